Source: an optimization exercise on an open RTL-to-GDS flow (aim: small area and a short achievable clock period). Production flows keep margins and buffers that such runs may drop. Where RTL was checked, it was by simulation tests only, not by an equivalence proof against the original. Order is by start time. A run may have started before the one above it ended, and the first run may already hold edits. Not every run is shown, and edits may drop behaviour that the tests do not exercise. Only the layout flow was run in runs 2, 3, 7, 9, 12 and 15; the RTL was not checked for function there. Power figures rest on the tool's default switching activity, not on a simulated workload.

===== design.v =====
module drp_responder #(
    parameter int LATENCY = 4    
) (
    input  logic        clk,
    input  logic        rst,
    input  logic        den,
    input  logic        dwe,
    input  logic [6:0]  daddr,
    input  logic [15:0] di,
    output logic [15:0] drp_do,
    output logic        drdy,
    input  logic        sample_valid,
    input  logic [5:0]  sample_chan,
    input  logic [11:0] sample_data,
    output logic        proto_err
);
    typedef enum logic {
        IDLE = 1'b0,
        BUSY = 1'b1
    } state_t;
    localparam logic [3:0] CNT_LOAD = 4'(LATENCY - 1);
    state_t      state;
    state_t      state_nxt;
    logic [3:0]  cnt;
    logic [3:0]  cnt_nxt;
    logic [127:0][15:0] regs;
    logic [6:0]  h_addr;
    logic        h_we;
    logic [15:0] h_di;
    logic [15:0] h_rdata;
    logic        accept;
    logic        violate;
    always_ff @(posedge clk) begin
        if (rst) begin
            state <= IDLE;
            cnt   <= 4'd0;
        end else begin
            state <= state_nxt;
            cnt   <= cnt_nxt;
        end
    end
    always_comb begin
        state_nxt = state;
        cnt_nxt   = cnt;
        unique case (state)
            IDLE: begin
                if (den) begin
                    state_nxt = BUSY;
                    cnt_nxt   = CNT_LOAD;
                end
            end
            BUSY: begin
                if (cnt != 4'd0) begin
                    cnt_nxt = cnt - 4'd1;
                end else begin
                    state_nxt = IDLE;
                end
            end
            default: begin
                state_nxt = IDLE;
                cnt_nxt   = 4'd0;
            end
        endcase
    end
    always_comb begin
        accept  = (state == IDLE) && den;
        violate = (state == BUSY) && den;
        drdy    = (state == BUSY) && (cnt == 4'd0);
        drp_do  = (drdy && !h_we) ? h_rdata : 16'h0000;
    end
    always_ff @(posedge clk) begin
        if (rst) begin
            h_addr  <= 7'd0;
            h_we    <= 1'b0;
            h_di    <= 16'h0000;
            h_rdata <= 16'h0000;
        end else if (accept) begin
            h_addr  <= daddr;
            h_we    <= dwe;
            h_di    <= di;
            h_rdata <= regs[daddr];
        end
    end
    for (genvar g = 0; g < 128; g++) begin : g_regs
        if (g < 64) begin : g_meas
            always_ff @(posedge clk) begin
                if (rst) begin
                    regs[g] <= 16'h0000;
                end else if (sample_valid && (sample_chan == 6'(g))) begin
                    regs[g] <= {sample_data, 4'b0000};
                end
            end
        end else begin : g_cfg
            always_ff @(posedge clk) begin
                if (rst) begin
                    regs[g] <= 16'h0000;
                end else if (drdy && h_we && (h_addr == 7'(g))) begin
                    regs[g] <= h_di;
                end
            end
        end
    end
    always_ff @(posedge clk) begin
        if (rst) begin
            proto_err <= 1'b0;
        end else if (violate) begin
            proto_err <= 1'b1;
        end
    end
endmodule

===== constraint.sdc =====
create_clock -name core_clock -period 4.0 [get_ports {clk}]
set_input_delay 0.8000 -clock core_clock [delete_from_list [all_inputs] [get_ports {clk}]]
set_output_delay 0.8000 -clock core_clock [all_outputs]
set_load 0.01 [all_outputs]

===== run.sh =====
#!/bin/bash
# synth_recipe.tcl (not shown) runs the flow's synth.tcl, then flattens the netlist and writes it again
# the make line also repeats each setting of config.mk as NAME=value (left out here)
make -C /OpenROAD-flow-scripts/flow DESIGN_CONFIG=/design/flow/config.mk WORK_HOME=/design/flow/orfs CLKGATE_MAP_FILE= SYNTH_SCRIPT=/design/flow/synth_recipe.tcl finish

===== config.mk =====
export PLATFORM = sky130hd
export DESIGN_NAME = drp_responder
export DESIGN_NICKNAME = drp_responder
export VERILOG_FILES = /design/flow/design.v
export SDC_FILE = /design/flow/constraint.sdc
export NUM_CORES = 4
export LEC_CHECK = 0
export CAP_MARGIN = 20
export CORE_MARGIN = 2
export CORE_UTILIZATION = 40
export SLEW_MARGIN = 20

==> results.toml, run 1 <==
[route]
dr.pass1.iters = 6
vias_per_cell = 5.798
wire_per_inst_um = 23.74
drt-initial-drc-count = 8543
finalWirelength_um = 279800
route.detailed.drc = 0
ant_nets = 0
via_count = 68332

[logic_synthesis]
ys_types = 64
synth_cells = 9218
synth_area_um2 = 80010
syn_nets = 9265
ys_ff_latch = 1838
syn_area_per_cell_um2 = 8.680
synthArstFlopShare_pct = 0
ys_warn_count = 1
synth_enable_flop_cells = 0
synth-seq-area-share_pct = 45.99
synth_ff_type = "dfxtp_1"

[die]
die_w_um = 451.3
pin_count = 64
initial_core_util_pct = 40.16
dieArea_um2 = 203600
rows = 164
coreArea_um2 = 199200
die_h_um = 451.3

[power]
switching_share_pct = 24.06
pwr_density_cell_nw_per_um2 = 432.9
total_power_mw = 39.01
power_leakage_nw = 29.04
power_frac_seq_pct = 47.5
power_switching_mw = 9.383
irDropWorstVdd_mv = 0.5236
combPwrFrac_pct = 5.5
p_clk_share_pct = 47.0
p_int_mw = 29.62

[sta]
skew_ns = 0.03709
layout_setup_ws_ns = 0.2326
slew_headroom_pct = 19.38
setup_violations = 0
period_minus_slack_ns = 3.767
grt_setup_unrepaired = "false"
post-route-period-util_pct = 94.19
slew_violations = 0
hold_viol_final = 0
fmax_ghz = 0.2654
tightest_slew_ns = 1.209
hold_ws_ns = 0.4216

[clock_tree]
clkTransAtPathRegs_ns = 0.06
cts_num_sinks = 1838
cts_root_buf = "clkbuf_16"
cts_hold_buffers = 0
postCtsSetupRepairBufs = 0
htree_levels = 4
cts_tree = "done"
clock_latency_ns = 0.85
cts_resized = 0
cts_made_buffers = 188
clockBufferDepth = 3

[placement]
port_buffers = 63
dpl_worst_slack_ns = -0.2952
gp_congestion = 0.9157
hpwl_um = 178400

[flow_run]
maxCapViolCount = 0

[critical_path]
cp.required_ns = 3.20
cp_max_fo = 12
cp.arrival_ns = 2.97
worstSetupStartpoint = "cnt[0]"
cp-start-kind = "flop"
cp-end-kind = "primary output"
crit_type = "reg -> out"
crit-reg2reg-launch = "cnt[0]"

[min_path]
hp-start = "sample_data[6]"
hold_class = "in -> reg"

[outcome]
status = "complete, no violations"

[grt]
grt_pass1_wl_um = 416400
antenna_found_initial = 16
grt_pass1_vias = 64593
grt_max_degree = 238
grt_overflow = 0
grtUsageTotal_pct = 26.59

[final_layout]
syn_to_final_growth_pct = 12.61
fin_nets = 9022
drive_gt1_share_pct = 13.91
kinds of logic after synthesis:
group                    share of synthesized area, %
multiplexers                                    18.49
AND/OR/NAND/NOR                                 17.68
buffers and inverters                           5.035
flip-flops                                      45.99
AO/OA/AOI/OAI                                   12.79
adder cells (fa/ha/maj)                       0.01563
power groups by stage:
stage	registers (mW)	logic (mW)	clock network [mW]
finish	18.5	2.14	18.3
CTS	18.5	2.10	18.6
floorplan	18.8	1.33	0
detailed placement	18.9	2.10	0
global route	18.5	2.22	19.3
global placement	18.9	2.08	0
layout by cell type (no fill, tap or decap), drive strengths merged, types with 13 or more instances in the layout:
| master | instances |
|---|---|
| nor3 | 18 |
| dfxtp | 1838 |
| bufinv | 16 |
| nor2 | 469 |
| nand2b | 15 |
| mux4 | 427 |
| nor2b | 17 |
| mux2i | 482 |
| a32oi | 15 |
| o22ai | 22 |
| o21ai | 262 |
| a211oi | 18 |
| a22oi | 65 |
| buf | 435 |
| a21oi | 1535 |
| inv | 13 |
| nand2 | 2757 |
| clkbuf | 277 |
| clkinv | 38 |
| mux2 | 29 |
| a221oi | 13 |
| nand3 | 213 |
| and2 | 22 |
| clkdlybuf4s50 | 44 |
cell usage after synthesis (all sizes together), types with 22 or more instances:
| cell | count | area (µm²) |
|---|---|---|
| a21oi | 1535 | 7682 |
| clkbuf | 659 | 2475 |
| and2 | 22 | 137.6 |
| nand2 | 2757 | 10350 |
| mux4 | 427 | 9647 |
| o21ai | 262 | 1311 |
| o22ai | 22 | 143.9 |
| mux2i | 482 | 4825 |
| mux2 | 29 | 326.6 |
| nand3 | 213 | 1066 |
| buf | 253 | 1535 |
| a22oi | 65 | 488.0 |
| dfxtp | 1838 | 36800 |
| nor2 | 469 | 1878 |
critical path, cell delays in order, from the launching register on:
cell and delay, ns:
dfxtp_1 0.33, inv_1 0.07, ha_1 0.19, nand2b_1 0.09, nor3b_1 0.28, nor2b_2 0.24, buf_4 0.23, and2_1 0.15
clkdlybuf4s50_1 0.55
metal layers:
metal | part of all wire (%) | wire length, µm | track usage (%)
met1 | 40 | 113100 | 35.16
met2 | 45 | 126900 | 41.72
met3 | 8.7 | 24450 | 4.681
met4 | 5.4 | 15240 | 13.43
met5 | 0.049 | 136 | 0
state kept, by name (all words and copies together) (netlist names):
name       count
h_di          16
regs        1792
h_we           1
h_addr         7
state          1
h_rdata       16
proto_err      1
cnt            4
path summary, 6_finish.rpt:
| check | end | slack [ns] | depth (start not counted) |
|---|---|---|---|
| min reg2reg | regs[1261] | 0.45 | 2 |
| max reg2reg | regs[1159] | 0.73 | 9 |
| max | drp_do[7] | 0.23 | 8 |
| min | regs[874] | 0.42 | 3 |
per-stage QoR:
step	utilization [%]	TNS, ns	cell area (µm²)	instances
global route	45.22	0	90100	11784
CTS	45.21	0	90080	11781
global placement	41.99	-0.3406	83670	11441
floorplan	-	0	80010	9218
detailed placement	41.99	-0.3529	83670	11441
finish	45.22	0	90100	11786
area by class of cell:
cell class                      count  area (µm²)
Clock buffer                      277        5562
Clock inverter                     63       844.6
Tap cell                         2656        3323
Sequential cell                  1838       36820
Multi-Input combinational cell   6463       39270
Inverter                            5       23.77
Fill cell                       18876      109100
Antenna cell                        5       12.51
Timing Repair Buffer              479        4243
==> run 2: changes to the inputs <==
==> design.v (replaced) <==
module drp_responder #(
    parameter int LATENCY = 4    
) (
    input  logic        clk,
    input  logic        rst,
    input  logic        den,
    input  logic        dwe,
    input  logic [6:0]  daddr,
    input  logic [15:0] di,
    output logic [15:0] drp_do,
    output logic        drdy,
    input  logic        sample_valid,
    input  logic [5:0]  sample_chan,
    input  logic [11:0] sample_data,
    output logic        proto_err
);
    logic        p1, p2, p3;
    logic        busy, accept;
    logic [6:0]  a_r;
    logic        we_r;
    logic [15:0] di_r;
    logic        s_v;
    logic [5:0]  s_ch;
    logic [11:0] s_d;
    logic        rst_r;
    logic [11:0] meas [64];
    logic [15:0] cfg  [64];
    logic [15:0] rd_data;
    logic [15:0] h_rdata;
    assign busy   = p1 | p2 | p3 | drdy;
    assign accept = den & ~busy & ~rst;
    always_ff @(posedge clk) begin
        if (rst) begin
            p1        <= 1'b0;
            p2        <= 1'b0;
            p3        <= 1'b0;
            drdy      <= 1'b0;
            proto_err <= 1'b0;
            s_v       <= 1'b0;
        end else begin
            p1        <= accept;
            p2        <= p1;
            p3        <= p2;
            drdy      <= p3;
            proto_err <= proto_err | (den & busy);
            s_v       <= sample_valid;
        end
    end
    always_ff @(posedge clk) begin
        rst_r <= rst;
        a_r   <= daddr;
        we_r  <= dwe;
        di_r  <= di;
        s_ch  <= sample_chan;
        s_d   <= sample_data;
    end
    assign rd_data = a_r[6] ? cfg[a_r[5:0]] : {meas[a_r[5:0]], 4'b0000};
    always_ff @(posedge clk) begin
        if (p1) h_rdata <= we_r ? 16'h0000 : rd_data;
    end
    always_ff @(posedge clk) begin
        if (rst || !p3) drp_do <= 16'h0000;
        else            drp_do <= h_rdata;
    end
    logic [11:0] m_wd;
    logic [15:0] c_wd;
    assign m_wd = rst_r ? 12'h000 : s_d;
    assign c_wd = rst_r ? 16'h0000 : di_r;
    for (genvar g = 0; g < 64; g++) begin : g_regs
        logic m_ld, c_ld;
        assign m_ld = rst_r | (s_v && s_ch == 6'(g));
        assign c_ld = rst_r | (p1 && we_r && a_r == 7'(64 + g));
        always_ff @(posedge clk) begin
            if (m_ld) meas[g] <= m_wd;
        end
        always_ff @(posedge clk) begin
            if (c_ld) cfg[g] <= c_wd;
        end
    end
endmodule
==> run 2 against run 1 <==
Now fails the layout checks on negative setup slack; highest routed layer unchanged; via count is 33% lower; total power increased by 11%; combinational power increased by 18%; sequential power rose by 28%.
==> results.toml, run 2 <==
[outcome]
status = "failed layout checks"
so.violations = "negative setup slack"

[critical_path]
cp_max_fo = 13
critPathBufInv = 3
crit_slowest_cell = "nor4_1"
crit_family = "simple AND/OR/NAND/NOR gates"
cp-end-kind = "flop"
cp_cell_sequence = "nand2b_2 > buf_4 > nor2_4 > buf_4 > a22oi_1 > nand4_1 > nor4_1 > buf_4 > and3_1 > o22ai_1"
max_stage_delay_ns = 0.71
crit_type = "reg -> reg"
reg2reg_to = "h_rdata[11]"
cp-start-kind = "flop"
crit-reg2reg-launch = "a_r[4]"
cp.required_ns = 4.55
cp.arrival_ns = 4.66
cp_common_cell = "buf_4"
r2r_setup_slack_ns = -0.11
ff2ff_path_depth = 10
crit_cells = 10

[placement]
hpwl_um = 181800
port_buffers = 63
dpl_worst_slack_ns = -0.3739
gp_congestion = 0.9777

[die]
die_h_um = 417.1
coreArea_um2 = 169500
pin_count = 64
die_w_um = 417.1
dieArea_um2 = 174000
rows = 151
initial_core_util_pct = 40.28

[clock_tree]
postCtsSetupRepairBufs = 0
htree_levels = 4
cts_hold_buffers = 0
cts_root_buf = "clkbuf_16"
clockBufferDepth = 3
cts_made_buffers = 179
cts_num_sinks = 1873
cts_resized = 2
clkTransAtPathRegs_ns = 0.06
clock_latency_ns = 0.84
cts_tree = "done"

[grt]
grtUsageMet2_pct = 47.56
grt_pass1_wl_um = 378000
grt-busiest-layer = "met2"
grt_use_met3_pct = 11.40
grtUsageTotal_pct = 32.70
grt_max_degree = 65
gr-usage-met1_pct = 40.88
grt_overflow = 0
antenna_found_initial = 15
grt_pass1_vias = 41750

[logic_synthesis]
yosysTopAreaCell = "edfxtp_1"
synth_cells = 3909
syn_area_per_cell_um2 = 17.46
synth_enable_flop_cells = 1808
synthArstFlopShare_pct = 0
synth-seq-area-share_pct = 81.44
synth_commonest_cells = "edfxtp_1, a22oi_1, nand2_1"
synth_ff_type = "edfxtp_1"
synth.area.top_cells = "edfxtp_1, a22oi_1, nand2_1"
ys_ff_latch = 1873
synth_area_um2 = 68260
syn_nets = 3955
synth.top_cell.area_share_pct = 79.53
ys_warn_count = 3
yosysMostFrequentCell = "edfxtp_1"
ys_types = 63

[power]
irDropWorstVdd_mv = 0.5019
power_leakage_nw = 27.44
pwr_density_cell_nw_per_um2 = 532.3

[flow_run]
maxCapViolCount = 0

[sta]
tightest_slew_ns = 1.248
slew_violations = 0
skew_ns = 0.02915
hold_viol_final = 0
setup_violations = 1
period_minus_slack_ns = 4.105
layout_setup_ws_ns = -0.1054
slew_headroom_pct = 16.56
fmax_ghz = 0.2436
tns_ns = -0.1054
post-route-period-util_pct = 102.6
grt_setup_unrepaired = "false"

[route]
wire_per_inst_um = 43.16
dr.pass1.iters = 6
route.detailed.drc = 0
drt-initial-drc-count = 9375
via_count = 45464
finalWirelength_um = 289800
vias_per_cell = 6.771
ant_nets = 0

[final_layout]
top_register = "cfg"
largestRegisters = "cfg x1024, meas x768"
syn_to_final_growth_pct = 18.66
mostFrequentLayoutCells = "edfxtp_1, a22oi_1, nand2_1"
fillers = 14082
drive_gt1_share_pct = 18.19
fin_nets = 4386
largest_reg_flops = 1024
layout_commonest_cell = "edfxtp_1"

[min_path]
hp-start = "sample_data[0]"
hold_depth = 1
worstHoldEndpoint = "s_d[0]"
hold_class = "in -> reg"
## run 2: cell count changes after synthesis, moves of 548 or more
| cell | change |
|---|---|
| a21oi_1 | -1507 |
| edfxtp_1 | +1808 |
| dfxtp_1 | -1773 |
| nand2_1 | -2393 |
| a22oi_1 | +716 |
| clkbuf_1 | -548 |
## run 2: cell families after synthesis
logic type             Yosys count  share of synthesized area [%]
buffers and inverters          217                          1.468
AO/OA/AOI/OAI                  969                          10.55
AND/OR/NAND/NOR                826                          6.171
flip-flops                    1873                          81.44
multiplexers                    24                         0.3739
## run 2: routing by layer
metal / wire (µm) / vias to the layer above
li1: - / 16937
met1: 94610 / 22740
met2: 122900 / 4620
met3: 46610 / 1147
met4: 25610 / 20
met5: 160 / -
## run 2: worst register-to-register path, delay by kind of cell, from the launching register on
| kind | cells | cell delay, ns |
|---|---|---|
| AO/OA/AOI/OAI | 2 | 0.57 |
| buffers and inverters | 3 | 0.78 |
| flip-flops | 1 | 0.47 |
| AND/OR/NAND/NOR | 5 | 2.01 |
## run 2: worst max-delay path by stage
| stage | from | endpoint |
|---|---|---|
| final | a_r[4] | h_rdata[11] |
| after global routing | a_r[2] | h_rdata[14] |
| after CTS | a_r[2] | h_rdata[7] |
| after detailed placement | a_r[2] | h_rdata[7] |
| after global placement | a_r[2] | h_rdata[7] |
| after floorplan | rst_r | cfg[0][0] |
## run 2: power by group
group	total [mW]	switching, mW	internal (mW)	leakage (nW)
logic	2.52	1.98	0.543	6.65
registers	23.7	0.463	23.2	18.0
clock network	16.9	7.46	9.44	2.81
## run 2: layout make-up
class | count | area (µm²) | share of cell area (%)
Sequential cell | 1873 | 55600 | 68.64
Clock inverter | 88 | 835.8 | 1.032
Tap cell | 2218 | 2775 | 3.426
Inverter | 2 | 10.01 | 0.01236
Antenna cell | 10 | 25.02 | 0.03089
Clock buffer | 240 | 4896 | 6.044
Multi-Input combinational cell | 1819 | 12510 | 15.45
Timing Repair Buffer | 465 | 4345 | 5.365
## run 2: metrics by stage
step / hold WS, ns / util, % / std cells / total power, mW / cell area [µm²]
after detailed placement: 0.4393 / 44.35 / 6375 / 26.46 / 75160
after global routing: 0.4033 / 47.78 / 6705 / 43.84 / 80980
after global placement: 0.4405 / 44.31 / 6371 / 26.39 / 75090
after floorplan: 0.4203 / - / 3909 / 24.80 / 68260
after CTS: 0.3705 / 47.74 / 6703 / 42.91 / 80910
final: 0.3980 / 47.80 / 6715 / 43.11 / 81000
==> run 3: changes to the inputs <==
--- a/design.v
+++ b/design.v
@@ -16,7 +16,8 @@
 );
     logic        p1, p2, p3;
     logic        busy, accept;
-    logic [6:0]  a_r;
+    logic [7:0]  a_hi;       
+    logic [15:0] a_lo;       
     logic        we_r;
     logic [15:0] di_r;
     logic        s_v;
@@ -48,13 +49,26 @@
     end
     always_ff @(posedge clk) begin
         rst_r <= rst;
-        a_r   <= daddr;
+        a_hi  <= 8'b1 << daddr[6:4];
+        a_lo  <= 16'b1 << daddr[3:0];
         we_r  <= dwe;
         di_r  <= di;
         s_ch  <= sample_chan;
         s_d   <= sample_data;
     end
-    assign rd_data = a_r[6] ? cfg[a_r[5:0]] : {meas[a_r[5:0]], 4'b0000};
+    always_comb begin
+        rd_data = 16'h0000;
+        for (int j = 0; j < 4; j++) begin
+            logic [15:0] gm, gc;
+            gm = 16'h0000;
+            gc = 16'h0000;
+            for (int i = 0; i < 16; i++) begin
+                gm = gm | ({16{a_lo[i]}} & {meas[16*j + i], 4'b0000});
+                gc = gc | ({16{a_lo[i]}} & cfg[16*j + i]);
+            end
+            rd_data = rd_data | ({16{a_hi[j]}} & gm) | ({16{a_hi[4 + j]}} & gc);
+        end
+    end
     always_ff @(posedge clk) begin
         if (p1) h_rdata <= we_r ? 16'h0000 : rd_data;
     end
@@ -69,7 +83,7 @@
     for (genvar g = 0; g < 64; g++) begin : g_regs
         logic m_ld, c_ld;
         assign m_ld = rst_r | (s_v && s_ch == 6'(g));
-        assign c_ld = rst_r | (p1 && we_r && a_r == 7'(64 + g));
+        assign c_ld = rst_r | (p1 && we_r && a_hi[4 + g / 16] && a_lo[g % 16]);
         always_ff @(posedge clk) begin
             if (m_ld) meas[g] <= m_wd;
         end
--- a/config.mk
+++ b/config.mk
@@ -7,5 +7,6 @@
 export LEC_CHECK = 0
 export CAP_MARGIN = 20
 export CORE_MARGIN = 2
-export CORE_UTILIZATION = 40
+export CORE_UTILIZATION = 55
+export SETUP_SLACK_MARGIN = 1.8
 export SLEW_MARGIN = 20
==> run 3 against run 2 <==
Now clean on timing, DRC and antenna; sequential cell count is 17 higher; design area is 0.61% lower; critical endpoint is now h_rdata[4]; utilization is 18 points higher; sequential power hardly changed.
==> results.toml, run 3 <==
[placement]
hpwl_um = 113900
port_buffers = 63
gp_congestion = 0.8859
place_area_um2 = 71020
dpl_worst_slack_ns = 1.001

[outcome]
status = "complete, no violations"

[logic_synthesis]
synthArstFlopShare_pct = 0
syn_area_per_cell_um2 = 19.56
ys_warn_count = 3
syn_nets = 3520
yosysTopAreaCell = "edfxtp_1"
ys_ff_latch = 1890
synth_ff_type = "edfxtp_1"
synth_cells = 3474
synth_commonest_cells = "edfxtp_1, a221oi_1, a22o_1"
synth.area.top_cells = "edfxtp_1, a221oi_1, a22o_1"
synth-seq-area-share_pct = 82.31
ys_types = 33
synth_enable_flop_cells = 1808
synth.top_cell.area_share_pct = 79.90
yosysMostFrequentCell = "edfxtp_1"
synth_area_um2 = 67950

[die]
rows = 128
dieArea_um2 = 126400
die_h_um = 355.5
initial_core_util_pct = 55.61
pin_count = 64
die_w_um = 355.5
coreArea_um2 = 122200

[critical_path]
reg2reg_to = "h_rdata[4]"
crit-reg2reg-launch = "a_lo[1]"
r2r_setup_slack_ns = 1.41
cp.required_ns = 4.53
cp_cell_sequence = "buf_12 > a22o_1 > a221oi_4 > nand4_1 > a22oi_2 > a41oi_1"
cp-end-kind = "flop"
cp_max_fo = 7
crit_slowest_cell = "a22oi_2"
max_stage_delay_ns = 0.48
crit_type = "reg -> reg"
cp-start-kind = "flop"
ff2ff_path_depth = 6
cp.arrival_ns = 3.12

[clock_tree]
clkTransAtPathRegs_ns = 0.07
cts_tree = "done"
cts_root_buf = "clkbuf_16"
htree_levels = 4
clockBufferDepth = 3
cts_num_sinks = 1890
cts_made_buffers = 185
clock_latency_ns = 0.82

[power]
irDropWorstVdd_mv = 0.5041
power_leakage_nw = 27.03
power_frac_seq_pct = 55.3
power_switching_mw = 9.694
p_clk_share_pct = 38.6
p_int_mw = 33.63
pwr_density_cell_nw_per_um2 = 538.2
total_power_mw = 43.33
combPwrFrac_pct = 6.1
switching_share_pct = 22.37

[grt]
grt_overflow = 0
grt_pass1_wl_um = 294300
antenna_found_initial = 11
grt_max_degree = 81
grtUsageTotal_pct = 33.61
grt_pass1_vias = 37342

[sta]
slew_violations = 0
grt_setup_unrepaired = "true"
period_minus_slack_ns = 2.590
tightest_slew_ns = 1.139
hold_ws_ns = 0.4300
slew_headroom_pct = 23.70
post-route-period-util_pct = 64.75
hold_viol_final = 0
fmax_ghz = 0.3861
setup_violations = 0
layout_setup_ws_ns = 1.410
skew_ns = 0.02608
tns_ns = 0

[final_layout]
fillers = 7933
layout_commonest_cell = "edfxtp_1"
syn_to_final_growth_pct = 18.48
largest_reg_flops = 1024
fin_nets = 3791
mostFrequentLayoutCells = "edfxtp_1, a22o_1, a221oi_1"
drive_gt1_share_pct = 22.95
top_register = "cfg"
largestRegisters = "cfg x1024, meas x768"
design_area_um2 = 80510

[route]
ant_nets = 0
drt-initial-drc-count = 6178
vias_per_cell = 7.073
route.detailed.drc = 0
wire_per_inst_um = 38.80
via_count = 39122
dr.pass1.iters = 6
finalWirelength_um = 214600

[min_path]
hold_depth = 1
hp-start = "di[11]"
worstHoldEndpoint = "di_r[11]"
hold_class = "in -> reg"

[flow_run]
maxCapViolCount = 0
[run 3: cells by family (layout without fill, tap and decap cells)]
logic type / after synthesis / after routing / synth area share (%)
flip-flops: 1890 / 1890 / 82.31
AO/OA/AOI/OAI: 1098 / 1098 / 13.76
buffers and inverters: 253 / 674 / 1.889
AND/OR/NAND/NOR: 233 / 242 / 2.038
other: 0 / 2 / 0
[run 3: how the worst max path moves through the flow]
stage | startpoint | to | slack [ns] | cells after the start
5_1_grt | a_lo[1] | h_rdata[4] | 1.47 | 6
6_report | a_lo[1] | h_rdata[4] | 1.41 | 6
3_5_place_dp | a_lo[1] | h_rdata[4] | 1.00 | 5
3_3_place_gp | a_lo[1] | h_rdata[4] | 1.0 | 5
2_1_floorplan | rst_r | cfg[0][10] | 1.18 | 3
4_1_cts | a_lo[1] | h_rdata[4] | 1.51 | 6
[run 3: what timing repair did]
item                       in CTS  in global routing
hold buffers                    0                  0
setup endpoints to repair    1542                578
gates resized for setup       328                106
setup buffers                  84                 23
gates cloned                   10                  9
pin swaps                      73                 73
[run 3: critical path: cells and delay by family, from the launching register on]
kind	cells	cell delay, ns
compound gates	4	1.16
flops	1	0.47
simple gates	1	0.43
buf+inv	1	0.22
[run 3: layout make-up]
cell class / count / area, µm² / share of cell area (%)
Antenna cell: 2 / 5.005 / 0.006217
Clock buffer: 252 / 5127 / 6.369
Clock inverter: 94 / 674.4 / 0.8377
Multi-Input combinational cell: 1340 / 12600 / 15.65
Sequential cell: 1890 / 56000 / 69.56
Tap cell: 1625 / 2033 / 2.525
Timing Repair Buffer: 328 / 4068 / 5.053
[run 3: per-layer routing]
metal / vias to the layer above / wire, µm / GRT usage, %
li1: 15632 / - / -
met1: 20492 / 79340 / 45.71
met2: 2579 / 103300 / 53.69
met3: 411 / 22200 / 6.904
met4: 8 / 9693 / 13.48
met5: - / 52 / 0
[run 3: power by group through the flow]
| stage | sequential, mW | clock (mW) | combinational [mW] |
|---|---|---|---|
| 4_1_cts | 23.9 | 16.8 | 2.50 |
| 5_1_grt | 24.1 | 17.6 | 2.70 |
| 2_1_floorplan | 24.1 | 0 | 1.13 |
| 3_5_place_dp | 24.4 | 0 | 2.16 |
| 3_3_place_gp | 24.3 | 0 | 2.11 |
| 6_report | 24.0 | 16.7 | 2.63 |
[run 3: per-stage QoR]
step | util, % | cells
3_5_place_dp | 58.12 | 5054
6_report | 65.88 | 5531
3_3_place_gp | 58.03 | 5050
4_1_cts | 65.16 | 5494
2_1_floorplan | - | 3474
5_1_grt | 65.88 | 5529
==> run 4: changes to the inputs <==
--- a/design.v
+++ b/design.v
@@ -56,21 +56,32 @@
         s_ch  <= sample_chan;
         s_d   <= sample_data;
     end
+    logic [7:0]  g_sel;
+    logic [11:0] gm_r [4];
+    logic [15:0] gc_r [4];
+    assign g_sel = we_r ? 8'h00 : a_hi;
+    always_ff @(posedge clk) begin
+        for (int j = 0; j < 4; j++) begin
+            logic [11:0] gm;
+            logic [15:0] gc;
+            gm = 12'h000;
+            gc = 16'h0000;
+            for (int i = 0; i < 16; i++) begin
+                gm = gm | ({12{a_lo[i]}} & meas[16*j + i]);
+                gc = gc | ({16{a_lo[i]}} & cfg[16*j + i]);
+            end
+            gm_r[j] <= {12{g_sel[j]}} & gm;
+            gc_r[j] <= {16{g_sel[4 + j]}} & gc;
+        end
+    end
     always_comb begin
         rd_data = 16'h0000;
         for (int j = 0; j < 4; j++) begin
-            logic [15:0] gm, gc;
-            gm = 16'h0000;
-            gc = 16'h0000;
-            for (int i = 0; i < 16; i++) begin
-                gm = gm | ({16{a_lo[i]}} & {meas[16*j + i], 4'b0000});
-                gc = gc | ({16{a_lo[i]}} & cfg[16*j + i]);
-            end
-            rd_data = rd_data | ({16{a_hi[j]}} & gm) | ({16{a_hi[4 + j]}} & gc);
+            rd_data = rd_data | {gm_r[j], 4'b0000} | gc_r[j];
         end
     end
     always_ff @(posedge clk) begin
-        if (p1) h_rdata <= we_r ? 16'h0000 : rd_data;
+        if (p2) h_rdata <= rd_data;
     end
     always_ff @(posedge clk) begin
         if (rst || !p3) drp_do <= 16'h0000;
--- a/config.mk
+++ b/config.mk
@@ -8,5 +8,7 @@
 export CAP_MARGIN = 20
 export CORE_MARGIN = 2
 export CORE_UTILIZATION = 55
-export SETUP_SLACK_MARGIN = 1.8
+export CTS_BUF_LIST = sky130_fd_sc_hd__clkbuf_8
+export CTS_CLUSTER_SIZE = 30
+export SETUP_SLACK_MARGIN = 2.0
 export SLEW_MARGIN = 20
==> run 4 against run 3 <==
Still clean; total power fell by 0.29%; register-to-register slack better by 0.43 ns; sequential power up 5%; largest cell class unchanged.
==> results.toml, run 4 <==
[outcome]
status = "complete, no violations"

[logic_synthesis]
synth-seq-area-share_pct = 82.54
syn_nets = 3715
synth.top_cell.area_share_pct = 77.03
syn_area_per_cell_um2 = 19.21
synth_commonest_cells = "edfxtp_1, a22o_1, a221oi_1"
synth.area.top_cells = "edfxtp_1, dfxtp_1, a22o_1"
synth_area_um2 = 70480
yosysTopAreaCell = "edfxtp_1"
synth_ff_type = "edfxtp_1"
synth_cells = 3669
ys_ff_latch = 2002
ys_warn_count = 5
yosysMostFrequentCell = "edfxtp_1"
ys_types = 32
synth_enable_flop_cells = 1808
synthArstFlopShare_pct = 0

[final_layout]
largestRegisters = "cfg x1024, meas x768, gc_r x64"
fin_cells = 5843
seqCellArea_um2 = 58300
top_register = "cfg"
syn_to_final_growth_pct = 14.07
fin_nets = 3988
largest_reg_flops = 1024
mostFrequentLayoutCells = "edfxtp_1, clkbuf_8, a22o_1"
drive_gt1_share_pct = 19.20
fillers = 8722
design_area_um2 = 80400
layout_commonest_cell = "edfxtp_1"
multi_input_area_um2 = 11870

[placement]
gp_congestion = 0.8624
port_buffers = 63
dp_cells = 5227
place_area_um2 = 73130
hpwl_um = 109300

[power]
total_power_mw = 43.20
irDropWorstVdd_mv = 0.4184
pwr_density_cell_nw_per_um2 = 537.3
power_leakage_nw = 27.10

[critical_path]
cp-start-kind = "flop"
crit_type = "reg -> out"
cp.required_ns = 3.20
crit_slowest_cell = "dfxtp_4"
critPathBufInv = 1
r2r_setup_slack_ns = 1.84
crit-reg2reg-launch = "s_ch[3]"
max_stage_delay_ns = 0.38
cp-end-kind = "primary output"
ff2ff_path_depth = 2
reg2reg_to = "meas[47][6]"
cp.arrival_ns = 1.50
crit_family = "flip-flops"
cp_max_fo = 1
cp_cell_sequence = "buf_6"

[die]
coreArea_um2 = 127400
rows = 131
die_h_um = 362.0
pin_count = 64
dieArea_um2 = 131000
initial_core_util_pct = 55.34
die_w_um = 362.0

[grt]
grtUsageTotal_pct = 29.04
grt_max_degree = 98
antenna_found_initial = 15
grt_pass1_wl_um = 270000
grt_overflow = 0
grt_pass1_vias = 38056

[min_path]
hold_depth = 1
worstHoldEndpoint = "di_r[12]"
hp-start = "di[12]"
hold_class = "in -> reg"

[route]
dr.pass1.iters = 10
ant_nets = 0
drt-initial-drc-count = 4792
via_count = 38772
route.detailed.drc = 0
finalWirelength_um = 194400
vias_per_cell = 6.636
wire_per_inst_um = 33.28

[sta]
setup_violations = 0
slew_headroom_pct = 19.28
slew_violations = 0
tightest_slew_ns = 1.200
tns_ns = 0
skew_ns = 0.05841
grt_setup_unrepaired = "true"
hold_viol_final = 0
post-route-period-util_pct = 57.51
fmax_ghz = 0.4347
period_minus_slack_ns = 2.300

[clock_tree]
cts_made_buffers = 325
cts_hold_buffers = 0
cts_tree = "done"
cts_root_buf = "clkbuf_8"
cts_num_sinks = 2002
htree_levels = 5
clock_latency_ns = 1.01
clockBufferDepth = 4
clkTransAtPathRegs_ns = 0.06

[flow_run]
maxCapViolCount = 0
run 4: changes by cell type after synthesis, moves of 41 or more:
| cell | before | now |
|---|---|---|
| a221oi_1 | 443 | 295 |
| a22oi_1 | 65 | 224 |
| dfxtp_1 | 82 | 194 |
| and3_1 | 6 | 118 |
| a31oi_1 | 1 | 112 |
| a22o_1 | 443 | 336 |
| a221oi_2 | 0 | 41 |
| nand4_1 | 112 | 1 |
run 4: worst max path at each step:
stage,startpoint,end,slack (ns),cells after the start
final,drp_do[3],drp_do[3],1.70,1
after global routing,drp_do[2],drp_do[2],1.64,1
after detailed placement,rst,drp_do[9],1.24,3
after floorplan,rst_r,cfg[0][0],1.38,2
after global placement,rst,drp_do[2],1.26,3
after CTS,drp_do[3],drp_do[3],1.61,1
run 4: cell families after synthesis:
family          after synthesis  synth area share, %
buf+inv                     252                1.653
simple gates                278                2.345
flops                      2002                82.54
compound gates             1137                13.46
run 4: cell type report:
| class | instances | share of cell area (%) |
|---|---|---|
| sequential | 2002 | 72.51 |
| multi-input combinational | 1420 | 14.76 |
| clock buffer | 344 | 5.889 |
| timing repair buffer | 193 | 2.887 |
| tap | 1662 | 2.586 |
| clock inverter | 219 | 1.360 |
| antenna | 3 | 0.009337 |
run 4: per-stage QoR:
stage	util (%)	hold WS, ns	setup slack (ns)
2_1_floorplan	-	0.4203	1.377
3_3_place_gp	57.38	0.4446	1.265
3_5_place_dp	57.42	0.4299	1.242
4_1_cts	62.64	0.1576	1.606
5_1_grt	63.13	0.1902	1.639
6_report	63.13	0.2486	1.700
run 4: report_power, final:
part           leakage (nW)  total [mW]  internal (mW)  switching, mW
Clock                  3.42        16.1           8.42           7.64
Combinational          4.65        2.07          0.595           1.48
Sequential             19.0        25.1           24.5          0.536
run 4: repair_timing:
action | 4_1_cts | 5_1_grt
setup endpoints to repair | 1895 | 1914
cloned | 5 | 0
pin swaps | 2 | 5
setup buffers | 27 | 17
endpoints found under the hold margin | 0 | 0
gates resized for setup | 228 | 79
run 4: per-layer routing:
metal  track usage, %  part of all wire (%)  vias up
met5                0                 0.042        -
met3            6.928                    11      330
li1                 -                     -    16124
met1            42.62                    41    20077
met2            43.82                    46     2229
met4            8.325                   2.6       12
==> run 5: changes to the inputs <==
--- a/config.mk
+++ b/config.mk
@@ -8,7 +8,5 @@
 export CAP_MARGIN = 20
 export CORE_MARGIN = 2
 export CORE_UTILIZATION = 55
-export CTS_BUF_LIST = sky130_fd_sc_hd__clkbuf_8
-export CTS_CLUSTER_SIZE = 30
 export SETUP_SLACK_MARGIN = 2.0
 export SLEW_MARGIN = 20
==> run 5 against run 4 <==
Design area rose by 0.17%; clock power rose by 8%; first-iteration DRC count grew 6.7%; non-clock buffer count decreased by 8; global-route usage is 0.37 points lower; total power grew 3.1%; synthesized cell count unchanged; critical path depth unchanged; synthesized area did not move; wire length fell by 1.8%; utilization up 0.11 points; clock skew fell by 0.036 ns.
==> results.toml, run 5 <==
[outcome]
status = "complete, no violations"

[logic_synthesis]
synth_area_um2 = 70480
syn_area_per_cell_um2 = 19.21
synth-compound-area-share_pct = 13.46
yosysMostFrequentCell = "edfxtp_1"
yosysTopAreaCell = "edfxtp_1"
synth_commonest_cells = "edfxtp_1, a22o_1, a221oi_1"
synth_cells = 3669
synth_enable_flop_cells = 1808
synth.top_cell.area_share_pct = 77.03
ys_warn_count = 5
ys_types = 32
yosys.area_share.simple_pct = 2.345
synth.area.top_cells = "edfxtp_1, dfxtp_1, a22o_1"
ys_ff_latch = 2002
synthMuxAreaShare_pct = 0
syn_nets = 3715
synth-seq-area-share_pct = 82.54
synth-xor-area-share_pct = 0
synth_comb_area_leader = "compound AO/OA/AOI/OAI gates"
synthArstFlopShare_pct = 0
synth_ff_type = "edfxtp_1"
synth_adder_area_share_pct = 0

[critical_path]
cp-end-kind = "primary output"
max_stage_delay_ns = 0.40
cp_cell_sequence = "clkbuf_2"
cp-start-kind = "flop"
crit_slowest_cell = "dfxtp_4"
cp.required_ns = 3.20
crit_family = "flip-flops"
crit_path_end = "drdy"
reg2reg_to = "meas[63][0]"
critPathBufInv = 1
cp.arrival_ns = 1.35
r2r_setup_slack_ns = 1.88
crit_cells = 1
cp_max_fo = 2
crit_type = "reg -> out"
worstSetupStartpoint = "drdy"
crit-reg2reg-launch = "s_ch[3]"
ff2ff_path_depth = 2

[clock_tree]
clockBufferDepth = 3
cts_made_buffers = 192
cts_num_sinks = 2002
cts_hold_buffers = 0
clock_latency_ns = 0.81
cts_root_buf = "clkbuf_16"
htree_levels = 4
cts_tree = "done"
clkTransAtPathRegs_ns = 0.06

[grt]
grt_overflow = 0
grt_max_degree = 98
grtUsageTotal_pct = 28.67
antenna_found_initial = 14
grt_pass1_vias = 36942
grt_pass1_wl_um = 266700

[final_layout]
fin_nets = 3847
top_register = "cfg"
mostFrequentLayoutCells = "edfxtp_1, a22o_1, a221oi_1"
largest_reg_flops = 1024
syn_to_final_growth_pct = 14.27
fin_cells = 5633
largestRegisters = "cfg x1024, meas x768, gc_r x64"
multi_input_area_um2 = 11830
design_area_um2 = 80540
fillers = 8624
seqCellArea_um2 = 58290
drive_gt1_share_pct = 17.04
layout_commonest_cell = "edfxtp_1"

[route]
finalWirelength_um = 191000
ant_nets = 0
vias_per_cell = 6.754
drt-initial-drc-count = 5114
wire_per_inst_um = 33.91
via_count = 38043
dr.pass1.iters = 5
route.detailed.drc = 0

[die]
coreArea_um2 = 127400
dieArea_um2 = 131000
rows = 131
die_w_um = 362.0
pin_count = 64
die_h_um = 362.0
initial_core_util_pct = 55.34

[placement]
hpwl_um = 109300
place_area_um2 = 73130
dp_cells = 5227
port_buffers = 63
dpl_worst_slack_ns = 1.242
gp_congestion = 0.8624

[sta]
grt_setup_unrepaired = "true"
post-route-period-util_pct = 53.83
layout_setup_ws_ns = 1.847
tightest_slew_ns = 1.091
hold_viol_final = 0
slew_headroom_pct = 26.62
period_minus_slack_ns = 2.153
tns_ns = 0
hold_ws_ns = 0.4324
slew_violations = 0
skew_ns = 0.02201
setup_violations = 0
fmax_ghz = 0.4644

[power]
power_leakage_nw = 26.64
switching_share_pct = 21.11
p_clk_share_pct = 39.1
power_switching_mw = 9.404
combPwrFrac_pct = 4.6
power_frac_seq_pct = 56.2
pwr_density_cell_nw_per_um2 = 553.2
irDropWorstVdd_mv = 0.5132
p_int_mw = 35.15

[flow_run]
maxCapViolCount = 0

[min_path]
hold_class = "reg -> reg"
-- run 5: changes by cell type in the layout (fill, tap and decap cells not counted), moves of 3 or more --
cell       before  now
buf_4          61   55
buf_8           0    3
clkbuf_8      344   19
o21bai_2        4    7
inv_1         113    0
buf_12         42   38
o21bai_4       16   13
clkinv_1       61   39
clkbuf_16       0  203
clkbuf_1        0   51
-- run 5: kinds of logic after synthesis --
logic type / after synthesis
buf+inv: 252
simple gates: 278
compound gates: 1137
flops: 2002
-- run 5: area by class of cell --
cell class / count / share of cell area, %
antenna: 5 / 0.01553
multi-input combinational: 1420 / 14.68
sequential: 2002 / 72.37
clock inverter: 86 / 0.7348
timing repair buffer: 185 / 2.740
clock buffer: 273 / 6.870
tap: 1662 / 2.582
-- run 5: stage by stage --
step	utilization (%)	total power [mW]
after floorplan	-	26.36
after global placement	57.38	27.25
after detailed placement	57.42	27.41
after CTS	62.88	44.73
after global routing	63.23	45.80
final	63.24	44.56
-- run 5: worst min path at each step --
stage                    from          to  slack, ns  cells past startpoint
2_1_floorplan      h_rdata[0]   drp_do[0]       0.42                      1
3_3_place_gp       h_rdata[3]   drp_do[3]       0.44                      1
3_5_place_dp       h_rdata[0]   drp_do[0]       0.43                      1
4_1_cts        sample_data[7]      s_d[7]       0.38                      1
5_1_grt                di[10]    di_r[10]       0.41                      1
6_report          h_rdata[10]  drp_do[10]       0.43                      1
-- run 5: per-layer routing --
| metal | vias to the layer above | track usage (%) | wire length [µm] |
|---|---|---|---|
| met5 | - | 0 | 53 |
| met2 | 2047 | 43.62 | 88010 |
| met4 | 8 | 8.023 | 5111 |
| met1 | 19891 | 42.68 | 78290 |
| met3 | 271 | 5.632 | 19540 |
| li1 | 15826 | - | - |
-- run 5: timing repair --
action	CTS	global route
resized for setup	229	76
pin swaps	1	2
hold endpoints to repair	0	0
setup buffers	25	12
endpoints found under the setup margin	1899	2220
gates cloned	5	0
-- run 5: power by group through the flow --
| stage | Clock [mW] | Sequential (mW) | Combinational [mW] |
|---|---|---|---|
| 2_1_floorplan | 0 | 25.3 | 1.08 |
| 3_3_place_gp | 0 | 25.5 | 1.80 |
| 3_5_place_dp | 0 | 25.5 | 1.87 |
| 4_1_cts | 17.7 | 25.1 | 1.99 |
| 5_1_grt | 18.4 | 25.2 | 2.16 |
| 6_report | 17.4 | 25.1 | 2.05 |
==> run 6: changes to the inputs <==
--- a/config.mk
+++ b/config.mk
@@ -8,5 +8,7 @@
 export CAP_MARGIN = 20
 export CORE_MARGIN = 2
 export CORE_UTILIZATION = 55
+export CTS_CLUSTER_DIAMETER = 200
+export CTS_CLUSTER_SIZE = 30
 export SETUP_SLACK_MARGIN = 2.0
 export SLEW_MARGIN = 20
==> run 6 against run 5 <==
Register-to-register slack better by 0.12 ns; critical path depth unchanged; largest power group unchanged; sequential share of layout area up 3.5 points.
==> results.toml, run 6 <==
[outcome]
status = "complete, no violations"

[logic_synthesis]
synth_area_um2 = 70480
synth_ff_type = "edfxtp_1"
yosysMostFrequentCell = "edfxtp_1"
synth_enable_flop_cells = 1808
synth.area.top_cells = "edfxtp_1, dfxtp_1, a22o_1"
yosysTopAreaCell = "edfxtp_1"
synthArstFlopShare_pct = 0
syn_nets = 3715
synth_cells = 3669
synth_commonest_cells = "edfxtp_1, a22o_1, a221oi_1"
synth-seq-area-share_pct = 82.54
syn_area_per_cell_um2 = 19.21
ys_types = 32
ys_warn_count = 5
ys_ff_latch = 2002
synth.top_cell.area_share_pct = 77.03

[sta]
hold_viol_final = 0
grt_setup_unrepaired = "true"
tns_ns = 0
slew_violations = 0
skew_ns = 0.04395
slew_headroom_pct = 26.98
period_minus_slack_ns = 2.008
tightest_slew_ns = 1.085
post-route-period-util_pct = 50.20
setup_violations = 0
fmax_ghz = 0.4981

[route]
vias_per_cell = 6.889
dr.pass1.iters = 8
wire_per_inst_um = 34.99
ant_nets = 0
route.detailed.drc = 0
drt-initial-drc-count = 5582
via_count = 37351
finalWirelength_um = 189700

[power]
pwr_density_cell_nw_per_um2 = 479.3
total_power_mw = 36.82
power_leakage_nw = 24.76
irDropWorstVdd_mv = 0.3340

[final_layout]
fillers = 8967
layout_commonest_cell = "edfxtp_1"
mostFrequentLayoutCells = "edfxtp_1, a22o_1, a221oi_1"
largestRegisters = "cfg x1024, meas x768, gc_r x64"
top_register = "cfg"
drive_gt1_share_pct = 13.12
seqCellArea_um2 = 58300
multi_input_area_um2 = 11830
fin_nets = 3742
syn_to_final_growth_pct = 8.989
fin_cells = 5422
largest_reg_flops = 1024

[clock_tree]
cts_made_buffers = 76
htree_levels = 3
clockBufferDepth = 3
cts_tree = "done"
cts_root_buf = "clkbuf_16"
cts_num_sinks = 2002
cts_hold_buffers = 0
clkTransAtPathRegs_ns = 0.11
clock_latency_ns = 0.71

[grt]
grtUsageTotal_pct = 28.08
grt_pass1_wl_um = 262100
grt_pass1_vias = 35586
antenna_found_initial = 14
grt_max_degree = 98
grt_overflow = 0

[placement]
dp_cells = 5227
gp_congestion = 0.8624
port_buffers = 63
hpwl_um = 109300

[flow_run]
maxCapViolCount = 0

[die]
die_w_um = 362.0
dieArea_um2 = 131000
die_h_um = 362.0
pin_count = 64
initial_core_util_pct = 55.34
coreArea_um2 = 127400
rows = 131

[critical_path]
cp.required_ns = 3.20
crit_type = "reg -> out"
crit_family = "flip-flops"
cp_max_fo = 1
max_stage_delay_ns = 0.38
cp-start-kind = "flop"
critPathBufInv = 1
cp_cell_sequence = "buf_6"
cp.arrival_ns = 1.21
crit_slowest_cell = "dfxtp_4"
cp-end-kind = "primary output"

[min_path]
hold_class = "reg -> reg"
## run 6: through the flow
step | area [µm²] | utilization [%] | hold slack, ns | setup WS, ns
floorplan | 70580 | - | 0.4203 | 1.377
detailed placement | 73130 | 57.42 | 0.4299 | 1.242
global route | 76810 | 60.31 | 0.4813 | 1.925
CTS | 76180 | 59.82 | 0.4590 | 1.773
finish | 76820 | 60.32 | 0.4539 | 1.992
global placement | 73080 | 57.38 | 0.4446 | 1.265
## run 6: what timing repair did
| action | CTS | global route |
|---|---|---|
| setup endpoints to repair | 1934 | 1745 |
| setup buffers | 24 | 24 |
| resized for setup | 228 | 74 |
| gates cloned | 5 | 0 |
| pin swaps | 0 | 5 |
## run 6: power breakdown
part	total, mW	switching (mW)	internal [mW]
Sequential	25.0	0.530	24.5
Combinational	2.07	1.47	0.597
Clock	9.74	5.94	3.80
## run 6: final timing paths
path         cells past startpoint     endpoint        from  slack [ns]
max                              1    drp_do[3]   drp_do[3]        1.99
min                              1    drp_do[3]  h_rdata[3]        0.45
min reg2reg                      1    drp_do[3]  h_rdata[3]        0.45
max reg2reg                      3  cfg[44][12]       rst_r        2.00
## run 6: layout make-up
cell class | instances | share of cell area (%)
Tap cell | 1662 | 2.707
Clock buffer | 137 | 2.857
Antenna cell | 3 | 0.009772
Clock inverter | 2 | 0.02280
Sequential cell | 2002 | 75.89
Timing Repair Buffer | 196 | 3.119
Multi-Input combinational cell | 1420 | 15.40
## run 6: kinds of logic (layout without fill, tap and decap cells)
logic type	Yosys count	after routing	share of synthesized area (%)
and+or+nand+nor	278	283	2.345
other	0	3	0
DFF	2002	2002	82.54
AOI/OAI and AO/OA	1137	1137	13.46
buffers and inverters	252	335	1.653
## run 6: layer usage
layer / up-vias / track usage [%] / wire length [µm]
met3: 261 / 3.976 / 18190
met1: 19696 / 42.89 / 78890
li1: 15454 / - / -
met5: - / 0 / 89
met4: 14 / 6.789 / 5148
met2: 1926 / 43.23 / 87380
==> run 7: changes to the inputs <==
--- a/design.v
+++ b/design.v
@@ -15,36 +15,37 @@
     output logic        proto_err
 );
     logic        p1, p2, p3;
-    logic        busy, accept;
+    logic        busy, accept;   
     logic [7:0]  a_hi;       
     logic [15:0] a_lo;       
     logic        we_r;
     logic [15:0] di_r;
-    logic        s_v;
-    logic [5:0]  s_ch;
+    logic [3:0]  s_hi;       
+    logic [15:0] s_lo;       
     logic [11:0] s_d;
     logic        rst_r;
     logic [11:0] meas [64];
     logic [15:0] cfg  [64];
     logic [15:0] rd_data;
     logic [15:0] h_rdata;
-    assign busy   = p1 | p2 | p3 | drdy;
     assign accept = den & ~busy & ~rst;
     always_ff @(posedge clk) begin
         if (rst) begin
+            busy      <= 1'b0;
             p1        <= 1'b0;
             p2        <= 1'b0;
             p3        <= 1'b0;
             drdy      <= 1'b0;
             proto_err <= 1'b0;
-            s_v       <= 1'b0;
+            s_hi      <= 4'h0;
         end else begin
+            busy      <= accept | p1 | p2 | p3;
             p1        <= accept;
             p2        <= p1;
             p3        <= p2;
             drdy      <= p3;
             proto_err <= proto_err | (den & busy);
-            s_v       <= sample_valid;
+            s_hi      <= sample_valid ? 4'b1 << sample_chan[5:4] : 4'h0;
         end
     end
     always_ff @(posedge clk) begin
@@ -53,7 +54,7 @@
         a_lo  <= 16'b1 << daddr[3:0];
         we_r  <= dwe;
         di_r  <= di;
-        s_ch  <= sample_chan;
+        s_lo  <= 16'b1 << sample_chan[3:0];
         s_d   <= sample_data;
     end
     logic [7:0]  g_sel;
@@ -93,7 +94,7 @@
     assign c_wd = rst_r ? 16'h0000 : di_r;
     for (genvar g = 0; g < 64; g++) begin : g_regs
         logic m_ld, c_ld;
-        assign m_ld = rst_r | (s_v && s_ch == 6'(g));
+        assign m_ld = rst_r | (s_hi[g / 16] && s_lo[g % 16]);
         assign c_ld = rst_r | (p1 && we_r && a_hi[4 + g / 16] && a_lo[g % 16]);
         always_ff @(posedge clk) begin
             if (m_ld) meas[g] <= m_wd;
==> flow/run.sh (new file) <==
#!/bin/bash
set -euo pipefail
bash standard.sh MATCH_CELL_FOOTPRINT=0 finish > flow_standard.log 2>&1
==> standard.sh (new file) <==
#!/bin/bash
# synth_recipe.tcl (not shown) runs the flow's synth.tcl, then flattens the netlist and writes it again
# the make line also repeats each setting of config.mk as NAME=value (left out here)
make -C /OpenROAD-flow-scripts/flow DESIGN_CONFIG=/design/flow/config.mk WORK_HOME=/design/flow/orfs CLKGATE_MAP_FILE= SYNTH_SCRIPT=/design/flow/synth_recipe.tcl "${@:-finish}"
removed: run.sh
==> run 7 against run 6 <==
Register-to-register slack got worse by 0.03 ns; utilization rose by 0.24 points; sequential cell count rose by 14; synthesized area rose by 0.36%; clock-buffer cell count rose by 3; critical endpoint is now gc_r[1][3]; highest routed layer unchanged.
==> results.toml, run 7 <==
[power]
power_leakage_nw = 25.17
pwr_density_cell_nw_per_um2 = 482.6
total_power_mw = 37.27
irDropWorstVdd_mv = 0.4014

[logic_synthesis]
ys_ff_latch = 2016
synth-seq-area-share_pct = 82.64
yosysTopAreaCell = "edfxtp_1"
synthArstFlopShare_pct = 0
yosys.area_share.simple_pct = 2.280
ys_warn_count = 5
synth.area.top_cells = "edfxtp_1, dfxtp_1, a22o_1"
synth_cells = 3684
synth_ff_type = "edfxtp_1"
synth-compound-area-share_pct = 13.42
synth_comb_area_leader = "compound AO/OA/AOI/OAI gates"
synth_commonest_cells = "edfxtp_1, a22o_1, a221oi_1"
synth_enable_flop_cells = 1808
synth-xor-area-share_pct = 0
synth.top_cell.area_share_pct = 76.76
synth_adder_area_share_pct = 0
syn_nets = 3730
synthMuxAreaShare_pct = 0
yosysMostFrequentCell = "edfxtp_1"
synth_area_um2 = 70730
ys_types = 26
syn_area_per_cell_um2 = 19.20

[critical_path]
cp-start-kind = "flop"
cp_max_fo = 11
crit_type = "reg -> reg"
cp.required_ns = 4.58
cp.arrival_ns = 2.61
cp-end-kind = "flop"

[die]
pin_count = 64
die_w_um = 362.6
initial_core_util_pct = 55.47
coreArea_um2 = 127500
dieArea_um2 = 131500
die_h_um = 362.6
rows = 131

[route]
finalWirelength_um = 202200
wire_per_inst_um = 36.94
vias_per_cell = 6.908
route.detailed.drc = 0
via_count = 37812
dr.pass1.iters = 6
drt-initial-drc-count = 5826
ant_nets = 0

[sta]
setup_violations = 0
post-route-period-util_pct = 50.63
fmax_ghz = 0.4938
grt_setup_unrepaired = "true"
slew_headroom_pct = 21.92
hold_viol_final = 0
layout_setup_ws_ns = 1.975
tightest_slew_ns = 1.160
period_minus_slack_ns = 2.025
hold_ws_ns = 0.4499
slew_violations = 0
skew_ns = 0.04399
tns_ns = 0

[grt]
grt_pass1_wl_um = 277700
grt_max_degree = 65
grt_pass1_vias = 35957
antenna_found_initial = 5
grt_overflow = 0
grtUsageTotal_pct = 30.44

[final_layout]
fin_nets = 3794
final_util_pct = 60.56
largest_reg_flops = 1024
mostFrequentLayoutCells = "edfxtp_1, a22o_1, a221oi_1"
largestRegisters = "cfg x1024, meas x768, gc_r x64"
syn_to_final_growth_pct = 9.175
top_register = "cfg"
design_area_um2 = 77220
fin_cells = 5474
drive_gt1_share_pct = 12.99
layout_commonest_cell = "edfxtp_1"

[outcome]
status = "complete, no violations"

[placement]
place_area_um2 = 73630
hpwl_um = 117700
dpl_worst_slack_ns = 1.246
gp_congestion = 0.8593
dp_cells = 5254
port_buffers = 63

[clock_tree]
htree_levels = 3
cts_num_sinks = 2016
clkTransAtPathRegs_ns = 0.11
cts_root_buf = "clkbuf_16"
clockBufferDepth = 3
cts_tree = "done"
clock_latency_ns = 0.71
cts_made_buffers = 77

[min_path]
hold_class = "reg -> reg"

[flow_run]
maxCapViolCount = 0
-- run 7: layout make-up --
| class | count | area (µm²) |
|---|---|---|
| antenna | 2 | 5.005 |
| clock buffer | 140 | 2248 |
| clock inverter | 1 | 30.03 |
| fill | 9008 | 50300 |
| multi-input combinational | 1422 | 11710 |
| sequential | 2016 | 58540 |
| tap | 1662 | 2079 |
| timing repair buffer | 231 | 2614 |
-- run 7: critical path, cell delays in order (launching register included) --
cell	delay [ns]
dfxtp_4	0.38
buf_12	0.15
buf_4	0.23
a22o_1	0.27
a221oi_2	0.26
and3_4	0.27
a31oi_1	0.08
buf_4	0.22
-- run 7: metal layers --
metal | up-vias | part of all wire, % | GRT usage, %
met2 | 2117 | 46 | 47.21
met5 | - | 0.0099 | 0
met1 | 19858 | 40 | 43.96
met4 | 2 | 3.9 | 10.29
met3 | 266 | 10 | 5.635
li1 | 15569 | - | -
-- run 7: kinds of logic after synthesis --
family	Yosys count
buffers and inverters	255
flip-flops	2016
AO/OA/AOI/OAI	1138
AND/OR/NAND/NOR	275
-- run 7: where the power goes --
part / switching, mW / internal [mW] / leakage (nW) / total [mW]
clock: 6.03 / 3.90 / 1.08 / 9.93
sequential: 0.546 / 24.6 / 19.1 / 25.2
combinational: 1.55 / 0.611 / 4.95 / 2.16
total: 8.13 / 29.1 / 25.2 / 37.3
-- run 7: path summary, 6_finish.rpt --
| check | end | from | cells past startpoint | slack (ns) |
|---|---|---|---|---|
| worst max-delay path | gc_r[1][3] | a_lo[6] | 7 | 1.97 |
| worst min-delay path | drp_do[3] | h_rdata[3] | 1 | 0.45 |
| worst max register to register | gc_r[1][3] | a_lo[6] | 7 | 1.97 |
| worst min register to register | drp_do[3] | h_rdata[3] | 1 | 0.45 |
-- run 7: repair_timing --
action                                  4_1_cts  5_1_grt
cloned                                        8        1
gates resized for setup                     159       49
endpoints found under the setup margin     3602      615
hold buffers                                  0        0
pin swaps                                     1        1
setup buffers                                48       20
==> run 8: changes to the inputs <==
--- a/design.v
+++ b/design.v
@@ -15,37 +15,36 @@
     output logic        proto_err
 );
     logic        p1, p2, p3;
-    logic        busy, accept;   
+    logic        busy, accept;
     logic [7:0]  a_hi;       
     logic [15:0] a_lo;       
     logic        we_r;
     logic [15:0] di_r;
-    logic [3:0]  s_hi;       
-    logic [15:0] s_lo;       
+    logic        s_v;
+    logic [5:0]  s_ch;
     logic [11:0] s_d;
     logic        rst_r;
     logic [11:0] meas [64];
     logic [15:0] cfg  [64];
     logic [15:0] rd_data;
     logic [15:0] h_rdata;
+    assign busy   = p1 | p2 | p3 | drdy;
     assign accept = den & ~busy & ~rst;
     always_ff @(posedge clk) begin
         if (rst) begin
-            busy      <= 1'b0;
             p1        <= 1'b0;
             p2        <= 1'b0;
             p3        <= 1'b0;
             drdy      <= 1'b0;
             proto_err <= 1'b0;
-            s_hi      <= 4'h0;
+            s_v       <= 1'b0;
         end else begin
-            busy      <= accept | p1 | p2 | p3;
             p1        <= accept;
             p2        <= p1;
             p3        <= p2;
             drdy      <= p3;
             proto_err <= proto_err | (den & busy);
-            s_hi      <= sample_valid ? 4'b1 << sample_chan[5:4] : 4'h0;
+            s_v       <= sample_valid;
         end
     end
     always_ff @(posedge clk) begin
@@ -54,7 +53,7 @@
         a_lo  <= 16'b1 << daddr[3:0];
         we_r  <= dwe;
         di_r  <= di;
-        s_lo  <= 16'b1 << sample_chan[3:0];
+        s_ch  <= sample_chan;
         s_d   <= sample_data;
     end
     logic [7:0]  g_sel;
@@ -94,7 +93,7 @@
     assign c_wd = rst_r ? 16'h0000 : di_r;
     for (genvar g = 0; g < 64; g++) begin : g_regs
         logic m_ld, c_ld;
-        assign m_ld = rst_r | (s_hi[g / 16] && s_lo[g % 16]);
+        assign m_ld = rst_r | (s_v && s_ch == 6'(g));
         assign c_ld = rst_r | (p1 && we_r && a_hi[4 + g / 16] && a_lo[g % 16]);
         always_ff @(posedge clk) begin
             if (m_ld) meas[g] <= m_wd;
==> run.sh (new file) <==
#!/bin/bash
# synth_recipe.tcl (not shown) runs the flow's synth.tcl, then flattens the netlist and writes it again
# the make line also repeats each setting of config.mk as NAME=value (left out here)
make -C /OpenROAD-flow-scripts/flow DESIGN_CONFIG=/design/flow/config.mk WORK_HOME=/design/flow/orfs CLKGATE_MAP_FILE= SYNTH_SCRIPT=/design/flow/synth_recipe.tcl finish
--- a/config.mk
+++ b/config.mk
@@ -7,7 +7,7 @@
 export LEC_CHECK = 0
 export CAP_MARGIN = 20
 export CORE_MARGIN = 2
-export CORE_UTILIZATION = 55
+export CORE_UTILIZATION = 68
 export CTS_CLUSTER_DIAMETER = 200
 export CTS_CLUSTER_SIZE = 30
 export SETUP_SLACK_MARGIN = 2.0
removed: flow/run.sh
removed: standard.sh
==> run 8 against run 7 <==
Clock-buffer cell count decreased by 9; clock skew increased by 0.0051 ns; setup slack worse by 0.10 ns; largest cell class unchanged; non-clock buffer count fell by 35; design area is 1.1% lower; still clean.
==> results.toml, run 8 <==
[outcome]
status = "complete, no violations"

[final_layout]
largestRegisters = "cfg x1024, meas x768, gc_r x64"
multi_input_area_um2 = 11930
drive_gt1_share_pct = 13.30
fillers = 5779
fin_nets = 3743
syn_to_final_growth_pct = 8.411
top_register = "cfg"
layout_commonest_cell = "edfxtp_1"
largest_reg_flops = 1024
fin_cells = 5133
mostFrequentLayoutCells = "edfxtp_1, a22o_1, a221oi_1"
seqCellArea_um2 = 58270

[clock_tree]
cts_num_sinks = 2002
cts_tree = "done"
cts_root_buf = "clkbuf_16"
htree_levels = 3
clock_latency_ns = 0.71
cts_made_buffers = 76
cts_hold_buffers = 0
clockBufferDepth = 3
clkTransAtPathRegs_ns = 0.11

[critical_path]
cp_max_fo = 12
r2r_setup_slack_ns = 1.87
worstSetupStartpoint = "s_ch[1]"
cp.required_ns = 4.33
crit_type = "reg -> reg"
cp-end-kind = "flop"
cp-start-kind = "flop"
reg2reg_to = "meas[14][0]"
crit-reg2reg-launch = "s_ch[1]"
ff2ff_path_depth = 3
crit_path_end = "meas[14][0]"
cp.arrival_ns = 2.46

[grt]
grt_pass1_wl_um = 253200
grt_max_degree = 70
grt-busiest-layer = "met2"
antenna_found_initial = 4
grtUsageMet2_pct = 50.70
grt_pass1_vias = 35581
grt_use_met3_pct = 5.992
gr-usage-met1_pct = 49.90
grtUsageTotal_pct = 33.66
grt_overflow = 0

[placement]
dp_cells = 4947
port_buffers = 63
gp_congestion = 0.9096
dpl_worst_slack_ns = 1.422
hpwl_um = 102900

[flow_run]
maxCapViolCount = 0

[die]
pin_count = 64
die_h_um = 326.0
rows = 118
coreArea_um2 = 103200
die_w_um = 326.0
initial_core_util_pct = 68.30
dieArea_um2 = 106200

[sta]
post-route-period-util_pct = 53.24
setup_violations = 0
fmax_ghz = 0.4696
slew_violations = 0
hold_viol_final = 0
layout_setup_ws_ns = 1.870
period_minus_slack_ns = 2.130
tightest_slew_ns = 1.204
tns_ns = 0
slew_headroom_pct = 18.97
skew_ns = 0.04913
grt_setup_unrepaired = "true"

[logic_synthesis]
syn_nets = 3715
syn_area_per_cell_um2 = 19.21
synth_cells = 3669
yosysMostFrequentCell = "edfxtp_1"
synthArstFlopShare_pct = 0
synth.top_cell.area_share_pct = 77.03
ys_types = 32
synth_enable_flop_cells = 1808
synth_ff_type = "edfxtp_1"
synth-seq-area-share_pct = 82.54
synth_area_um2 = 70480
synth.area.top_cells = "edfxtp_1, dfxtp_1, a22o_1"
yosysTopAreaCell = "edfxtp_1"
synth_commonest_cells = "edfxtp_1, a22o_1, a221oi_1"
ys_warn_count = 5
ys_ff_latch = 2002

[min_path]
hold_class = "reg -> reg"
hp-start = "h_rdata[0]"

[power]
power_leakage_nw = 24.72
irDropWorstVdd_mv = 0.4047
pwr_density_cell_nw_per_um2 = 480.6

[route]
route.detailed.drc = 0
via_count = 37660
dr.pass1.iters = 6
ant_nets = 0
vias_per_cell = 7.337
drt-initial-drc-count = 5773
finalWirelength_um = 183100
wire_per_inst_um = 35.67
## run 8: cell types whose count changed after synthesis, sizes merged, moves of 2 or more
cell    previous run  this run
nor2              23        17
or2                0         5
o21bai             0        20
a21o             128       108
buf              104       102
dfxtp            208       194
## run 8: metal layers
metal	part of all wire, %	vias up
li1	-	15471
met1	38	19335
met2	46	2561
met3	12	291
met4	4.6	2
met5	0.0060	-
## run 8: per-stage QoR
stage	total power [mW]	cell area [µm²]	utilization, %	hold slack (ns)
2_1_floorplan	26.36	70580	-	0.4203
3_3_place_gp	27.22	72770	70.51	0.4354
3_5_place_dp	27.39	72810	70.55	0.4282
4_1_cts	36.69	75840	73.48	0.4529
5_1_grt	37.67	76410	74.04	0.4893
6_report	36.73	76410	74.04	0.4541
## run 8: kinds of logic after synthesis
| logic type | after synthesis | synth area share (%) |
|---|---|---|
| AO/OA/AOI/OAI | 1137 | 13.46 |
| buffers and inverters | 252 | 1.653 |
| flip-flops | 2002 | 82.54 |
| AND/OR/NAND/NOR | 278 | 2.345 |
## run 8: power by group
group / total [mW] / switching, mW / internal, mW / leakage (nW)
Sequential: 25.1 / 0.564 / 24.5 / 19.0
Combinational: 2.07 / 1.47 / 0.600 / 4.65
Clock: 9.61 / 5.83 / 3.78 / 1.04
## run 8: critical path, stage by stage (launching register included)
cell and delay (ns):
dfxtp_1 0.52, nand2b_1 0.19, or2_2 0.47, o21bai_2 0.59
## run 8: area by class of cell
| type | instances | share of cell area [%] |
|---|---|---|
| Sequential cell | 2002 | 76.26 |
| Multi-Input combinational cell | 1421 | 15.61 |
| Tap cell | 1380 | 2.260 |
| Antenna cell | 1 | 0.003275 |
| Timing Repair Buffer | 196 | 3.000 |
| Clock buffer | 131 | 2.843 |
| Clock inverter | 2 | 0.02292 |
## run 8: repair_timing
action,CTS,global route
gates cloned,4,2
endpoints found under the setup margin,3158,1556
resized for setup,232,65
pin swaps,0,5
setup buffers,30,16
## run 8: how the worst min path moves through the flow
stage | to | cells after the start
6_report | drp_do[0] | 1
5_1_grt | drp_do[0] | 1
4_1_cts | drp_do[8] | 1
3_5_place_dp | drp_do[8] | 1
3_3_place_gp | drp_do[3] | 1
2_1_floorplan | drp_do[0] | 1
==> run 9: changes to the inputs <==
--- a/design.v
+++ b/design.v
@@ -15,36 +15,37 @@
     output logic        proto_err
 );
     logic        p1, p2, p3;
-    logic        busy, accept;
+    logic        busy, accept;   
     logic [7:0]  a_hi;       
     logic [15:0] a_lo;       
     logic        we_r;
     logic [15:0] di_r;
-    logic        s_v;
-    logic [5:0]  s_ch;
+    logic [3:0]  s_hi;       
+    logic [15:0] s_lo;       
     logic [11:0] s_d;
     logic        rst_r;
     logic [11:0] meas [64];
     logic [15:0] cfg  [64];
     logic [15:0] rd_data;
     logic [15:0] h_rdata;
-    assign busy   = p1 | p2 | p3 | drdy;
     assign accept = den & ~busy & ~rst;
     always_ff @(posedge clk) begin
         if (rst) begin
+            busy      <= 1'b0;
             p1        <= 1'b0;
             p2        <= 1'b0;
             p3        <= 1'b0;
             drdy      <= 1'b0;
             proto_err <= 1'b0;
-            s_v       <= 1'b0;
+            s_hi      <= 4'h0;
         end else begin
+            busy      <= accept | p1 | p2 | p3;
             p1        <= accept;
             p2        <= p1;
             p3        <= p2;
             drdy      <= p3;
             proto_err <= proto_err | (den & busy);
-            s_v       <= sample_valid;
+            s_hi      <= sample_valid ? 4'b1 << sample_chan[5:4] : 4'h0;
         end
     end
     always_ff @(posedge clk) begin
@@ -53,7 +54,7 @@
         a_lo  <= 16'b1 << daddr[3:0];
         we_r  <= dwe;
         di_r  <= di;
-        s_ch  <= sample_chan;
+        s_lo  <= 16'b1 << sample_chan[3:0];
         s_d   <= sample_data;
     end
     logic [7:0]  g_sel;
@@ -93,7 +94,7 @@
     assign c_wd = rst_r ? 16'h0000 : di_r;
     for (genvar g = 0; g < 64; g++) begin : g_regs
         logic m_ld, c_ld;
-        assign m_ld = rst_r | (s_v && s_ch == 6'(g));
+        assign m_ld = rst_r | (s_hi[g / 16] && s_lo[g % 16]);
         assign c_ld = rst_r | (p1 && we_r && a_hi[4 + g / 16] && a_lo[g % 16]);
         always_ff @(posedge clk) begin
             if (m_ld) meas[g] <= m_wd;
--- a/config.mk
+++ b/config.mk
@@ -7,7 +7,7 @@
 export LEC_CHECK = 0
 export CAP_MARGIN = 20
 export CORE_MARGIN = 2
-export CORE_UTILIZATION = 68
+export CORE_UTILIZATION = 55
 export CTS_CLUSTER_DIAMETER = 200
 export CTS_CLUSTER_SIZE = 30
 export SETUP_SLACK_MARGIN = 2.0
==> run 9 against run 8 <==
Still clean on timing, DRC and antenna; global-route usage is 3.4 points lower; synthesized area is 0.36% higher; via count is 0.29% higher; wire length is 11% higher; combinational power is 4% higher; sequential cell count is 14 higher; critical path depth stayed put; critical endpoint is now cfg[42][1]; largest cell class unchanged; largest power group unchanged; highest routed layer unchanged.
==> results.toml, run 9 <==
[outcome]
status = "complete, no violations"

[logic_synthesis]
ys_warn_count = 5
ys_ff_latch = 2016
syn_nets = 3730
yosysTopAreaCell = "edfxtp_1"
synth.area.top_cells = "edfxtp_1, dfxtp_1, a22o_1"
synth-seq-area-share_pct = 82.64
syn_area_per_cell_um2 = 19.20
synthArstFlopShare_pct = 0
ys_types = 26
synth_ff_type = "edfxtp_1"
synth_cells = 3684
synth_enable_flop_cells = 1808
synth_area_um2 = 70730
yosysMostFrequentCell = "edfxtp_1"
synth_commonest_cells = "edfxtp_1, a22o_1, a221oi_1"
synth.top_cell.area_share_pct = 76.76

[clock_tree]
cts_num_sinks = 2016
clock_latency_ns = 0.71
cts_root_buf = "clkbuf_16"
htree_levels = 3
clockBufferDepth = 3
cts_hold_buffers = 0
cts_made_buffers = 77
cts_tree = "done"
clkTransAtPathRegs_ns = 0.11

[sta]
grt_setup_unrepaired = "true"
tns_ns = 0
post-route-period-util_pct = 53.48
skew_ns = 0.04383
setup_violations = 0
period_minus_slack_ns = 2.139
tightest_slew_ns = 1.191
fmax_ghz = 0.4675
hold_ws_ns = 0.4493
layout_setup_ws_ns = 1.861
hold_viol_final = 0
slew_violations = 0
slew_headroom_pct = 19.88

[final_layout]
fin_nets = 3788
largestRegisters = "cfg x1024, meas x768, gc_r x64"
syn_to_final_growth_pct = 9.154
layout_commonest_cell = "edfxtp_1"
drive_gt1_share_pct = 13.67
fillers = 9014
largest_reg_flops = 1024
mostFrequentLayoutCells = "edfxtp_1, a22o_1, a221oi_1"
top_register = "cfg"

[critical_path]
crit-reg2reg-launch = "rst_r"
max_stage_delay_ns = 0.74
crit_family = "simple AND/OR/NAND/NOR gates"
crit_slowest_cell = "nor2b_4"
critPathBufInv = 2
cp.required_ns = 4.51
r2r_setup_slack_ns = 1.86
cp.arrival_ns = 2.65
worstSetupStartpoint = "rst_r"
cp_max_fo = 38
cp-end-kind = "flop"
cp-start-kind = "flop"
ff2ff_path_depth = 3
cp_cell_sequence = "buf_12 > nor2b_4 > buf_12"
reg2reg_to = "cfg[42][1]"
crit_type = "reg -> reg"
cp_common_cell = "buf_12"

[power]
irDropWorstVdd_mv = 0.4003
power_frac_seq_pct = 67.6
combPwrFrac_pct = 5.8
p_int_mw = 29.14
power_leakage_nw = 25.10
pwr_density_cell_nw_per_um2 = 482.8
switching_share_pct = 21.83
power_switching_mw = 8.138
p_clk_share_pct = 26.7

[route]
finalWirelength_um = 203200
ant_nets = 0
route.detailed.drc = 0
dr.pass1.iters = 6
via_count = 37770
wire_per_inst_um = 37.16
vias_per_cell = 6.909
drt-initial-drc-count = 5759

[placement]
gp_congestion = 0.8593
port_buffers = 63
hpwl_um = 117700
dpl_worst_slack_ns = 1.246

[flow_run]
maxCapViolCount = 0

[die]
pin_count = 64
die_h_um = 362.6
coreArea_um2 = 127500
dieArea_um2 = 131500
initial_core_util_pct = 55.47
rows = 131
die_w_um = 362.6

[min_path]
worstHoldEndpoint = "drp_do[3]"
hold_depth = 1
hp-start = "h_rdata[3]"
hold_class = "reg -> reg"

[grt]
grt_pass1_wl_um = 276400
grt_pass1_vias = 35821
grtUsageTotal_pct = 30.28
grt_overflow = 0
grt_max_degree = 65
antenna_found_initial = 8
-- run 9: cell count changes in the layout (fill, tap and decap cells not counted), moves of 7 or more --
cell and change:
buf_4 +21, a21o_2 +19, buf_6 -15, o21bai_4 -14
dfxtp_1 +13, nor2_1 +11, buf_12 +9, buf_2 +8
a21o_1 +7, clkbuf_1 +7, dfxtp_2 +7
-- run 9: how the worst max path moves through the flow --
stage / end / cells past startpoint
floorplan: cfg[0][0] / 2
global placement: meas[55][0] / 2
detailed placement: meas[57][5] / 2
CTS: cfg[41][4] / 3
global route: cfg[46][2] / 3
finish: cfg[42][1] / 3
-- run 9: cell families (layout without fill, tap and decap cells) --
family / Yosys count / count (layout) / share of synthesized area [%]
flip-flops: 2016 / 2016 / 82.64
buffers and inverters: 255 / 365 / 1.654
AO/OA/AOI/OAI: 1138 / 1138 / 13.42
AND/OR/NAND/NOR: 275 / 285 / 2.280
other: 0 / 1 / 0
-- run 9: stage by stage --
stage,std cells,cell area (µm²),power (mW),utilization (%)
3_3_place_gp,5247,73470,27.47,57.61
4_1_cts,5449,76830,37.31,60.25
2_1_floorplan,3684,70830,26.49,-
3_5_place_dp,5254,73630,27.64,57.74
6_report,5467,77210,37.27,60.55
5_1_grt,5466,77210,38.25,60.54
-- run 9: layout make-up --
class	instances	area, µm²	share of cell area [%]
flip-flops and latches	2016	58540	75.82
multi-input cells	1423	11740	15.20
repair buffers	224	2572	3.332
clock buffers	140	2248	2.912
well taps	1662	2079	2.693
clock inverters	1	30.03	0.03889
diodes	1	2.502	0.003241
-- run 9: per-layer routing --
| layer | GRT usage, % | wire length (µm) | vias to the layer above |
|---|---|---|---|
| li1 | - | - | 15566 |
| met1 | 43.95 | 80420 | 19763 |
| met2 | 47.12 | 94490 | 2159 |
| met3 | 5.261 | 20270 | 274 |
| met4 | 9.926 | 7912 | 8 |
| met5 | 0 | 65 | - |
-- run 9: repair_timing --
item,CTS,global route
endpoints found under the hold margin,0,0
gates resized for setup,214,57
endpoints found under the setup margin,3602,834
pin swaps,1,1
cloned,4,7
setup buffers,50,10
-- run 9: power by group through the flow --
stage,clock network [mW],logic [mW],registers [mW]
after floorplan,0,1.08,25.4
after global placement,0,1.85,25.6
after detailed placement,0,1.93,25.7
after CTS,10.0,2.10,25.2
after global routing,10.7,2.25,25.3
final,9.93,2.16,25.2
==> run 10: changes to the inputs <==
--- a/design.v
+++ b/design.v
@@ -38,6 +38,8 @@
             drdy      <= 1'b0;
             proto_err <= 1'b0;
             s_hi      <= 4'h0;
+            s_d       <= 12'h000;
+            di_r      <= 16'h0000;
         end else begin
             busy      <= accept | p1 | p2 | p3;
             p1        <= accept;
@@ -46,6 +48,8 @@
             drdy      <= p3;
             proto_err <= proto_err | (den & busy);
             s_hi      <= sample_valid ? 4'b1 << sample_chan[5:4] : 4'h0;
+            s_d       <= sample_data;
+            di_r      <= di;
         end
     end
     always_ff @(posedge clk) begin
@@ -53,9 +57,7 @@
         a_hi  <= 8'b1 << daddr[6:4];
         a_lo  <= 16'b1 << daddr[3:0];
         we_r  <= dwe;
-        di_r  <= di;
         s_lo  <= 16'b1 << sample_chan[3:0];
-        s_d   <= sample_data;
     end
     logic [7:0]  g_sel;
     logic [11:0] gm_r [4];
@@ -90,8 +92,8 @@
     end
     logic [11:0] m_wd;
     logic [15:0] c_wd;
-    assign m_wd = rst_r ? 12'h000 : s_d;
-    assign c_wd = rst_r ? 16'h0000 : di_r;
+    assign m_wd = s_d;
+    assign c_wd = di_r;
     for (genvar g = 0; g < 64; g++) begin : g_regs
         logic m_ld, c_ld;
         assign m_ld = rst_r | (s_hi[g / 16] && s_lo[g % 16]);
==> flow/run.sh (new file) <==
#!/bin/bash
set -euo pipefail
bash standard.sh MATCH_CELL_FOOTPRINT=0 finish > flow_standard.log 2>&1
==> standard.sh (new file) <==
#!/bin/bash
# synth_recipe.tcl (not shown) runs the flow's synth.tcl, then flattens the netlist and writes it again
# the make line also repeats each setting of config.mk as NAME=value (left out here)
make -C /OpenROAD-flow-scripts/flow DESIGN_CONFIG=/design/flow/config.mk WORK_HOME=/design/flow/orfs CLKGATE_MAP_FILE= SYNTH_SCRIPT=/design/flow/synth_recipe.tcl "${@:-finish}"
removed: run.sh
==> run 10 against run 9 <==
Largest power group unchanged; total power decreased by 0.34%; sequential cell count unchanged; critical path depth decreased by 2; still clean; synthesized cell count unchanged; utilization decreased by 0.80 points; wire length decreased by 1.9%; hold slack improved by 0.0021 ns; clock-buffer cell count decreased by 1; sequential share of layout area increased by 1.1 points.
==> results.toml, run 10 <==
[sta]
grt_setup_unrepaired = "true"
skew_ns = 0.02718
tns_ns = 0
hold_ws_ns = 0.4513
slew_headroom_pct = 24.94
hold_viol_final = 0
period_minus_slack_ns = 2.019
slew_violations = 0
layout_setup_ws_ns = 1.981
fmax_ghz = 0.4953
tightest_slew_ns = 1.126
setup_violations = 0
post-route-period-util_pct = 50.48

[logic_synthesis]
synth_enable_flop_cells = 1808
yosysTopAreaCell = "edfxtp_1"
syn_area_per_cell_um2 = 19.20
synthArstFlopShare_pct = 0
ys_ff_latch = 2016
ys_types = 26
synth_commonest_cells = "edfxtp_1, a22o_1, a221oi_1"
syn_nets = 3730
synth-seq-area-share_pct = 82.64
synth.area.top_cells = "edfxtp_1, dfxtp_1, a22o_1"
yosysMostFrequentCell = "edfxtp_1"
synth_area_um2 = 70740
synth.top_cell.area_share_pct = 76.75
synth_cells = 3684
synth_ff_type = "edfxtp_1"
ys_warn_count = 5

[die]
rows = 131
pin_count = 64
die_h_um = 362.6
initial_core_util_pct = 55.47
coreArea_um2 = 127500
die_w_um = 362.6
dieArea_um2 = 131500

[route]
wire_per_inst_um = 36.91
vias_per_cell = 7.010
drt-initial-drc-count = 6124
dr.pass1.iters = 6
ant_nets = 0
finalWirelength_um = 199300
via_count = 37849
route.detailed.drc = 0

[final_layout]
seqCellArea_um2 = 58570
design_area_um2 = 76190
mostFrequentLayoutCells = "edfxtp_1, a22o_1, a221oi_1"
multi_input_area_um2 = 11410
layout_commonest_cell = "edfxtp_1"
drive_gt1_share_pct = 11.17
largest_reg_flops = 1024
fillers = 9010
syn_to_final_growth_pct = 7.707
fin_nets = 3718
fin_cells = 5399
largestRegisters = "cfg x1024, meas x768, gc_r x64"
top_register = "cfg"

[critical_path]
cp.arrival_ns = 2.36
cp.required_ns = 4.34
crit_slowest_cell = "dfxtp_1"
crit-reg2reg-launch = "s_hi[3]"
cp-end-kind = "flop"
cp_max_fo = 16
ff2ff_path_depth = 1
max_stage_delay_ns = 0.92
crit_family = "flip-flops"
cp_cell_sequence = "a21o_1"
worstSetupStartpoint = "s_hi[3]"
critPathBufInv = 0
crit_cells = 1
crit_type = "reg -> reg"
cp-start-kind = "flop"

[grt]
grt_pass1_wl_um = 274000
grt_overflow = 0
grtUsageTotal_pct = 29.89
grt_max_degree = 61
grt_pass1_vias = 35371
antenna_found_initial = 19

[min_path]
hp-start = "h_rdata[9]"
hold_class = "reg -> reg"
hold_depth = 1

[power]
pwr_density_cell_nw_per_um2 = 487.6
power_leakage_nw = 24.56
irDropWorstVdd_mv = 0.3918

[outcome]
status = "complete, no violations"

[placement]
gp_congestion = 0.9125
dpl_worst_slack_ns = 1.467
dp_cells = 5227
place_area_um2 = 73060
port_buffers = 63
hpwl_um = 117700

[clock_tree]
clockBufferDepth = 3
clock_latency_ns = 0.71
cts_tree = "done"
clkTransAtPathRegs_ns = 0.11
cts_made_buffers = 77
cts_num_sinks = 2016
cts_root_buf = "clkbuf_16"
htree_levels = 3

[flow_run]
maxCapViolCount = 0
==> run 10: logic make-up after synthesis <==
family / count (synthesis) / synth area share [%]
DFF: 2016 / 82.64
and+or+nand+nor: 275 / 2.280
buffers and inverters: 255 / 1.657
AOI/OAI and AO/OA: 1138 / 13.42
==> run 10: report_power, final <==
part | total, mW | switching (mW) | internal, mW
sequential | 25.4 | 0.765 | 24.6
combinational | 1.84 | 1.31 | 0.533
clock | 9.90 | 6.01 | 3.89
total | 37.1 | 8.09 | 29.1
==> run 10: what timing repair did <==
| item | in CTS | in global routing |
|---|---|---|
| setup endpoints to repair | 1527 | 812 |
| pin swaps | 0 | 0 |
| setup buffers | 25 | 3 |
| gates resized for setup | 139 | 43 |
| hold buffers | 0 | 0 |
| hold endpoints to repair | 0 | 0 |
==> run 10: final timing paths <==
kind         slack, ns           end
max               1.98  meas[50][11]
min               0.45     drp_do[9]
max reg2reg       1.98  meas[50][11]
min reg2reg       0.45     drp_do[9]
==> run 10: area by class of cell <==
class	instances	share of cell area, %
clock buffers	139	2.946
flip-flops and latches	2016	76.88
repair buffers	164	2.416
multi-input cells	1413	14.97
diodes	4	0.01314
well taps	1662	2.729
clock inverters	1	0.03941
==> run 10: metrics by stage <==
| step | power [mW] | utilization [%] |
|---|---|---|
| 6_report | 37.15 | 59.75 |
| 5_1_grt | 38.14 | 59.74 |
| 4_1_cts | 37.20 | 59.59 |
| 3_5_place_dp | 27.60 | 57.29 |
| 3_3_place_gp | 27.46 | 57.27 |
| 2_1_floorplan | 26.48 | - |
==> run 10: layer usage <==
layer / track usage [%] / part of all wire (%) / vias up / routed length (µm)
met5: 0 / 0.061 / - / 121
met4: 8.673 / 3.0 / 18 / 6060
met3: 5.482 / 11 / 275 / 22740
met2: 45.02 / 45 / 2362 / 90620
met1: 45.06 / 40 / 19792 / 79740
li1: - / - / 15402 / -
==> run 11: changes to the inputs <==
==> run.sh (new file) <==
#!/bin/bash
# synth_recipe.tcl (not shown) runs the flow's synth.tcl, then flattens the netlist and writes it again
# the make line also repeats each setting of config.mk as NAME=value (left out here)
make -C /OpenROAD-flow-scripts/flow DESIGN_CONFIG=/design/flow/config.mk WORK_HOME=/design/flow/orfs CLKGATE_MAP_FILE= SYNTH_SCRIPT=/design/flow/synth_recipe.tcl finish
removed: flow/run.sh
removed: standard.sh
==> run 11 against run 10 <==
Still clean; final cell count unchanged; global-route usage barely moved; design area is the same; synthesized area stayed put; setup slack better by 0.0025 ns; highest routed layer unchanged.
==> results.toml, run 11 <==
[logic_synthesis]
synthArstFlopShare_pct = 0
synth.area.top_cells = "edfxtp_1, dfxtp_1, a22o_1"
synth-seq-area-share_pct = 82.64
synth_enable_flop_cells = 1808
syn_nets = 3730
ys_warn_count = 5
ys_ff_latch = 2016
synth_ff_type = "edfxtp_1"
syn_area_per_cell_um2 = 19.20
synth.top_cell.area_share_pct = 76.75
ys_types = 26
yosysMostFrequentCell = "edfxtp_1"
synth_cells = 3684
synth_commonest_cells = "edfxtp_1, a22o_1, a221oi_1"
synth_area_um2 = 70740
yosysTopAreaCell = "edfxtp_1"

[power]
p_clk_share_pct = 26.7
combPwrFrac_pct = 5.0
power_switching_mw = 8.098
p_int_mw = 29.06
switching_share_pct = 21.79
power_frac_seq_pct = 68.4
total_power_mw = 37.16
pwr_density_cell_nw_per_um2 = 487.7
irDropWorstVdd_mv = 0.3905
power_leakage_nw = 24.57

[die]
pin_count = 64
coreArea_um2 = 127500
rows = 131
initial_core_util_pct = 55.47
dieArea_um2 = 131500
die_h_um = 362.6
die_w_um = 362.6

[clock_tree]
clockBufferDepth = 3
clkTransAtPathRegs_ns = 0.11
cts_root_buf = "clkbuf_16"
cts_made_buffers = 77
clock_latency_ns = 0.71
cts_num_sinks = 2016
cts_hold_buffers = 0
cts_tree = "done"
htree_levels = 3

[sta]
setup_violations = 0
layout_setup_ws_ns = 1.984
hold_viol_final = 0
tightest_slew_ns = 1.117
tns_ns = 0
slew_headroom_pct = 25.56
skew_ns = 0.03040
hold_ws_ns = 0.4506
fmax_ghz = 0.4959
slew_violations = 0
grt_setup_unrepaired = "true"
post-route-period-util_pct = 50.41
period_minus_slack_ns = 2.016

[final_layout]
layout_commonest_cell = "edfxtp_1"
top_register = "cfg"
drive_gt1_share_pct = 11.17
design_area_um2 = 76190
largest_reg_flops = 1024
fillers = 9005
largestRegisters = "cfg x1024, meas x768, gc_r x64"
final_util_pct = 59.75
fin_nets = 3718
mostFrequentLayoutCells = "edfxtp_1, a22o_1, a221oi_1"
fin_cells = 5399
syn_to_final_growth_pct = 7.707

[placement]
port_buffers = 63
gp_congestion = 0.9125
dpl_worst_slack_ns = 1.467
dp_cells = 5227
place_area_um2 = 73060
hpwl_um = 117700

[critical_path]
crit_slowest_cell = "a221oi_1"
worstSetupStartpoint = "a_lo[4]"
cp-start-kind = "flop"
cp_max_fo = 36
cp_cell_sequence = "buf_4 > a22o_1 > a221oi_1 > a31oi_1"
crit-reg2reg-launch = "a_lo[4]"
max_stage_delay_ns = 0.56
cp.required_ns = 4.57
cp.arrival_ns = 2.58
cp-end-kind = "flop"
crit_type = "reg -> reg"

[outcome]
status = "complete, no violations"

[route]
wire_per_inst_um = 36.94
vias_per_cell = 7.008
finalWirelength_um = 199400
drt-initial-drc-count = 6243
route.detailed.drc = 0
ant_nets = 0
via_count = 37838
dr.pass1.iters = 5

[grt]
grt_max_degree = 61
grt_pass1_vias = 35346
grt_pass1_wl_um = 273900
grtUsageTotal_pct = 29.88
antenna_found_initial = 18
grt_overflow = 0

[min_path]
hp-start = "h_rdata[9]"
hold_class = "reg -> reg"

[flow_run]
maxCapViolCount = 0
## run 11: final timing paths
kind | cells past startpoint | endpoint | slack, ns
worst max-delay path | 4 | gm_r[0][4] | 1.98
worst min-delay path | 1 | drp_do[9] | 0.45
worst max register to register | 4 | gm_r[0][4] | 1.98
worst min register to register | 1 | drp_do[9] | 0.45
## run 11: power groups by stage
stage          logic (mW)  registers, mW  clock network [mW]
6_report             1.84           25.4                9.92
5_1_grt              1.92           25.5                10.7
4_1_cts              1.80           25.4                10.0
3_5_place_dp         1.66           25.9                   0
3_3_place_gp         1.62           25.8                   0
2_1_floorplan       0.930           25.6                   0
## run 11: final cells by class
cell class | instances | area (µm²) | area share, %
antenna | 4 | 10.01 | 0.01314
timing repair buffer | 164 | 1841 | 2.416
tap | 1662 | 2079 | 2.729
sequential | 2016 | 58570 | 76.88
multi-input combinational | 1413 | 11410 | 14.97
clock inverter | 1 | 30.03 | 0.03941
clock buffer | 139 | 2245 | 2.946
## run 11: routing by layer
metal	global-route usage (%)	part of all wire [%]	vias up
met3	5.512	11	263
li1	-	-	15403
met5	0	0.058	-
met4	8.673	3.1	18
met2	45.05	45	2400
met1	44.98	40	19754
## run 11: repair_timing
item,CTS,global route
gates resized for setup,172,42
endpoints found under the setup margin,1527,755
setup buffers,25,3
## run 11: cells by family (layout without fill, tap and decap cells)
group | count (synthesis) | after routing | synth area share [%]
simple gates | 275 | 275 | 2.280
compound gates | 1138 | 1138 | 13.42
flops | 2016 | 2016 | 82.64
other cells | 0 | 4 | 0
buf+inv | 255 | 304 | 1.657
## run 11: critical path, delay by kind of cell (launching register included)
kind,cells,cell delay (ns)
AOI/OAI and AO/OA,3,0.98
DFF,1,0.50
buffers and inverters,1,0.37
==> run 12: changes to the inputs <==
--- a/design.v
+++ b/design.v
@@ -18,12 +18,11 @@
     logic        busy, accept;   
     logic [7:0]  a_hi;       
     logic [15:0] a_lo;       
-    logic        we_r;
+    logic [3:0]  w_hi;       
     logic [15:0] di_r;
     logic [3:0]  s_hi;       
     logic [15:0] s_lo;       
     logic [11:0] s_d;
-    logic        rst_r;
     logic [11:0] meas [64];
     logic [15:0] cfg  [64];
     logic [15:0] rd_data;
@@ -37,7 +36,10 @@
             p3        <= 1'b0;
             drdy      <= 1'b0;
             proto_err <= 1'b0;
-            s_hi      <= 4'h0;
+            s_hi      <= 4'hf;
+            s_lo      <= 16'hffff;
+            w_hi      <= 4'hf;
+            a_lo      <= 16'hffff;
             s_d       <= 12'h000;
             di_r      <= 16'h0000;
         end else begin
@@ -48,21 +50,20 @@
             drdy      <= p3;
             proto_err <= proto_err | (den & busy);
             s_hi      <= sample_valid ? 4'b1 << sample_chan[5:4] : 4'h0;
+            s_lo      <= 16'b1 << sample_chan[3:0];
+            w_hi      <= (accept && dwe && daddr[6]) ? 4'b1 << daddr[5:4] : 4'h0;
+            a_lo      <= 16'b1 << daddr[3:0];
             s_d       <= sample_data;
             di_r      <= di;
         end
     end
     always_ff @(posedge clk) begin
-        rst_r <= rst;
-        a_hi  <= 8'b1 << daddr[6:4];
-        a_lo  <= 16'b1 << daddr[3:0];
-        we_r  <= dwe;
-        s_lo  <= 16'b1 << sample_chan[3:0];
+        a_hi  <= dwe ? 8'h00 : 8'b1 << daddr[6:4];
     end
     logic [7:0]  g_sel;
     logic [11:0] gm_r [4];
     logic [15:0] gc_r [4];
-    assign g_sel = we_r ? 8'h00 : a_hi;
+    assign g_sel = a_hi;
     always_ff @(posedge clk) begin
         for (int j = 0; j < 4; j++) begin
             logic [11:0] gm;
@@ -96,8 +97,8 @@
     assign c_wd = di_r;
     for (genvar g = 0; g < 64; g++) begin : g_regs
         logic m_ld, c_ld;
-        assign m_ld = rst_r | (s_hi[g / 16] && s_lo[g % 16]);
-        assign c_ld = rst_r | (p1 && we_r && a_hi[4 + g / 16] && a_lo[g % 16]);
+        assign m_ld = s_hi[g / 16] & s_lo[g % 16];
+        assign c_ld = w_hi[g / 16] & a_lo[g % 16];
         always_ff @(posedge clk) begin
             if (m_ld) meas[g] <= m_wd;
         end
--- a/config.mk
+++ b/config.mk
@@ -9,6 +9,6 @@
 export CORE_MARGIN = 2
 export CORE_UTILIZATION = 55
 export CTS_CLUSTER_DIAMETER = 200
-export CTS_CLUSTER_SIZE = 30
-export SETUP_SLACK_MARGIN = 2.0
+export CTS_CLUSTER_SIZE = 25
+export SETUP_SLACK_MARGIN = 2.2
 export SLEW_MARGIN = 20
==> run 12 against run 11 <==
Clock power increased by 8%; critical path type is now reg -> out; wire length shrank 4.8%; still clean; setup slack lost 0.044 ns; fmax is 2.1% lower; sequential cell count grew 2; sequential share of layout area shrank 1.7 points; final cell count grew 4.3%; die area is 0.57% higher; hold slack worse by 0.015 ns; utilization grew 1.2 points; synthesized area rose by 0.58%.
==> results.toml, run 12 <==
[outcome]
status = "complete, no violations"

[logic_synthesis]
synth-xor-area-share_pct = 0
synthArstFlopShare_pct = 0
synthMuxAreaShare_pct = 0
yosysMostFrequentCell = "edfxtp_1"
synth_commonest_cells = "edfxtp_1, a22oi_1, a22o_1, nand3_1, dfxtp_1"
synth_comb_area_leader = "compound AO/OA/AOI/OAI gates"
synth_area_um2 = 71150
ys_ff_latch = 2018
ys_warn_count = 5
synth-seq-area-share_pct = 82.22
syn_nets = 3821
synth_adder_area_share_pct = 0
ys_types = 27
synth_cells = 3775
synth.top_cell.area_share_pct = 76.31
synth_ff_type = "edfxtp_1"
synth.area.top_cells = "edfxtp_1, dfxtp_1, a22oi_1"
syn_area_per_cell_um2 = 18.85
yosys.area_share.simple_pct = 3.635
synth-compound-area-share_pct = 12.55
synth_enable_flop_cells = 1808
yosysTopAreaCell = "edfxtp_1"

[grt]
grtUsageTotal_pct = 28.50
grt_pass1_wl_um = 265700
grt_max_degree = 65
antenna_found_initial = 17
grt_pass1_vias = 36586
grt_overflow = 0

[final_layout]
drive_gt1_share_pct = 14.39
top_register = "cfg"
multi_input_area_um2 = 12130
largestRegisters = "cfg x1024, meas x768, gc_r x64"
seqCellArea_um2 = 58650
layout_commonest_cell = "edfxtp_1"
mostFrequentLayoutCells = "edfxtp_1, a22oi_1, a22o_1"
fin_nets = 3868
syn_to_final_growth_pct = 9.616
largest_reg_flops = 1024
fin_cells = 5632
design_area_um2 = 77990
fillers = 8958

[critical_path]
cp.required_ns = 3.20
r2r_setup_slack_ns = 2.19
crit_family = "flip-flops"
crit_type = "reg -> out"
cp-end-kind = "primary output"
critPathBufInv = 1
crit_slowest_cell = "dfxtp_4"
cp.arrival_ns = 1.26
cp-start-kind = "flop"
max_stage_delay_ns = 0.42
cp_max_fo = 1
cp_cell_sequence = "buf_6"

[clock_tree]
htree_levels = 3
cts_tree = "done"
clock_latency_ns = 0.71
clkTransAtPathRegs_ns = 0.10
cts_hold_buffers = 0
cts_root_buf = "clkbuf_16"
clockBufferDepth = 3
cts_num_sinks = 2018
cts_made_buffers = 90

[placement]
dp_cells = 5403
dpl_worst_slack_ns = 1.693
hpwl_um = 107900
place_area_um2 = 73530
port_buffers = 63
gp_congestion = 0.8247

[die]
rows = 131
coreArea_um2 = 128000
dieArea_um2 = 132200
initial_core_util_pct = 55.58
die_h_um = 363.7
die_w_um = 363.7
pin_count = 64

[power]
irDropWorstVdd_mv = 0.4558
pwr_density_cell_nw_per_um2 = 500.7
power_leakage_nw = 24.32

[route]
dr.pass1.iters = 5
via_count = 37358
ant_nets = 0
vias_per_cell = 6.633
wire_per_inst_um = 33.73
finalWirelength_um = 189900
drt-initial-drc-count = 4909
route.detailed.drc = 0

[sta]
tns_ns = 0
layout_setup_ws_ns = 1.940
grt_setup_unrepaired = "true"
slew_headroom_pct = 24.25
hold_viol_final = 0
setup_violations = 0
period_minus_slack_ns = 2.060
skew_ns = 0.03317
post-route-period-util_pct = 51.51
fmax_ghz = 0.4854
tightest_slew_ns = 1.135
slew_violations = 0

[min_path]
hold_class = "reg -> reg"

[flow_run]
maxCapViolCount = 0
-- run 12: kinds of logic after synthesis --
family / after synthesis
AOI/OAI and AO/OA: 1049
buffers and inverters: 241
and+or+nand+nor: 467
DFF: 2018
-- run 12: final cells by class --
| class | instances | area share [%] |
|---|---|---|
| flip-flops and latches | 2018 | 75.20 |
| multi-input cells | 1516 | 15.55 |
| clock buffers | 166 | 3.390 |
| repair buffers | 192 | 3.026 |
| well taps | 1729 | 2.774 |
| clock inverters | 2 | 0.02246 |
| inverters | 4 | 0.01925 |
| diodes | 5 | 0.01604 |
-- run 12: final timing paths --
path / start / to / depth (start not counted)
max: drp_do[2] / drp_do[2] / 1
min reg2reg: h_rdata[2] / drp_do[2] / 1
max reg2reg: a_lo[11] / cfg[11][0] / 2
min: h_rdata[2] / drp_do[2] / 1
-- run 12: per-layer routing --
metal  part of all wire, %  GRT usage, %  vias to the layer above  wire (µm)
met3                   9.3         4.932                      226      17690
met2                    47         44.79                     1797      89440
met5                 0.044             0                        -         84
li1                      -             -                    15671          -
met4                   3.1         9.169                        6       5889
met1                    40         41.10                    19658      76830
-- run 12: metrics by stage --
| stage | hold WS [ns] | utilization (%) | power, mW |
|---|---|---|---|
| after floorplan | 0.4141 | - | 27.25 |
| after detailed placement | 0.4267 | 57.44 | 28.50 |
| after global placement | 0.4339 | 57.44 | 28.35 |
| final | 0.4352 | 60.92 | 39.05 |
| after global routing | 0.4671 | 60.91 | 40.19 |
| after CTS | 0.4437 | 60.47 | 39.06 |
-- run 12: repair_timing --
item                                    4_1_cts  5_1_grt
gates cloned                                  4        0
pin swaps                                     8       30
endpoints found under the setup margin     1223      366
setup buffers                                41       11
gates resized for setup                     222       88
-- run 12: where the power goes --
group | internal [mW] | switching (mW)
logic | 0.954 | 1.89
registers | 24.7 | 0.772
clock network | 4.52 | 6.16
==> run 13: changes to the inputs <==
--- a/design.v
+++ b/design.v
@@ -18,11 +18,12 @@
     logic        busy, accept;   
     logic [7:0]  a_hi;       
     logic [15:0] a_lo;       
-    logic [3:0]  w_hi;       
+    logic        we_r;
     logic [15:0] di_r;
     logic [3:0]  s_hi;       
     logic [15:0] s_lo;       
     logic [11:0] s_d;
+    logic        rst_r;
     logic [11:0] meas [64];
     logic [15:0] cfg  [64];
     logic [15:0] rd_data;
@@ -36,10 +37,7 @@
             p3        <= 1'b0;
             drdy      <= 1'b0;
             proto_err <= 1'b0;
-            s_hi      <= 4'hf;
-            s_lo      <= 16'hffff;
-            w_hi      <= 4'hf;
-            a_lo      <= 16'hffff;
+            s_hi      <= 4'h0;
             s_d       <= 12'h000;
             di_r      <= 16'h0000;
         end else begin
@@ -50,20 +48,21 @@
             drdy      <= p3;
             proto_err <= proto_err | (den & busy);
             s_hi      <= sample_valid ? 4'b1 << sample_chan[5:4] : 4'h0;
-            s_lo      <= 16'b1 << sample_chan[3:0];
-            w_hi      <= (accept && dwe && daddr[6]) ? 4'b1 << daddr[5:4] : 4'h0;
-            a_lo      <= 16'b1 << daddr[3:0];
             s_d       <= sample_data;
             di_r      <= di;
         end
     end
     always_ff @(posedge clk) begin
-        a_hi  <= dwe ? 8'h00 : 8'b1 << daddr[6:4];
+        rst_r <= rst;
+        a_hi  <= 8'b1 << daddr[6:4];
+        a_lo  <= 16'b1 << daddr[3:0];
+        we_r  <= dwe;
+        s_lo  <= 16'b1 << sample_chan[3:0];
     end
     logic [7:0]  g_sel;
     logic [11:0] gm_r [4];
     logic [15:0] gc_r [4];
-    assign g_sel = a_hi;
+    assign g_sel = we_r ? 8'h00 : a_hi;
     always_ff @(posedge clk) begin
         for (int j = 0; j < 4; j++) begin
             logic [11:0] gm;
@@ -97,8 +96,8 @@
     assign c_wd = di_r;
     for (genvar g = 0; g < 64; g++) begin : g_regs
         logic m_ld, c_ld;
-        assign m_ld = s_hi[g / 16] & s_lo[g % 16];
-        assign c_ld = w_hi[g / 16] & a_lo[g % 16];
+        assign m_ld = rst_r | (s_hi[g / 16] && s_lo[g % 16]);
+        assign c_ld = rst_r | (p1 && we_r && a_hi[4 + g / 16] && a_lo[g % 16]);
         always_ff @(posedge clk) begin
             if (m_ld) meas[g] <= m_wd;
         end
==> run 13 against run 12 <==
Design area increased by 0.11%; synthesized cell count decreased by 2.4%; register-to-register slack got worse by 0.08 ns; setup slack improved by 0.034 ns; still clean; sequential power about the same.
==> results.toml, run 13 <==
[logic_synthesis]
synth.top_cell.area_share_pct = 76.75
synth-xor-area-share_pct = 0
yosysMostFrequentCell = "edfxtp_1"
synth_area_um2 = 70740
synth_comb_area_leader = "compound AO/OA/AOI/OAI gates"
synth_adder_area_share_pct = 0
syn_area_per_cell_um2 = 19.20
synthMuxAreaShare_pct = 0
synthArstFlopShare_pct = 0
synth_ff_type = "edfxtp_1"
ys_warn_count = 5
yosys.area_share.simple_pct = 2.280
synth_commonest_cells = "edfxtp_1, a22o_1, a221oi_1"
ys_types = 26
synth-seq-area-share_pct = 82.64
synth_enable_flop_cells = 1808
synth.area.top_cells = "edfxtp_1, dfxtp_1, a22o_1"
ys_ff_latch = 2016
synth-compound-area-share_pct = 13.42
yosysTopAreaCell = "edfxtp_1"
synth_cells = 3684
syn_nets = 3730

[critical_path]
cp_cell_sequence = "buf_6"
crit_family = "flip-flops"
cp-end-kind = "primary output"
crit_slowest_cell = "dfxtp_4"
critPathBufInv = 1
cp-start-kind = "flop"
crit-reg2reg-launch = "gc_r[0][10]"
ff2ff_path_depth = 2
cp_max_fo = 1
cp.required_ns = 3.20
r2r_setup_slack_ns = 2.11
reg2reg_to = "h_rdata[10]"
cp.arrival_ns = 1.23
crit_type = "reg -> out"
max_stage_delay_ns = 0.38

[grt]
antenna_found_initial = 15
grt_pass1_wl_um = 281600
grt_overflow = 0
grt_pass1_vias = 36068
grtUsageTotal_pct = 30.86
grt_max_degree = 61

[final_layout]
layout_commonest_cell = "edfxtp_1"
top_register = "cfg"
syn_to_final_growth_pct = 10.37
largestRegisters = "cfg x1024, meas x768, gc_r x64"
mostFrequentLayoutCells = "edfxtp_1, a22o_1, a22oi_1"
final_util_pct = 61.22
largest_reg_flops = 1024
fin_nets = 3771
drive_gt1_share_pct = 14.97
design_area_um2 = 78070
fillers = 8816
fin_cells = 5465

[route]
route.detailed.drc = 0
vias_per_cell = 7.072
finalWirelength_um = 206200
via_count = 38648
wire_per_inst_um = 37.73
dr.pass1.iters = 6
drt-initial-drc-count = 6298
ant_nets = 0

[die]
die_h_um = 362.6
rows = 131
coreArea_um2 = 127500
die_w_um = 362.6
initial_core_util_pct = 55.47
pin_count = 64
dieArea_um2 = 131500

[power]
irDropWorstVdd_mv = 0.3351
total_power_mw = 38.13
pwr_density_cell_nw_per_um2 = 488.4
power_leakage_nw = 25.30

[clock_tree]
cts_made_buffers = 90
cts_root_buf = "clkbuf_16"
htree_levels = 3
cts_tree = "done"
clock_latency_ns = 0.73
clkTransAtPathRegs_ns = 0.10
clockBufferDepth = 3
cts_num_sinks = 2016

[placement]
hpwl_um = 117700
gp_congestion = 0.9125
port_buffers = 63
place_area_um2 = 73060
dp_cells = 5227

[sta]
post-route-period-util_pct = 50.65
slew_violations = 0
slew_headroom_pct = 25.20
setup_violations = 0
period_minus_slack_ns = 2.026
tightest_slew_ns = 1.113
grt_setup_unrepaired = "true"
tns_ns = 0
fmax_ghz = 0.4936
skew_ns = 0.03792
hold_viol_final = 0

[min_path]
hold_class = "reg -> reg"
hold_depth = 1
worstHoldEndpoint = "drp_do[9]"
hp-start = "h_rdata[9]"

[outcome]
status = "complete, no violations"

[flow_run]
maxCapViolCount = 0
## run 13: cell count changes in the layout (fill, tap and decap cells not counted), sizes merged, moves of 117 or more
cell	change
and2	-128
a22oi	-224
nand3	-224
and3	+117
## run 13: worst reg2reg max path, stage by stage, from the launching register on
cell and delay (ns):
dfxtp_1 0.38, nor4_2 0.98, nand2_1 0.26
## run 13: logic make-up (layout without fill, tap and decap cells)
family	count (synthesis)	count (layout)
DFF	2016	2016
other	0	3
buffers and inverters	255	371
AOI/OAI and AO/OA	1138	1138
and+or+nand+nor	275	275
## run 13: how the worst max path moves through the flow
stage	from	end	slack, ns	cells after the start
2_1_floorplan	we_r	cfg[0][0]	2.22	5
3_3_place_gp	rst	drp_do[0]	1.51	5
3_5_place_dp	rst	drp_do[3]	1.47	5
4_1_cts	drp_do[1]	drp_do[1]	1.94	1
5_1_grt	drp_do[1]	drp_do[1]	1.96	1
6_report	drp_do[1]	drp_do[1]	1.97	1
## run 13: stage by stage
| stage | setup slack (ns) | hold slack (ns) |
|---|---|---|
| 2_1_floorplan | 2.223 | 0.4203 |
| 3_3_place_gp | 1.506 | 0.4242 |
| 3_5_place_dp | 1.467 | 0.4290 |
| 4_1_cts | 1.939 | 0.4512 |
| 5_1_grt | 1.957 | 0.4647 |
| 6_report | 1.974 | 0.4487 |
## run 13: repair_timing
action                                  in CTS  in global routing
setup buffers                               63                  1
gates cloned                                 1                  3
endpoints found under the setup margin    2091                459
gates resized for setup                    303                 82
pin swaps                                    3                  7
hold buffers                                 0                  0
## run 13: layer usage
layer | vias to the layer above | track usage [%] | wire, µm
met3 | 316 | 5.920 | 23940
met2 | 2556 | 46.08 | 92620
met1 | 20214 | 46.32 | 82270
li1 | 15554 | - | -
met4 | 8 | 9.877 | 7296
met5 | - | 0 | 57
## run 13: power breakdown
group | leakage [nW] | total, mW | switching (mW) | internal (mW)
clock | 1.26 | 10.7 | 6.21 | 4.52
combinational | 4.89 | 2.00 | 1.39 | 0.610
sequential | 19.1 | 25.4 | 0.765 | 24.6
total | 25.3 | 38.1 | 8.37 | 29.8
## run 13: cell type report
class	count	area [µm²]	share of cell area, %
well taps	1662	2079	2.664
multi-input cells	1413	12240	15.68
repair buffers	204	2475	3.170
flip-flops and latches	2016	58610	75.07
diodes	3	7.507	0.009616
clock inverters	2	20.02	0.02564
clock buffers	165	2640	3.382
==> run 14: changes to the inputs <==
--- a/config.mk
+++ b/config.mk
@@ -9,6 +9,6 @@
 export CORE_MARGIN = 2
 export CORE_UTILIZATION = 55
 export CTS_CLUSTER_DIAMETER = 200
-export CTS_CLUSTER_SIZE = 25
+export CTS_CLUSTER_SIZE = 30
 export SETUP_SLACK_MARGIN = 2.2
 export SLEW_MARGIN = 20
==> run 14 against run 13 <==
Final cell count is 0.31% lower; design area is 0.25% lower; via count is 0.58% lower; critical path type unchanged; largest power group unchanged.
==> results.toml, run 14 <==
[outcome]
status = "complete, no violations"

[route]
top_layer = "met5"
wl_met2_um = 94100
via_count = 38423
ant_nets = 0
finalWirelength_um = 206400
drt-initial-drc-count = 6278
wl_met3_um = 23950
vias_per_cell = 7.053
dr.pass1.iters = 7
route.detailed.drc = 0
wire_per_inst_um = 37.89
drt-met1-wl_um = 81370

[grt]
antenna_found_initial = 14
grt_pass1_vias = 36029
grt_pass1_wl_um = 281300
grt_overflow = 0
grtUsageTotal_pct = 30.84
grt_max_degree = 61

[power]
combPwrFrac_pct = 5.4
power_leakage_nw = 25.19
total_power_mw = 37.35
power_frac_seq_pct = 68.0
p_int_mw = 29.15
irDropWorstVdd_mv = 0.3935
pwr_density_cell_nw_per_um2 = 479.6
switching_share_pct = 21.95
power_switching_mw = 8.199
p_clk_share_pct = 26.6

[sta]
period_minus_slack_ns = 2.004
skew_ns = 0.02885
hold_viol_final = 0
fmax_ghz = 0.4990
slew_violations = 0
post-route-period-util_pct = 50.10
slew_headroom_pct = 25.79
grt_setup_unrepaired = "true"
setup_violations = 0
tightest_slew_ns = 1.113
tns_ns = 0

[logic_synthesis]
synth.top_cell.area_share_pct = 76.75
synthMuxAreaShare_pct = 0
synth.area.top_cells = "edfxtp_1, dfxtp_1, a22o_1"
yosysTopAreaCell = "edfxtp_1"
synth_enable_flop_cells = 1808
synth-seq-area-share_pct = 82.64
synth-compound-area-share_pct = 13.42
synth_area_um2 = 70740
ys_warn_count = 5
synth_cells = 3684
yosys.area_share.simple_pct = 2.280
ys_ff_latch = 2016
syn_nets = 3730
synth_comb_area_leader = "compound AO/OA/AOI/OAI gates"
ys_types = 26
synth-xor-area-share_pct = 0
syn_area_per_cell_um2 = 19.20
synth_adder_area_share_pct = 0
yosysMostFrequentCell = "edfxtp_1"
synthArstFlopShare_pct = 0
synth_commonest_cells = "edfxtp_1, a22o_1, a221oi_1"
synth_ff_type = "edfxtp_1"

[min_path]
hold_depth = 1
hold_class = "reg -> reg"

[final_layout]
fin_nets = 3766
top_register = "cfg"
layout_commonest_cell = "edfxtp_1"
fillers = 8820
largest_reg_flops = 1024
syn_to_final_growth_pct = 10.10
largestRegisters = "cfg x1024, meas x768, gc_r x64"
mostFrequentLayoutCells = "edfxtp_1, a22o_1, a22oi_1"
design_area_um2 = 77880
drive_gt1_share_pct = 15.02

[critical_path]
cp_max_fo = 1
crit_type = "reg -> out"
cp.required_ns = 3.20
crit_slowest_cell = "dfxtp_4"
crit_cells = 1
ff2ff_path_depth = 4
critPathBufInv = 1
r2r_setup_slack_ns = 2.16
cp-start-kind = "flop"
crit_family = "flip-flops"
cp.arrival_ns = 1.20
max_stage_delay_ns = 0.38
cp-end-kind = "primary output"
cp_cell_sequence = "buf_6"

[placement]
hpwl_um = 117700
place_area_um2 = 73060
port_buffers = 63
gp_congestion = 0.9125

[flow_run]
maxCapViolCount = 0

[die]
dieArea_um2 = 131500
die_h_um = 362.6
pin_count = 64
rows = 131
die_w_um = 362.6
coreArea_um2 = 127500
initial_core_util_pct = 55.47

[clock_tree]
cts_tree = "done"
clock_latency_ns = 0.71
clockBufferDepth = 3
cts_num_sinks = 2016
cts_made_buffers = 77
cts_root_buf = "clkbuf_16"
cts_hold_buffers = 0
htree_levels = 3
clkTransAtPathRegs_ns = 0.11
## run 14: cell counts after synthesis
Identical to the previous run, type by type.
## run 14: routing by layer
layer | global-route usage, % | up-vias
li1 | - | 15518
met1 | 46.17 | 20143
met2 | 46.77 | 2478
met3 | 5.295 | 278
met4 | 9.649 | 6
met5 | 0 | -
## run 14: cells by family after synthesis
kind of cell / Yosys count
and+or+nand+nor: 275
AOI/OAI and AO/OA: 1138
buffers and inverters: 255
DFF: 2016
## run 14: area by class of cell
cell class                 count  area, µm²  area share (%)
sequential                  2016      58610           75.25
multi-input combinational   1413      12300           15.79
timing repair buffer         212       2606           3.347
clock buffer                 139       2245           2.882
tap                         1662       2079           2.670
clock inverter                 1      30.03         0.03856
antenna                        5      12.51         0.01607
## run 14: metrics by stage
| stage | utilization [%] | std cells | hold WS [ns] | setup WS (ns) |
|---|---|---|---|---|
| 2_1_floorplan | - | 3684 | 0.4203 | 2.223 |
| 3_3_place_gp | 57.27 | 5227 | 0.4242 | 1.506 |
| 3_5_place_dp | 57.29 | 5227 | 0.4290 | 1.467 |
| 4_1_cts | 60.59 | 5436 | 0.4544 | 1.961 |
| 5_1_grt | 61.07 | 5446 | 0.4684 | 1.972 |
| 6_report | 61.07 | 5448 | 0.4517 | 1.996 |
## run 14: path summary, 6_finish.rpt
path               from    endpoint
max           drp_do[1]   drp_do[1]
max reg2reg    a_lo[13]  gc_r[0][5]
min reg2reg  h_rdata[9]   drp_do[9]
min          h_rdata[9]   drp_do[9]
## run 14: repair_timing
item | CTS | global route
setup buffers | 68 | 2
pin swaps | 6 | 7
cloned | 1 | 5
endpoints found under the setup margin | 2112 | 1120
gates resized for setup | 322 | 76
## run 14: worst register-to-register path, cell delays in order (launching register included)
cell      delay (ns)
dfxtp_4         0.47
a22o_1          0.27
a221oi_1        0.44
and3_1          0.32
a31oi_1         0.17
## run 14: power by group through the flow
stage          sequential (mW)  clock [mW]  combinational (mW)
2_1_floorplan             25.6           0               0.930
3_3_place_gp              25.8           0                1.62
3_5_place_dp              25.9           0                1.66
4_1_cts                   25.4        10.0                1.93
5_1_grt                   25.5        10.7                2.09
6_report                  25.4        9.93                2.02
==> run 15: changes to the inputs <==
--- a/design.v
+++ b/design.v
@@ -60,8 +60,7 @@
         s_lo  <= 16'b1 << sample_chan[3:0];
     end
     logic [7:0]  g_sel;
-    logic [11:0] gm_r [4];
-    logic [15:0] gc_r [4];
+    logic [15:0] gw_r [4];
     assign g_sel = we_r ? 8'h00 : a_hi;
     always_ff @(posedge clk) begin
         for (int j = 0; j < 4; j++) begin
@@ -73,16 +72,10 @@
                 gm = gm | ({12{a_lo[i]}} & meas[16*j + i]);
                 gc = gc | ({16{a_lo[i]}} & cfg[16*j + i]);
             end
-            gm_r[j] <= {12{g_sel[j]}} & gm;
-            gc_r[j] <= {16{g_sel[4 + j]}} & gc;
+            gw_r[j] <= ({16{g_sel[j]}} & {gm, 4'b0000}) | ({16{g_sel[4 + j]}} & gc);
         end
     end
-    always_comb begin
-        rd_data = 16'h0000;
-        for (int j = 0; j < 4; j++) begin
-            rd_data = rd_data | {gm_r[j], 4'b0000} | gc_r[j];
-        end
-    end
+    assign rd_data = gw_r[0] | gw_r[1] | gw_r[2] | gw_r[3];
     always_ff @(posedge clk) begin
         if (p2) h_rdata <= rd_data;
     end
--- a/config.mk
+++ b/config.mk
@@ -9,6 +9,6 @@
 export CORE_MARGIN = 2
 export CORE_UTILIZATION = 55
 export CTS_CLUSTER_DIAMETER = 200
-export CTS_CLUSTER_SIZE = 30
+export CTS_CLUSTER_SIZE = 25
 export SETUP_SLACK_MARGIN = 2.2
 export SLEW_MARGIN = 20
==> run 15 against run 14 <==
Total power is 2.0% higher; highest routed layer unchanged; synthesized cell count is 3.3% lower; non-clock buffer count is 96 higher; wire length is 6.1% higher; clock power is 6% higher; critical path depth stayed put; largest power group unchanged; sequential power is 2% lower.
==> results.toml, run 15 <==
[die]
die_h_um = 360.0
coreArea_um2 = 125700
die_w_um = 360.0
dieArea_um2 = 129600
initial_core_util_pct = 55.45
pin_count = 64
rows = 130

[final_layout]
top_register = "cfg"
drive_gt1_share_pct = 23.63
design_area_um2 = 81010
mostFrequentLayoutCells = "edfxtp_1, a22o_1, a221oi_2"
syn_to_final_growth_pct = 16.20
final_util_pct = 64.43
largest_reg_flops = 1024
seqCellArea_um2 = 57680
fin_nets = 3753
largestRegisters = "cfg x1024, meas x768, gw_r x64"
fin_cells = 5436
fillers = 8174
multi_input_area_um2 = 14340
layout_commonest_cell = "edfxtp_1"

[sta]
hold_viol_final = 0
tns_ns = 0
tightest_slew_ns = 1.115
fmax_ghz = 0.4847
slew_violations = 0
hold_ws_ns = 0.4539
setup_violations = 0
grt_setup_unrepaired = "true"
layout_setup_ws_ns = 1.937
post-route-period-util_pct = 51.58
skew_ns = 0.03741
period_minus_slack_ns = 2.063
slew_headroom_pct = 25.64

[route]
wire_per_inst_um = 40.29
finalWirelength_um = 219000
dr.pass1.iters = 6
via_count = 39000
route.detailed.drc = 0
ant_nets = 0
vias_per_cell = 7.174
drt-initial-drc-count = 5428

[logic_synthesis]
synth_commonest_cells = "edfxtp_1, a221oi_1, a22o_1"
synth_adder_area_share_pct = 0
synth_ff_type = "edfxtp_1"
synthMuxAreaShare_pct = 0
ys_types = 26
yosys.area_share.simple_pct = 2.507
ys_warn_count = 4
synth.top_cell.area_share_pct = 77.88
synthArstFlopShare_pct = 0
synth.area.top_cells = "edfxtp_1, a221oi_1, a22o_1"
ys_ff_latch = 1968
syn_area_per_cell_um2 = 19.56
synth-compound-area-share_pct = 13.17
yosysTopAreaCell = "edfxtp_1"
synth-xor-area-share_pct = 0
synth-seq-area-share_pct = 82.47
yosysMostFrequentCell = "edfxtp_1"
syn_nets = 3610
synth_enable_flop_cells = 1808
synth_area_um2 = 69720
synth_cells = 3564
synth_comb_area_leader = "compound AO/OA/AOI/OAI gates"

[critical_path]
r2r_setup_slack_ns = 2.01
max_stage_delay_ns = 0.41
ff2ff_path_depth = 7
cp-start-kind = "flop"
cp_cell_sequence = "buf_6"
cp.required_ns = 3.20
crit_slowest_cell = "dfxtp_4"
worstSetupStartpoint = "drp_do[13]"
crit-reg2reg-launch = "a_lo[3]"
cp_max_fo = 1
cp.arrival_ns = 1.26
crit_path_end = "drp_do[13]"
reg2reg_to = "gw_r[3][8]"
crit_cells = 1
crit_type = "reg -> out"
critPathBufInv = 1
crit_family = "flip-flops"
cp-end-kind = "primary output"

[clock_tree]
htree_levels = 3
cts_made_buffers = 88
cts_root_buf = "clkbuf_16"
cts_tree = "done"
cts_hold_buffers = 0
clockBufferDepth = 3
cts_num_sinks = 1968
clock_latency_ns = 0.73
clkTransAtPathRegs_ns = 0.10

[placement]
place_area_um2 = 71890
dpl_worst_slack_ns = 1.331
gp_congestion = 0.8353
dp_cells = 5088
hpwl_um = 110800
port_buffers = 63

[power]
pwr_density_cell_nw_per_um2 = 470.1
power_frac_seq_pct = 65.6
p_clk_share_pct = 27.7
switching_share_pct = 22.62
total_power_mw = 38.09
power_leakage_nw = 26.55
power_switching_mw = 8.615
p_int_mw = 29.47
combPwrFrac_pct = 6.7
irDropWorstVdd_mv = 0.3590

[grt]
grt_max_degree = 65
grt_overflow = 0
grt_pass1_wl_um = 293900
grtUsageTotal_pct = 32.62
antenna_found_initial = 15
grt_pass1_vias = 36950

[outcome]
status = "complete, no violations"

[flow_run]
maxCapViolCount = 0

[min_path]
hold_class = "reg -> reg"
-- run 15: cell types whose count changed in the layout (fill, tap and decap cells not counted), moves of 39 or more --
| cell | before | now |
|---|---|---|
| a21o_2 | 64 | 20 |
| a21o_4 | 33 | 81 |
| a221oi_2 | 119 | 195 |
| a221oi_4 | 10 | 59 |
| a22o_1 | 336 | 416 |
| a22oi_1 | 223 | 31 |
| a31oi_1 | 105 | 12 |
| and3_1 | 96 | 14 |
| and4_1 | 0 | 39 |
| and4_4 | 0 | 57 |
| dfxtp_1 | 151 | 93 |
-- run 15: worst min-delay path by stage --
stage	startpoint	end	slack [ns]	cells after the start
after detailed placement	h_rdata[1]	drp_do[1]	0.43	1
after global routing	h_rdata[1]	drp_do[1]	0.47	1
after CTS	h_rdata[1]	drp_do[1]	0.45	1
after global placement	h_rdata[1]	drp_do[1]	0.44	1
after floorplan	h_rdata[0]	drp_do[0]	0.42	1
final	h_rdata[1]	drp_do[1]	0.45	1
-- run 15: kinds of logic (layout without fill, tap and decap cells) --
| family | Yosys count | in the layout |
|---|---|---|
| flops | 1968 | 1968 |
| compound gates | 1090 | 1090 |
| buf+inv | 255 | 470 |
| simple gates | 251 | 251 |
| other cells | 0 | 7 |
-- run 15: routing by layer --
metal	track usage [%]	wire (µm)
met1	45.78	81910
met2	50.09	101000
met4	12.14	8971
met5	0	67
met3	7.874	27130
-- run 15: repair_timing --
action | in CTS | in global routing
gates cloned | 15 | 14
pin swaps | 61 | 74
resized for setup | 702 | 155
setup buffers | 115 | 35
endpoints found under the hold margin | 0 | 0
setup endpoints to repair | 1893 | 1186
-- run 15: power groups by stage --
stage | logic [mW] | registers, mW | clock network [mW]
after global routing | 2.62 | 25.1 | 11.2
after detailed placement | 1.82 | 25.4 | 0
after CTS | 2.39 | 24.9 | 10.6
after global placement | 1.79 | 25.3 | 0
final | 2.57 | 25.0 | 10.5
after floorplan | 0.994 | 25.0 | 0
-- run 15: cell type report --
type | count | area share, %
well taps | 1650 | 2.548
flip-flops and latches | 1968 | 71.20
diodes | 7 | 0.02162
multi-input cells | 1341 | 17.70
clock buffers | 159 | 3.152
clock inverters | 3 | 0.04170
repair buffers | 308 | 5.341

==> afterwards: timing with drivers on the ports <==
Ports are ideal in the flow. The routed layouts listed here were re-timed in OpenROAD. Step 1: set_driving_cell puts a clkbuf_16 on clk and a buf_2 on each other input, an assumption about the parent block. Step 2 times the ports against the registers' clock, not the clock port: input delays grow and output delays shrink by t, the midpoint of the rising clock arrivals with the driver on. Three values: ideal, step 1, step 2; two values: the first two.
| run | shift t [ns] | slack for setup (ns) | cell pins on the clock port's net |
|---|---|---|---|
| run 1 | 0.921 | 0.233 / 0.142 / -0.596 | 1 |
| run 2 | 0.905 | -0.105 / -0.105 / -0.105 | 1 |
| run 3 | 0.883 | 1.410 / 1.410 / 1.410 | 1 |
| run 4 | 1.052 | 1.700 / 1.626 / 1.230 | 1 |
| run 5 | 0.875 | 1.847 / 1.770 / 1.466 | 1 |
| run 6 | 0.772 | 1.992 / 1.914 / 1.529 | 1 |
| run 7 | 0.768 | 1.975 / 1.975 / 1.511 | 1 |
| run 8 | 0.765 | 1.870 / 1.870 / 1.702 | 1 |
| run 9 | 0.772 | 1.861 / 1.861 / 1.521 | 1 |
| run 10 | 0.766 | 1.981 / 1.922 / 1.472 | 1 |
| run 11 | 0.768 | 1.984 / 1.917 / 1.471 | 1 |
| run 12 | 0.782 | 1.940 / 1.856 / 1.688 | 1 |
| run 13 | 0.795 | 1.974 / 1.892 / 1.645 | 1 |
| run 14 | 0.768 | 1.996 / 1.925 / 1.672 | 1 |
| run 15 | 0.793 | 1.937 / 1.856 / 1.614 | 1 |
With both steps, setup timing fails in run 1, where it was met with ideal ports. For run 1, which loses most, drivers alone change the setup slack by -0.091 ns; drivers and shift together by -0.829 ns.
